This is an optimization exercise on Yosys and OpenROAD, whose aim is small area, not a production implementation.
At most, simulation tests tie the RTL to the original design; equivalence was not proved.
Order is by start time. A run may have started before the one above it ended, and the first run may already hold edits.
Some runs may be left out. An edit can pass the tests and still lose a function that they never use.
The RTL of runs 2 to 4 and 9 was laid out without a check of its function.
Power is estimated from default activity; no workload was simulated.

`design/flow/run.sh`:
```
#!/bin/bash
# synth_recipe.tcl (not shown) runs the flow's synth.tcl, then flattens the netlist and writes it again
# the make line also repeats each setting of config.mk as NAME=value (left out here)
make -C /OpenROAD-flow-scripts/flow DESIGN_CONFIG=/design/flow/config.mk WORK_HOME=/design/flow/orfs CLKGATE_MAP_FILE= SYNTH_SCRIPT=/design/flow/synth_recipe.tcl finish
```
`design/flow/constraint.sdc`:
```
create_clock -name core_clock -period 6.0 [get_ports {clk}]
set_input_delay 1.2000 -clock core_clock [delete_from_list [all_inputs] [get_ports {clk}]]
set_output_delay 1.2000 -clock core_clock [all_outputs]
set_load 0.01 [all_outputs]
```
`design/flow/design.v`:
```
package keccak_pkg;
    localparam int LANE_W     = 64;
    localparam int STATE_W    = 1600;
    localparam int RATE       = 1088;
    localparam int RATE_WORDS = RATE / LANE_W;
    function automatic integer lane_slot(input integer i);
        lane_slot = 24 - 5 * (i % 5) - (i / 5);
    endfunction
    typedef enum logic [1:0] {
        SQ_IDLE      = 2'd0,
        SQ_STREAM    = 2'd1,
        SQ_WAIT_PERM = 2'd2
    } sq_state_e;
endpackage
import keccak_pkg::*;
module keccak_lane_unmap
(
    input  logic [STATE_W-1:0] state_in,
    output logic [RATE-1:0]    rate_out
);
    for (genvar i = 0; i < RATE_WORDS; i++) begin : g_word
        localparam int SLOT = 24 - 5 * (i % 5) - (i / 5);
        assign rate_out[i*LANE_W +: LANE_W] = state_in[SLOT*LANE_W +: LANE_W];
    end
    logic unused_capacity;
    assign unused_capacity = ^state_in;
endmodule
import keccak_pkg::*;
module keccak_squeeze
#(
    parameter int OUT_WORDS = 40
) (
    input  logic                clk,
    input  logic                rst_n,
    input  logic                start,
    input  logic [STATE_W-1:0]  state_in,
    output logic                perm_req,
    input  logic                perm_done,
    output logic [LANE_W-1:0]   dout,
    output logic                dout_valid,
    input  logic                dout_ready,
    output logic                dout_last,
    output logic                busy,
    output logic                done
);
    localparam logic [7:0] LAST_CNT = 8'(OUT_WORDS - 1);
    localparam logic [4:0] LAST_IDX = 5'(RATE_WORDS - 1);
    keccak_pkg::sq_state_e state_q, state_d;
    logic [RATE-1:0] rate_vec;
    logic [RATE-1:0] buf_q;
    logic [4:0]      word_idx_q;
    logic [7:0]      out_cnt_q;
    logic            perm_req_q, done_q;
    logic            capture, handshake, is_last;
    keccak_lane_unmap u_unmap (
        .state_in (state_in),
        .rate_out (rate_vec)
    );
    assign dout_valid = (state_q == SQ_STREAM);
    assign handshake  = dout_valid & dout_ready;
    assign is_last    = (out_cnt_q == LAST_CNT);
    assign dout       = dout_valid ? buf_q[word_idx_q*LANE_W +: LANE_W] : '0;
    assign dout_last  = dout_valid & is_last;
    assign busy       = (state_q != SQ_IDLE);
    assign perm_req   = perm_req_q;
    assign done       = done_q;
    always_ff @(posedge clk or negedge rst_n) begin
        if (!rst_n) begin
            state_q <= SQ_IDLE;
        end else begin
            state_q <= state_d;
        end
    end
    always_comb begin
        state_d = state_q;
        capture = 1'b0;
        case (state_q)
            SQ_IDLE: begin
                if (start) begin
                    state_d = SQ_STREAM;
                    capture = 1'b1;
                end
            end
            SQ_STREAM: begin
                if (handshake) begin
                    if (is_last) begin
                        state_d = SQ_IDLE;
                    end else if (word_idx_q == LAST_IDX) begin
                        state_d = SQ_WAIT_PERM;
                    end
                end
            end
            SQ_WAIT_PERM: begin
                if (perm_done) begin
                    state_d = SQ_STREAM;
                    capture = 1'b1;
                end
            end
            default: state_d = SQ_IDLE;
        endcase
    end
    always_ff @(posedge clk or negedge rst_n) begin
        if (!rst_n) begin
            buf_q      <= '0;
            word_idx_q <= '0;
            out_cnt_q  <= '0;
            perm_req_q <= 1'b0;
            done_q     <= 1'b0;
        end else begin
            perm_req_q <= handshake & ~is_last & (word_idx_q == LAST_IDX);
            done_q     <= handshake & is_last;
            if (capture) begin
                buf_q      <= rate_vec;
                word_idx_q <= '0;
            end else if (handshake) begin
                word_idx_q <= word_idx_q + 5'd1;
            end
            if (state_q == SQ_IDLE && start) begin
                out_cnt_q <= '0;
            end else if (handshake) begin
                out_cnt_q <= out_cnt_q + 8'd1;
            end
        end
    end
endmodule
```
`design/flow/config.mk`:
```
export PLATFORM = sky130hd
export DESIGN_NAME = keccak_squeeze
export DESIGN_NICKNAME = keccak_squeeze
export VERILOG_FILES = /design/flow/design.v
export SDC_FILE = /design/flow/constraint.sdc
export NUM_CORES = 4
export LEC_CHECK = 0
export CAP_MARGIN = 20
export CORE_AREA = 10 10 590 590
export DIE_AREA = 0 0 600 600
export SLEW_MARGIN = 20
```
==> results of run 1 <==
-- power groups by stage --
| stage | Clock (mW) | Combinational, mW | Sequential (mW) |
|---|---|---|---|
| after CTS | 9.47 | 14.5 | 13.2 |
| final | 9.23 | 14.3 | 13.2 |
| after global placement | 0 | 14.3 | 13.2 |
| after global routing | 9.73 | 15.6 | 13.6 |
| after detailed placement | 0 | 14.4 | 13.3 |
| after floorplan | 0 | 7.72 | 12.3 |
-- area by class of cell --
cell class | instances | area [µm²] | area share (%)
Multi-Input combinational cell | 4303 | 20790 | 28.73
Tap cell | 4387 | 5489 | 7.586
Sequential cell | 1105 | 27660 | 38.23
Timing Repair Buffer | 1308 | 13190 | 18.23
Inverter | 6 | 22.52 | 0.03113
Antenna cell | 100 | 250.2 | 0.3458
Clock inverter | 54 | 778.2 | 1.076
Clock buffer | 199 | 4175 | 5.770
-- worst max-delay path, stage by stage, from the launching register on --
cell and delay, ns:
dfrtp_4 0.74, or3b_2 0.74, buf_4 0.30, o22ai_1 0.82, nor4_1 0.15, o21ai_0 0.21
clkdlybuf4s50_1 0.67
-- placed cells by master (no fill, tap or decap), types with 3 or more instances in the layout --
master / count
inv_6: 5
or3_1: 3
inv_1: 4
bufinv_16: 13
nand3b_1: 6
xnor2_1: 3
clkinv_2: 21
nor2_1: 11
a21oi_1: 5
buf_12: 38
nand2_1: 3330
buf_4: 112
nor3b_1: 3
clkbuf_16: 148
o22ai_2: 3
o22ai_1: 141
o21ai_0: 14
o21ai_1: 31
clkdlybuf4s50_1: 1158
ha_1: 3
nor4_1: 39
clkinv_16: 4
mux4_2: 5
clkinvlp_4: 5
dfrtp_1: 1103
nand3_1: 36
diode_2: 100
a32oi_1: 27
clkbuf_1: 23
clkbuf_8: 28
a22oi_1: 106
mux2i_1: 505
nor2_4: 4
-- cell families (layout without fill, tap and decap cells) --
group,Yosys count,count (layout),synth area share [%]
buffers and inverters,377,1567,3.319
multiplexers,511,511,10.35
XOR/XNOR,5,5,0.08756
adder cells (fa/ha/maj),3,3,0.07504
flip-flops,1105,1105,55.28
AND/OR/NAND/NOR,3450,3450,26.42
AO/OA/AOI/OAI,334,334,4.467
other,0,100,0
-- routing by layer --
layer / global-route usage, % / vias up
li1: - / 20850
met4: 7.349 / 102
met2: 23.35 / 1882
met5: 0 / -
met1: 19.39 / 22400
met3: 5.403 / 589
-- sequential cells by signal, indices dropped and copies added (netlist names) --
name        flops
buf_q        1088
out_cnt_q       8
word_idx_q      5
done_q          1
state_q         2
perm_req_q      1
-- worst paths after layout --
kind / from / to / slack, ns / cells past startpoint
worst min-delay path: rst_n / buf_q[597] / 0.27 / 1
max in group asynchronous: rst_n / word_idx_q[1] / 4.19 / 2
worst max register to register: state_q[1] / buf_q[805] / 3.13 / 5
worst max-delay path: word_idx_q[0] / dout[13] / 0.26 / 6
worst min register to register: buf_q[94] / buf_q[94] / 0.47 / 2
min in group core_clock: buf_q[94] / buf_q[94] / 0.47 / 2
-- per-stage QoR --
| stage | setup WS [ns] | cell area, µm² | power (mW) | cells | hold slack, ns |
|---|---|---|---|---|---|
| finish | 0.2588 | 72360 | 36.72 | 11460 | 0.2678 |
| global route | 0.07626 | 72300 | 38.96 | 11440 | 0.2547 |
| CTS | 0.1211 | 72100 | 37.23 | 11360 | 0.2304 |
| detailed placement | 1.092 | 67150 | 27.77 | 11110 | 0.4611 |
| global placement | 1.083 | 67150 | 27.53 | 11110 | 0.4558 |
| floorplan | 3.079 | 50020 | 20.01 | 5785 | 0.4376 |
==> results.py, run 1 <==
metrics = {
    "yosys": {
        "synthTopCellsByArea": "dfrtp_1, nand2_1, mux2i_1",
        "synth_most_common_cell": "nand2_1",
        "synth_area_leader_cell": "dfrtp_1",
        "ys_warn_count": 1,
        "yosys_register_bits": 1105,
        "netlist_instances": 5785,
        "syn_area_mm2": 0.05002,
        "synth_edf_count": 0,
        "synth_top_area_share_pct": 55.28,
        "synthFlopType": "dfrtp_1",
        "syn_avg_cell_area_um2": 8.647,
        "yosysSeqAreaShare_pct": 55.28,
        "synth_fp_nets": 7393,
        "synth.top_cells.by_count": "nand2_1, dfrtp_1, mux2i_1, clkbuf_1, o22ai_1",
        "post_synth_num_cell_types": 44,
        "synthArstFlopShare_pct": 100.0,
    },
    "floorplan": {
        "core_mm2": 0.3342,
        "io_pins": 1674,
        "die_area_mm2": 0.3600,
        "die_y_um": 600,
        "start_util_pct": 14.97,
        "die_x_um": 600,
        "rows": 212,
    },
    "timing": {
        "tightest_slew_ns": 1.065,
        "setup_viol": 0,
        "fin_worst_skew_ns": 0.05720,
        "min_period_over_period_pct": 95.69,
        "finalCriticalPeriod_ns": 5.741,
        "fmax_ghz": 0.1742,
        "rsz0062_at_grt": "false",
        "fin_setup_tns_ns": 0,
        "hold_violations": 0,
        "slew_headroom_pct": 28.98,
        "drv_slew": 0,
    },
    "routing": {
        "routed_wl_mm": 292.2,
        "met2WireLength_mm": 129.7,
        "drcViolationCount": 0,
        "wl_met3_mm": 27.60,
        "drt.antenna.violating_nets": 0,
        "top_layer": "met5",
        "drt_iter0_drc": 4390,
        "m1WireLength_mm": 120.3,
        "firstDrtPassIters": 5,
        "dr_total_vias": 45810,
        "wl_per_cell_um": 25.49,
        "via_per_inst": 3.997,
    },
    "setup_path": {
        "crit_arrival_ns": 4.54,
        "critPathRequiredTime_ns": 4.80,
        "path_class": "reg -> out",
        "cp_max_fo": 29,
        "endpoint_kind": "primary output",
        "startpoint_type": "register",
    },
    "place": {
        "gp_congestion": 0.8892,
        "hpwl_mm": 230.2,
        "io_buffers": 1161,
    },
    "clock_tree": {
        "postCtsSetupBuffers": 0,
        "cts_buffer_depth": 4,
        "clk_pin_slew_worst_paths_ns": 0.06,
        "clock-sinks": 1105,
        "ctsResizeCount": 0,
        "numCtsBuffers": 147,
        "htreeDepth": 4,
        "cts_hold_buf": 0,
        "clk_latency_ns": 0.84,
        "cts_tree": "done",
        "clockRootBuffer": "clkbuf_16",
    },
    "pwr": {
        "swShare_pct": 40.18,
        "switchingPower_mw": 14.75,
        "p_per_area_mw_per_mm2": 507.4,
        "p_int_mw": 21.96,
        "power_frac_clock_pct": 25.1,
        "ir_worst_vdd_mv": 0.2608,
        "p_seq_share_pct": 36.0,
        "power.static_leakage_nw": 33.82,
        "p_comb_share_pct": 38.8,
    },
    "hold_path": {
        "hp-class": "in -> async",
    },
    "layout": {
        "syn_to_final_growth_pct": 44.65,
        "fin_nets": 8479,
        "fillers": 36830,
        "finalCoreUtilization_pct": 21.65,
        "layout-drive-gt1-share_pct": 5.849,
    },
    "grt": {
        "grt_pass1_vias": 45200,
        "antenna_found_initial": 209,
        "track_usage_pct": 15.37,
        "grt_pass1_wl_mm": 384.3,
        "grt-ovfl-total": 0,
        "grt_max_degree": 171,
    },
    "flow_run": {
        "max_cap_violations": 0,
    },
    "status": {
        "outcome": "timing/DRC/antenna clean",
    },
}
==> inputs of run 2 (changes only) <==
==> design/flow/design.v (replaced) <==
package keccak_pkg;
    localparam int LANE_W     = 64;
    localparam int STATE_W    = 1600;
    localparam int RATE       = 1088;
    localparam int RATE_WORDS = RATE / LANE_W;
    function automatic integer lane_slot(input integer i);
        lane_slot = 24 - 5 * (i % 5) - (i / 5);
    endfunction
    typedef enum logic [1:0] {
        SQ_IDLE      = 2'd0,
        SQ_STREAM    = 2'd1,
        SQ_WAIT_PERM = 2'd2
    } sq_state_e;
endpackage
import keccak_pkg::*;
module keccak_lane_unmap
(
    input  logic [STATE_W-1:0] state_in,
    output logic [RATE-1:0]    rate_out
);
    for (genvar i = 0; i < RATE_WORDS; i++) begin : g_word
        localparam int SLOT = 24 - 5 * (i % 5) - (i / 5);
        assign rate_out[i*LANE_W +: LANE_W] = state_in[SLOT*LANE_W +: LANE_W];
    end
    logic unused_capacity;
    assign unused_capacity = ^state_in;
endmodule
import keccak_pkg::*;
module keccak_squeeze
#(
    parameter int OUT_WORDS = 40
) (
    input  logic                clk,
    input  logic                rst_n,
    input  logic                start,
    input  logic [STATE_W-1:0]  state_in,
    output logic                perm_req,
    input  logic                perm_done,
    output logic [LANE_W-1:0]   dout,
    output logic                dout_valid,
    input  logic                dout_ready,
    output logic                dout_last,
    output logic                busy,
    output logic                done
);
    localparam int LAST_BLK = (OUT_WORDS - 1) / RATE_WORDS;
    localparam int LAST_WRD = (OUT_WORDS - 1) % RATE_WORDS;
    localparam int BLK_W    = (LAST_BLK > 0) ? $clog2(LAST_BLK + 1) : 1;
    logic [RATE-1:0]       rate_vec;
    logic [RATE-1:0]       buf_q;
    logic [RATE_WORDS-1:0] sel_q;
    logic [BLK_W-1:0]      blk_q;
    logic                  busy_q, wait_q, perm_req_q, done_q;
    logic                  cap_start, cap_perm, load, handshake, last_blk, is_last;
    keccak_lane_unmap u_unmap (
        .state_in (state_in),
        .rate_out (rate_vec)
    );
    assign cap_start  = ~busy_q & start;
    assign cap_perm   = wait_q & perm_done;
    assign dout_valid = busy_q & ~wait_q;
    assign handshake  = dout_valid & dout_ready;
    assign last_blk   = (blk_q == BLK_W'(LAST_BLK));
    assign is_last    = sel_q[LAST_WRD] & last_blk;
    assign dout_last  = is_last;
    assign busy       = busy_q;
    assign perm_req   = perm_req_q;
    assign done       = done_q;
    always_comb begin
        dout = '0;
        for (int i = 0; i < RATE_WORDS; i++)
            dout = dout | (buf_q[i*LANE_W +: LANE_W] & {LANE_W{sel_q[i]}});
    end
    assign load = ~busy_q | cap_perm;
    always_ff @(posedge clk) begin
        if (load) buf_q <= rate_vec;
    end
    always_ff @(posedge clk) begin
        if (cap_start)     blk_q <= '0;
        else if (cap_perm) blk_q <= blk_q + 1'b1;
    end
    always_ff @(posedge clk or negedge rst_n) begin
        if (!rst_n) begin
            sel_q      <= '0;
            busy_q     <= 1'b0;
            wait_q     <= 1'b0;
            perm_req_q <= 1'b0;
            done_q     <= 1'b0;
        end else begin
            perm_req_q <= handshake & sel_q[RATE_WORDS-1] & ~is_last;
            done_q     <= handshake & is_last;
            if (cap_start | cap_perm) begin
                sel_q <= RATE_WORDS'(1);
            end else if (handshake) begin
                sel_q <= is_last ? '0 : {sel_q[RATE_WORDS-2:0], 1'b0};
            end
            if (cap_start)
                busy_q <= 1'b1;
            else if (handshake & is_last)
                busy_q <= 1'b0;
            if (cap_perm)
                wait_q <= 1'b0;
            else if (handshake & sel_q[RATE_WORDS-1] & ~is_last)
                wait_q <= 1'b1;
        end
    end
endmodule
--- a/design/flow/config.mk
+++ b/design/flow/config.mk
@@ -8,4 +8,4 @@
 export CAP_MARGIN = 20
-export CORE_AREA = 10 10 590 590
-export DIE_AREA = 0 0 600 600
+export CORE_AREA = 4 4 276 276
+export DIE_AREA = 0 0 280 280
 export SLEW_MARGIN = 20
==> run 2 against run 1 <==
The flow now stops in I/O pin placement (3_2_place_iop). Synthesized cell count fell by 66%. Area after synthesis fell by 21%.
==> results.py, run 2 <==
metrics = {
    "yosys": {
        "syn_avg_cell_area_um2": 19.96,
        "synth_top_area_share_pct": 82.78,
        "yosys_register_bits": 1111,
        "post_synth_num_cell_types": 28,
        "synth_edf_count": 1088,
        "synthArstFlopShare_pct": 1.890,
        "synth.top_cells.by_count": "edfxtp_1, a22oi_1, a221oi_1, a22o_1, buf_2",
        "syn_area_mm2": 0.03947,
        "synthFlopType": "edfxtp_1",
        "ys_warn_count": 1,
        "synth_most_common_cell": "edfxtp_1",
        "synthTopCellsByArea": "edfxtp_1, a22oi_1, a221oi_1",
        "yosysSeqAreaShare_pct": 84.21,
        "synth_area_leader_cell": "edfxtp_1",
        "synth_fp_nets": 3583,
        "netlist_instances": 1977,
    },
    "floorplan": {
        "die_y_um": 280,
        "start_util_pct": 53.91,
        "die_x_um": 280,
        "rows": 99,
    },
    "status": {
        "outcome": "did not finish",
        "stop_stage": "I/O pin placement (3_2_place_iop)",
        "error": "[ERROR PPL-0024] Number of IO pins (1674) exceeds maximum number of available positions (1010). Increase the die perimeter from 1120.00um to 2276.64um.",
    },
}
-- run 2: cell types whose count changed after synthesis, moves of 48 or more --
cell,change
nand2_1,-3264
edfxtp_1,+1088
dfrtp_1,-1084
a22oi_1,+150
and3_1,+65
a221oi_1,+102
a222oi_1,+64
mux2i_1,-505
a22o_1,+79
buf_2,-48
clkbuf_1,-174
o22ai_1,-144
-- run 2: kinds of logic after synthesis --
logic type	synth area share, %
flip-flops	84.21
AO/OA/AOI/OAI	11.60
XOR/XNOR	0.02220
buffers and inverters	1.487
AND/OR/NAND/NOR	2.644
adder cells (fa/ha/maj)	0.03170
==> inputs of run 3 (changes only) <==
--- a/design/flow/config.mk
+++ b/design/flow/config.mk
@@ -8,4 +8,4 @@
 export CAP_MARGIN = 20
-export CORE_AREA = 4 4 276 276
-export DIE_AREA = 0 0 280 280
+export CORE_AREA = 4 4 1096 76
+export DIE_AREA = 0 0 1100 80
 export SLEW_MARGIN = 20
==> run 3 against run 2 <==
The run now finishes clean. Synthesized cell count unchanged. Area after synthesis unchanged.
==> results.py, run 3 <==
metrics = {
    "pwr": {
        "power.static_leakage_nw": 17.61,
        "p_total_mw": 18.14,
        "p_per_area_mw_per_mm2": 333.3,
        "ir_worst_vdd_mv": 0.3041,
    },
    "timing": {
        "setup_viol": 0,
        "finalCriticalPeriod_ns": 4.814,
        "min_period_over_period_pct": 80.24,
        "finalWorstSetupSlack_ns": 1.186,
        "slew_headroom_pct": 24.42,
        "fin_worst_skew_ns": 0.02008,
        "hold_violations": 0,
        "rsz0062_at_grt": "false",
        "tightest_slew_ns": 1.134,
        "hold_slack_ns": 0.5361,
        "drv_slew": 0,
        "fmax_ghz": 0.2077,
        "fin_setup_tns_ns": 0,
    },
    "grt": {
        "antenna_found_initial": 25,
        "grt-ovfl-total": 0,
        "grt_pass1_wl_mm": 189.4,
        "grt_max_degree": 118,
        "grt_pass1_vias": 25230,
        "track_usage_pct": 31.08,
    },
    "layout": {
        "final_cell_mix": "clkdlybuf4s50_1, edfxtp_1, a22oi_1, a221oi_1, a22o_1",
        "layout-drive-gt1-share_pct": 6.252,
        "top_regs": "buf_q x1088, sel_q x17, blk_q x2",
        "fin_nets": 4745,
        "syn_to_final_growth_pct": 37.88,
        "final_common_cell": "clkdlybuf4s50_1",
        "finalCoreUtilization_pct": 73.31,
        "regMostFlops": "buf_q",
        "instances_no_fill": 4254,
        "largest_reg_flops": 1088,
        "final_area_mm2": 0.05442,
    },
    "yosys": {
        "muxShareOfSynthArea_pct": 0,
        "post_synth_num_cell_types": 28,
        "synthTopCellsByArea": "edfxtp_1, a22oi_1, a221oi_1",
        "synth_fp_nets": 3583,
        "synth_comb_area_leader": "compound AO/OA/AOI/OAI gates",
        "synthFlopType": "edfxtp_1",
        "synth-compound-area-share_pct": 11.60,
        "syn_area_mm2": 0.03947,
        "yosys_register_bits": 1111,
        "synth_simple_gate_area_share_pct": 2.644,
        "synth.top_cells.by_count": "edfxtp_1, a22oi_1, a221oi_1, a22o_1, buf_2",
        "synth_edf_count": 1088,
        "synth_top_area_share_pct": 82.78,
        "ys_warn_count": 1,
        "synth_area_leader_cell": "edfxtp_1",
        "yosysSeqAreaShare_pct": 84.21,
        "netlist_instances": 1977,
        "synth-xor-area-share_pct": 0.02219,
        "synth_most_common_cell": "edfxtp_1",
        "synthArstFlopShare_pct": 1.890,
        "syn_avg_cell_area_um2": 19.96,
        "synthAdderAreaFrac_pct": 0.03170,
    },
    "routing": {
        "drcViolationCount": 0,
        "routed_wl_mm": 138.6,
        "wl_met3_mm": 16.19,
        "via_per_inst": 6.169,
        "met2WireLength_mm": 58.19,
        "drt.antenna.violating_nets": 0,
        "top_layer": "met5",
        "m1WireLength_mm": 63.03,
        "dr_total_vias": 26240,
        "firstDrtPassIters": 6,
        "drt_iter0_drc": 3938,
        "wl_per_cell_um": 32.58,
    },
    "clock_tree": {
        "clockRootBuffer": "clkbuf_16",
        "ctsResizeCount": 0,
        "cts_buffer_depth": 3,
        "cts_hold_buf": 0,
        "cts_tree": "done",
        "postCtsSetupBuffers": 0,
        "clk_pin_slew_worst_paths_ns": 0.11,
        "clk_latency_ns": 0.73,
        "numCtsBuffers": 57,
        "clock-sinks": 1111,
        "htreeDepth": 2,
    },
    "place": {
        "placed_area_mm2": 0.05250,
        "place_inst": 4146,
        "hpwl_mm": 103.8,
        "gp_congestion": 0.8496,
        "io_buffers": 1161,
        "pre_cts_ws_ns": 2.060,
    },
    "floorplan": {
        "die_x_mm": 1.100,
        "die_area_mm2": 0.08800,
        "rows": 25,
        "die_y_um": 80,
        "core_mm2": 0.07423,
        "start_util_pct": 53.17,
        "io_pins": 1674,
    },
    "setup_path": {
        "cp_max_fo": 42,
        "path_cells": "buf_4, a22o_1, a221oi_1, and3_1, nand3_1, clkdlybuf4s50_1",
        "path_class": "reg -> out",
        "crit_arrival_ns": 3.61,
        "critPathRequiredTime_ns": 4.80,
        "endpoint_kind": "primary output",
        "cpPeakStageDelay_ns": 0.77,
        "cpMaxStageDelayCell": "dfrtp_4",
        "startpoint_type": "register",
    },
    "hold_path": {
        "hp-class": "reg -> reg",
    },
    "flow_run": {
        "max_cap_violations": 0,
    },
    "status": {
        "outcome": "timing/DRC/antenna clean",
    },
}
run 3: layout make-up:
type,instances,area [µm²]
timing repair buffer,1224,12190
inverter,2,7.507
clock buffer,68,1498
tap,1066,1334
multi-input combinational,743,5663
fill,4691,19810
antenna,5,12.51
sequential,1111,33300
clock inverter,35,410.4
run 3: final timing paths:
| path | start | to | slack (ns) | cells past startpoint |
|---|---|---|---|---|
| max reg2reg | wait_q | buf_q[928] | 3.51 | 3 |
| min | blk_q[1] | blk_q[1] | 0.54 | 2 |
| min reg2reg | blk_q[1] | blk_q[1] | 0.54 | 2 |
| min in group asynchronous | rst_n | perm_req_q | 0.99 | 1 |
| max in group asynchronous | rst_n | sel_q[14] | 4.29 | 1 |
| max | sel_q[1] | dout[25] | 1.19 | 6 |
run 3: cells by family (layout without fill, tap and decap cells):
| group | count (synthesis) | in the layout |
|---|---|---|
| simple gates | 208 | 208 |
| other cells | 0 | 5 |
| buf+inv | 123 | 1329 |
| flops | 1111 | 1111 |
| xor+xnor | 1 | 1 |
| fa+ha+maj | 1 | 1 |
| compound gates | 533 | 533 |
run 3: worst max-delay path, delay by kind of cell (launching register included):
family                 cells  cell delay [ns]
AOI/OAI and AO/OA          2             0.76
buffers and inverters      2             0.93
DFF                        1             0.77
and+or+nand+nor            2             0.34
run 3: metal layers:
| layer | vias to the layer above | GRT usage [%] |
|---|---|---|
| met5 | - | 0 |
| met4 | 36 | 2.419 |
| met3 | 132 | 9.296 |
| met2 | 1442 | 43.58 |
| met1 | 13890 | 49.11 |
| li1 | 10750 | - |
run 3: where the power goes:
group | internal [mW] | switching, mW
Sequential | 8.89 | 0.341
Clock | 2.20 | 2.84
Combinational | 2.08 | 1.79
Total | 13.2 | 4.97
==> inputs of run 4 (changes only) <==
==> design/flow/flow/run.sh (new file) <==
#!/bin/bash
set -euo pipefail
bash standard.sh "BUFFER_PORTS_ARGS=-buffer_cell sky130_fd_sc_hd__buf_1" finish > standard_flow.log 2>&1
==> design/flow/standard.sh (new file) <==
#!/bin/bash
# synth_recipe.tcl (not shown) runs the flow's synth.tcl, then flattens the netlist and writes it again
# the make line also repeats each setting of config.mk as NAME=value (left out here)
make -C /OpenROAD-flow-scripts/flow DESIGN_CONFIG=/design/flow/config.mk WORK_HOME=/design/flow/orfs CLKGATE_MAP_FILE= SYNTH_SCRIPT=/design/flow/synth_recipe.tcl "${@:-finish}"
removed: design/flow/run.sh
==> run 4 against run 3 <==
Highest routed layer unchanged. Largest cell class unchanged. Sequential share of layout area grew 9.3 points. Non-clock buffer count shrank 5. Power shrank 5.9%. Critical path type unchanged. Maximum frequency grew 11%.
==> results.py, run 4 <==
metrics = {
    "grt": {
        "grt_max_degree": 142,
        "grt-ovfl-total": 0,
        "track_usage_pct": 28.76,
        "grt_pass1_wl_mm": 178.2,
        "antenna_found_initial": 20,
        "grt_pass1_vias": 25730,
    },
    "timing": {
        "slew_headroom_pct": 30.84,
        "setup_viol": 0,
        "fin_worst_skew_ns": 0.05815,
        "hold_violations": 0,
        "drv_slew": 0,
        "finalCriticalPeriod_ns": 4.327,
        "fmax_ghz": 0.2311,
        "hold_slack_ns": 0.4871,
        "tightest_slew_ns": 1.037,
        "fin_setup_tns_ns": 0,
        "min_period_over_period_pct": 72.12,
        "rsz0062_at_grt": "false",
    },
    "layout": {
        "fillers": 5529,
        "largest_reg_flops": 1088,
        "final_common_cell": "buf_1",
        "register_area_mm2": 0.03330,
        "regMostFlops": "buf_q",
        "final_cell_mix": "buf_1, edfxtp_1, a22oi_1, a221oi_1, a22o_1",
        "multi_input_area_mm2": 0.005663,
        "fin_nets": 4740,
        "instances_no_fill": 4251,
        "layout-drive-gt1-share_pct": 6.101,
        "top_regs": "buf_q x1088, sel_q x17, blk_q x2",
        "syn_to_final_growth_pct": 19.62,
    },
    "clock_tree": {
        "clockRootBuffer": "clkbuf_16",
        "clk_latency_ns": 0.74,
        "clk_pin_slew_worst_paths_ns": 0.10,
        "ctsResizeCount": 0,
        "clock-sinks": 1111,
        "cts_tree": "done",
        "postCtsSetupBuffers": 0,
        "cts_buffer_depth": 3,
        "numCtsBuffers": 57,
        "cts_hold_buf": 0,
        "htreeDepth": 2,
    },
    "yosys": {
        "synth_simple_gate_area_share_pct": 2.644,
        "synthAdderAreaFrac_pct": 0.03170,
        "post_synth_num_cell_types": 28,
        "yosysSeqAreaShare_pct": 84.21,
        "synthTopCellsByArea": "edfxtp_1, a22oi_1, a221oi_1",
        "synth-xor-area-share_pct": 0.02219,
        "synthArstFlopShare_pct": 1.890,
        "yosys_register_bits": 1111,
        "syn_avg_cell_area_um2": 19.96,
        "synth_fp_nets": 3583,
        "synth_top_area_share_pct": 82.78,
        "netlist_instances": 1977,
        "synth_comb_area_leader": "compound AO/OA/AOI/OAI gates",
        "synth.top_cells.by_count": "edfxtp_1, a22oi_1, a221oi_1, a22o_1, buf_2",
        "synth_most_common_cell": "edfxtp_1",
        "syn_area_mm2": 0.03947,
        "synth-compound-area-share_pct": 11.60,
        "synthFlopType": "edfxtp_1",
        "muxShareOfSynthArea_pct": 0,
        "ys_warn_count": 1,
        "synth_area_leader_cell": "edfxtp_1",
        "synth_edf_count": 1088,
    },
    "setup_path": {
        "crit_arrival_ns": 3.13,
        "reg2reg_setup_slack_ns": 3.58,
        "cpPeakStageDelay_ns": 0.81,
        "startpoint_type": "register",
        "cp_max_fo": 39,
        "path_cells": "a22oi_1, nand2_1, a221oi_1, nand3_1, buf_1",
        "critPathRequiredTime_ns": 4.80,
        "path_class": "reg -> out",
        "worstReg2RegStart": "wait_q",
        "startpoint": "sel_q[16]",
        "cpMaxStageDelayCell": "a221oi_1",
        "endpoint_kind": "primary output",
    },
    "routing": {
        "firstDrtPassIters": 9,
        "via_per_inst": 6.067,
        "drt.antenna.violating_nets": 0,
        "wl_per_cell_um": 30.32,
        "dr_total_vias": 25790,
        "drcViolationCount": 0,
        "routed_wl_mm": 128.9,
        "drt_iter0_drc": 3578,
    },
    "pwr": {
        "p_per_area_mw_per_mm2": 361.5,
        "power.static_leakage_nw": 14.48,
        "ir_worst_vdd_mv": 0.2370,
    },
    "status": {
        "outcome": "timing/DRC/antenna clean",
    },
    "floorplan": {
        "die_x_mm": 1.100,
        "die_y_um": 80,
        "io_pins": 1674,
        "core_mm2": 0.07423,
        "start_util_pct": 53.17,
        "die_area_mm2": 0.08800,
        "rows": 25,
    },
    "hold_path": {
        "hp-class": "in -> async",
    },
    "place": {
        "place_inst": 4141,
        "hpwl_mm": 96.40,
        "io_buffers": 1161,
        "gp_congestion": 0.8478,
    },
    "flow_run": {
        "max_cap_violations": 0,
    },
}
## run 4: cell types whose count changed in the layout (fill, tap and decap cells not counted), sizes merged
cell	delta
buf	+1155
clkbuf	+2
clkdlybuf4s50	-1161
clkinv	-1
inv	+2
## run 4: kinds of logic (layout without fill, tap and decap cells)
kind of cell | count (synthesis) | in the layout
xor gates and xnor gates | 1 | 1
DFF | 1111 | 1111
adders and majority gates | 1 | 1
and+or+nand+nor | 208 | 208
AOI/OAI and AO/OA | 533 | 533
other | 0 | 5
buffers and inverters | 123 | 1326
## run 4: metrics by stage
stage | cell area, µm² | util, % | power (mW) | setup WS [ns]
finish | 47210 | 63.61 | 17.07 | 1.673
global route | 47200 | 63.59 | 17.75 | 1.588
CTS | 47200 | 63.59 | 17.13 | 1.725
detailed placement | 45200 | 60.89 | 12.16 | 2.507
global placement | 45200 | 60.89 | 12.12 | 2.525
floorplan | 39490 | - | 10.82 | 0.01349
## run 4: routing by layer
metal  share of wire (%)  vias to the layer above  GRT usage (%)
met5                0.15                        -              0
met1                  45                    13550          43.29
met4                0.80                       30          2.738
met3                  12                      137          11.17
li1                    -                    10760              -
met2                  42                     1310          40.65
## run 4: area by class of cell
cell class | instances | area share [%]
clock buffers | 69 | 3.363
well taps | 1066 | 2.825
clock inverters | 36 | 0.8745
multi-input cells | 743 | 11.99
inverters | 2 | 0.01590
repair buffers | 1219 | 10.37
diodes | 5 | 0.02650
flip-flops and latches | 1111 | 70.53
## run 4: worst paths after layout
path | to | cells after the start
hold / removal | busy_q | 1
max in group asynchronous | sel_q[1] | 1
min in group core_clock | blk_q[1] | 2
hold reg to reg | blk_q[1] | 2
setup reg to reg | buf_q[84] | 4
setup / recovery | dout[23] | 5
## run 4: worst max-delay path, delay by kind of cell (launching register included)
family,cells,cell delay (ns)
buffers and inverters,1,0.20
AO/OA/AOI/OAI,2,1.10
AND/OR/NAND/NOR,2,0.30
flip-flops,1,0.79
## run 4: report_power, final
group | internal, mW | switching, mW | total (mW)
clock network | 2.30 | 2.77 | 5.08
registers | 8.89 | 0.336 | 9.23
logic | 1.05 | 1.71 | 2.77
==> inputs of run 5 (changes only) <==
--- a/design/flow/design.v
+++ b/design/flow/design.v
@@ -47,3 +47,3 @@
     localparam int LAST_WRD = (OUT_WORDS - 1) % RATE_WORDS;
-    localparam int BLK_W    = (LAST_BLK > 0) ? $clog2(LAST_BLK + 1) : 1;
+    localparam int BLK_W    = (LAST_BLK < 2) ? 1 : (LAST_BLK < 4) ? 2 : (LAST_BLK < 8) ? 3 : 4;
     logic [RATE-1:0]       rate_vec;
==> run 5 against run 4 <==
Largest power group unchanged. Flip-flop and latch count is the same. Final cell count unchanged. Utilization stayed put. Synthesized cell count stayed put. Maximum frequency unchanged. First-iteration DRC count stayed put. Setup slack is the same. Final area is the same. Clock skew unchanged. Die area stayed put.
==> results.py, run 5 <==
metrics = {
    "setup_path": {
        "cpPeakStageDelay_ns": 0.81,
        "startpoint_type": "register",
        "critPathRequiredTime_ns": 4.80,
        "crit_buf_inv": 1,
        "crit_arrival_ns": 3.13,
        "critPathTopFamily": "compound AO/OA/AOI/OAI gates",
        "cpMaxStageDelayCell": "a221oi_1",
        "endpoint_kind": "primary output",
        "path_cells": "a22oi_1, nand2_1, a221oi_1, nand3_1, buf_1",
        "cp_max_fo": 39,
        "path_class": "reg -> out",
    },
    "place": {
        "hpwl_mm": 96.40,
        "gp_congestion": 0.8478,
        "io_buffers": 1161,
        "pre_cts_ws_ns": 2.507,
        "place_inst": 4141,
    },
    "timing": {
        "tightest_slew_ns": 1.037,
        "hold_violations": 0,
        "rsz0062_at_grt": "false",
        "finalWorstSetupSlack_ns": 1.673,
        "fmax_ghz": 0.2311,
        "setup_viol": 0,
        "slew_headroom_pct": 30.84,
        "fin_worst_skew_ns": 0.05815,
        "min_period_over_period_pct": 72.12,
        "fin_setup_tns_ns": 0,
        "drv_slew": 0,
        "finalCriticalPeriod_ns": 4.327,
        "hold_slack_ns": 0.4871,
    },
    "pwr": {
        "p_per_area_mw_per_mm2": 361.5,
        "ir_worst_vdd_mv": 0.2370,
        "power.static_leakage_nw": 14.48,
    },
    "clock_tree": {
        "clk_pin_slew_worst_paths_ns": 0.10,
        "cts_tree": "done",
        "postCtsSetupBuffers": 0,
        "numCtsBuffers": 57,
        "cts_buffer_depth": 3,
        "ctsResizeCount": 0,
        "clockRootBuffer": "clkbuf_16",
        "htreeDepth": 2,
        "clock-sinks": 1111,
        "cts_hold_buf": 0,
        "clk_latency_ns": 0.74,
    },
    "yosys": {
        "yosys_register_bits": 1111,
        "synth.top_cells.by_count": "edfxtp_1, a22oi_1, a221oi_1, a22o_1, buf_2",
        "syn_avg_cell_area_um2": 19.96,
        "syn_area_mm2": 0.03947,
        "synth_area_leader_cell": "edfxtp_1",
        "synth_fp_nets": 3583,
        "synth_top_area_share_pct": 82.78,
        "synth_edf_count": 1088,
        "synthTopCellsByArea": "edfxtp_1, a22oi_1, a221oi_1",
        "synth_most_common_cell": "edfxtp_1",
        "netlist_instances": 1977,
        "post_synth_num_cell_types": 28,
        "ys_warn_count": 1,
        "synthFlopType": "edfxtp_1",
        "yosysSeqAreaShare_pct": 84.21,
        "synthArstFlopShare_pct": 1.890,
    },
    "routing": {
        "drt.antenna.violating_nets": 0,
        "drcViolationCount": 0,
        "firstDrtPassIters": 9,
        "routed_wl_mm": 128.9,
        "via_per_inst": 6.067,
        "drt_iter0_drc": 3578,
        "dr_total_vias": 25790,
        "wl_per_cell_um": 30.32,
    },
    "flow_run": {
        "max_cap_violations": 0,
    },
    "layout": {
        "syn_to_final_growth_pct": 19.62,
        "largest_reg_flops": 1088,
        "top_regs": "buf_q x1088, sel_q x17, blk_q x2",
        "instances_no_fill": 4251,
        "final_common_cell": "buf_1",
        "final_cell_mix": "buf_1, edfxtp_1, a22oi_1, a221oi_1, a22o_1",
        "layout-drive-gt1-share_pct": 6.101,
        "fin_nets": 4740,
        "regMostFlops": "buf_q",
    },
    "grt": {
        "grt-ovfl-total": 0,
        "antenna_found_initial": 20,
        "track_usage_pct": 28.76,
        "grt_pass1_wl_mm": 178.2,
        "grt_max_degree": 142,
        "grt_pass1_vias": 25730,
    },
    "hold_path": {
        "hp-class": "in -> async",
    },
    "floorplan": {
        "die_x_mm": 1.100,
        "core_mm2": 0.07423,
        "rows": 25,
        "die_area_mm2": 0.08800,
        "io_pins": 1674,
        "start_util_pct": 53.17,
        "die_y_um": 80,
    },
    "status": {
        "outcome": "timing/DRC/antenna clean",
    },
}
==> run 5: power by group <==
part | internal, mW | total [mW] | switching, mW
logic | 1.05 | 2.77 | 1.71
registers | 8.89 | 9.23 | 0.336
clock network | 2.30 | 5.08 | 2.77
==> run 5: worst reg2reg max path, delay by kind of cell (launching register included) <==
family | cells | cell delay (ns)
flops | 1 | 0.43
buf+inv | 2 | 0.90
simple gates | 2 | 0.76
==> run 5: per-layer routing <==
metal	global-route usage, %	routed length [µm]	vias to the layer above
met1	43.29	57500	13550
met3	11.17	15500	137
met2	40.65	54670	1310
li1	-	-	10760
met5	0	194	-
met4	2.738	1033	30
==> run 5: cell type report <==
cell class / count / area, µm²
clock buffers: 69 / 1588
flip-flops and latches: 1111 / 33300
clock inverters: 36 / 412.9
fillers: 5529 / 27010
inverters: 2 / 7.507
multi-input cells: 743 / 5663
well taps: 1066 / 1334
diodes: 5 / 12.51
repair buffers: 1219 / 4895
==> run 5: final timing paths <==
| check | slack, ns | depth (start not counted) | to | startpoint |
|---|---|---|---|---|
| worst max-delay path | 1.67 | 5 | dout[23] | sel_q[16] |
| worst min-delay path | 0.49 | 1 | busy_q | rst_n |
| max in group asynchronous | 5.09 | 1 | sel_q[1] | rst_n |
| worst max register to register | 3.58 | 4 | buf_q[84] | wait_q |
| worst min register to register | 0.51 | 2 | blk_q[1] | blk_q[1] |
| min in group core_clock | 0.51 | 2 | blk_q[1] | blk_q[1] |
==> run 5: kinds of logic after synthesis <==
kind of cell	after synthesis	share of synthesized area, %
compound gates	533	11.60
xor+xnor	1	0.02220
fa+ha+maj	1	0.03170
buf+inv	123	1.487
flops	1111	84.21
simple gates	208	2.644
==> run 5: metrics by stage <==
stage	area (µm²)	utilization [%]	power [mW]
global placement	45200	60.89	12.12
floorplan	39490	-	10.82
detailed placement	45200	60.89	12.16
finish	47210	63.61	17.07
CTS	47200	63.59	17.13
global route	47200	63.59	17.75
==> inputs of run 6 (changes only) <==
==> design/flow/flow/run.sh (replaced) <==
#!/bin/bash
set -euo pipefail
bash standard.sh \
  "BUFFER_PORTS_ARGS=-buffer_cell sky130_fd_sc_hd__buf_1" \
  "CTS_ARGS=-sink_clustering_enable -repair_clock_nets -dont_use_dummy_load -buf_list {sky130_fd_sc_hd__clkbuf_4 sky130_fd_sc_hd__clkbuf_8}" \
  finish > standard_flow.log 2>&1
==> run 6 against run 5 <==
Still clean on timing, DRC and antenna. Global-route usage up 0.50 points. Synthesized cell count unchanged. Sequential share of layout area up 0.89 points. Area after synthesis unchanged. Maximum frequency down 3.1%. Count of clock-buffer cells in the layout up 32. Die area unchanged. Final cell count about the same. Largest power group unchanged.
==> results.py, run 6 <==
metrics = {
    "clock_tree": {
        "ctsResizeCount": 0,
        "clock-sinks": 1111,
        "cts_tree": "done",
        "postCtsSetupBuffers": 0,
        "clk_pin_slew_worst_paths_ns": 0.10,
        "clockRootBuffer": "clkbuf_8",
        "numCtsBuffers": 101,
        "cts_hold_buf": 0,
        "htreeDepth": 3,
        "cts_buffer_depth": 4,
        "clk_latency_ns": 0.89,
    },
    "setup_path": {
        "cpMaxStageDelayCell": "dfrtp_4",
        "critPathRequiredTime_ns": 4.80,
        "cp_max_fo": 39,
        "startpoint_type": "register",
        "path_cells": "buf_4, a22o_1, a221oi_1, and3_1, nand3_1, buf_1",
        "crit_arrival_ns": 3.27,
        "path_class": "reg -> out",
        "endpoint_kind": "primary output",
        "cpPeakStageDelay_ns": 0.76,
    },
    "yosys": {
        "syn_avg_cell_area_um2": 19.96,
        "synth_top_area_share_pct": 82.78,
        "ys_warn_count": 1,
        "syn_area_mm2": 0.03947,
        "synthFlopType": "edfxtp_1",
        "synthTopCellsByArea": "edfxtp_1, a22oi_1, a221oi_1",
        "yosysSeqAreaShare_pct": 84.21,
        "synth_fp_nets": 3583,
        "synth_area_leader_cell": "edfxtp_1",
        "netlist_instances": 1977,
        "yosys_register_bits": 1111,
        "synthArstFlopShare_pct": 1.890,
        "synth_edf_count": 1088,
        "synth_most_common_cell": "edfxtp_1",
        "post_synth_num_cell_types": 28,
        "synth.top_cells.by_count": "edfxtp_1, a22oi_1, a221oi_1, a22o_1, buf_2",
    },
    "timing": {
        "fmax_ghz": 0.2239,
        "setup_viol": 0,
        "tightest_slew_ns": 0.9017,
        "finalCriticalPeriod_ns": 4.466,
        "slew_headroom_pct": 39.88,
        "drv_slew": 0,
        "min_period_over_period_pct": 74.43,
        "fin_worst_skew_ns": 0.05625,
        "fin_setup_tns_ns": 0,
        "hold_violations": 0,
        "rsz0062_at_grt": "false",
        "finalWorstSetupSlack_ns": 1.534,
    },
    "floorplan": {
        "start_util_pct": 53.17,
        "rows": 25,
        "die_x_mm": 1.100,
        "die_area_mm2": 0.08800,
        "io_pins": 1674,
        "die_y_um": 80,
        "core_mm2": 0.07423,
    },
    "place": {
        "hpwl_mm": 96.40,
        "gp_congestion": 0.8478,
        "place_inst": 4141,
        "io_buffers": 1161,
        "pre_cts_ws_ns": 2.507,
    },
    "pwr": {
        "p_per_area_mw_per_mm2": 350.6,
        "ir_worst_vdd_mv": 0.1643,
        "power.static_leakage_nw": 14.23,
    },
    "layout": {
        "final_cell_mix": "buf_1, edfxtp_1, a22oi_1, a221oi_1, clkbuf_8",
        "instances_no_fill": 4254,
        "fin_nets": 4785,
        "finalCoreUtilization_pct": 62.81,
        "largest_reg_flops": 1088,
        "syn_to_final_growth_pct": 18.13,
        "top_regs": "buf_q x1088, sel_q x17, blk_q x2",
        "final_common_cell": "buf_1",
        "layout-drive-gt1-share_pct": 6.547,
        "regMostFlops": "buf_q",
    },
    "grt": {
        "antenna_found_initial": 28,
        "grt_max_degree": 142,
        "grt_pass1_vias": 25790,
        "track_usage_pct": 29.27,
        "grt-ovfl-total": 0,
        "grt_pass1_wl_mm": 180.4,
    },
    "routing": {
        "drt_iter0_drc": 3384,
        "routed_wl_mm": 130.9,
        "via_per_inst": 6.078,
        "dr_total_vias": 25850,
        "drt.antenna.violating_nets": 0,
        "wl_per_cell_um": 30.77,
        "firstDrtPassIters": 8,
        "drcViolationCount": 0,
    },
    "hold_path": {
        "hp-class": "in -> async",
    },
    "status": {
        "outcome": "timing/DRC/antenna clean",
    },
    "flow_run": {
        "max_cap_violations": 0,
    },
}
run 6: critical path: cells and delay by family, from the launching register on:
family	cells	cell delay (ns)
AOI/OAI and AO/OA	2	0.63
buffers and inverters	2	0.56
DFF	1	0.76
and+or+nand+nor	2	0.35
run 6: final timing paths:
check,to,slack [ns],cells past startpoint,from
min in group core_clock,buf_q[597],0.43,1,state_in[213]
max,dout[25],1.53,6,sel_q[1]
min reg2reg,blk_q[1],0.51,2,blk_q[1]
max reg2reg,buf_q[276],3.53,4,wait_q
max in group asynchronous,sel_q[12],5.30,1,rst_n
min,sel_q[14],0.26,1,rst_n
run 6: layout make-up:
cell class	count	area [µm²]
antenna	11	27.53
clock buffer	101	1390
fill	5603	27600
inverter	2	7.507
multi-input combinational	743	5663
sequential	1111	33300
tap	1066	1334
timing repair buffer	1220	4902
run 6: power by group:
part	switching [mW]	internal [mW]	total (mW)
clock	2.83	1.51	4.35
sequential	0.338	8.89	9.23
combinational	1.72	1.06	2.77
run 6: logic make-up after synthesis:
kind of cell	count (synthesis)	synth area share [%]
buf+inv	123	1.487
xor+xnor	1	0.02220
fa+ha+maj	1	0.03170
simple gates	208	2.644
compound gates	533	11.60
flops	1111	84.21
run 6: stage by stage:
stage	hold WS, ns	power, mW	instance area, µm²
finish	0.2648	16.35	46620
global route	0.2069	17.05	46610
CTS	0.3550	16.41	46590
detailed placement	0.5012	12.16	45200
global placement	0.4858	12.12	45200
floorplan	0.4585	10.82	39490
run 6: routing by layer:
| metal | up-vias | global-route usage (%) | part of all wire [%] |
|---|---|---|---|
| li1 | 10790 | - | - |
| met2 | 1307 | 40.17 | 41 |
| met1 | 13560 | 44.29 | 45 |
| met3 | 159 | 12.25 | 12 |
| met4 | 40 | 2.871 | 0.79 |
| met5 | - | 0.6904 | 0.19 |
==> inputs of run 7 (changes only) <==
--- a/design/flow/config.mk
+++ b/design/flow/config.mk
@@ -7,5 +7,5 @@
 export LEC_CHECK = 0
-export CAP_MARGIN = 20
+export CAP_MARGIN = 5
 export CORE_AREA = 4 4 1096 76
 export DIE_AREA = 0 0 1100 80
-export SLEW_MARGIN = 20
+export SLEW_MARGIN = 5
==> run 7 against run 6 <==
Clock skew hardly changed. Count of clock-buffer cells in the layout stayed put. Non-clock buffer count stayed put. Sequential power hardly changed. Maximum frequency is 4.4% lower. Largest cell class unchanged.
==> results.py, run 7 <==
metrics = {
    "layout": {
        "final_cell_mix": "buf_1, edfxtp_1, a22oi_1, a221oi_1, clkbuf_8",
        "regMostFlops": "buf_q",
        "instances_no_fill": 4254,
        "syn_to_final_growth_pct": 18.15,
        "final_common_cell": "buf_1",
        "finalCoreUtilization_pct": 62.82,
        "largest_reg_flops": 1088,
        "fin_nets": 4785,
        "top_regs": "buf_q x1088, sel_q x17, blk_q x2",
        "layout-drive-gt1-share_pct": 6.516,
    },
    "yosys": {
        "synthTopCellsByArea": "edfxtp_1, a22oi_1, a221oi_1",
        "yosys_register_bits": 1111,
        "post_synth_num_cell_types": 28,
        "syn_area_mm2": 0.03947,
        "netlist_instances": 1977,
        "synth_area_leader_cell": "edfxtp_1",
        "synth_top_area_share_pct": 82.78,
        "synthArstFlopShare_pct": 1.890,
        "synth_fp_nets": 3583,
        "synth_most_common_cell": "edfxtp_1",
        "yosysSeqAreaShare_pct": 84.21,
        "ys_warn_count": 1,
        "syn_avg_cell_area_um2": 19.96,
        "synth_edf_count": 1088,
        "synth.top_cells.by_count": "edfxtp_1, a22oi_1, a221oi_1, a22o_1, buf_2",
        "synthFlopType": "edfxtp_1",
    },
    "floorplan": {
        "die_x_mm": 1.100,
        "die_area_mm2": 0.08800,
        "core_mm2": 0.07423,
        "io_pins": 1674,
        "start_util_pct": 53.17,
        "die_y_um": 80,
        "rows": 25,
    },
    "timing": {
        "hold_slack_ns": 0.3063,
        "drv_slew": 0,
        "fin_setup_tns_ns": 0,
        "finalCriticalPeriod_ns": 4.673,
        "tightest_slew_ns": 1.183,
        "fmax_ghz": 0.2140,
        "finalWorstSetupSlack_ns": 1.327,
        "fin_worst_skew_ns": 0.05638,
        "min_period_over_period_pct": 77.89,
        "slew_headroom_pct": 21.15,
        "hold_violations": 0,
        "rsz0062_at_grt": "false",
        "setup_viol": 0,
    },
    "setup_path": {
        "path_class": "reg -> out",
        "path_cells": "a22oi_1, nand2_1, a221oi_1, nand3_1, buf_1",
        "critPathRequiredTime_ns": 4.80,
        "worstReg2RegStart": "wait_q",
        "crit_buf_inv": 1,
        "cpPeakStageDelay_ns": 0.92,
        "startpoint": "sel_q[16]",
        "startpoint_type": "register",
        "cp_max_fo": 39,
        "crit_arrival_ns": 3.47,
        "endpoint_kind": "primary output",
        "critPathTopFamily": "compound AO/OA/AOI/OAI gates",
        "cpMaxStageDelayCell": "a221oi_1",
    },
    "routing": {
        "wl_per_cell_um": 30.80,
        "drcViolationCount": 0,
        "via_per_inst": 6.067,
        "dr_total_vias": 25810,
        "firstDrtPassIters": 6,
        "drt_iter0_drc": 3365,
        "drt.antenna.violating_nets": 0,
        "routed_wl_mm": 131.0,
    },
    "flow_run": {
        "max_cap_violations": 0,
    },
    "clock_tree": {
        "cts_buffer_depth": 4,
        "clockRootBuffer": "clkbuf_8",
        "ctsResizeCount": 0,
        "htreeDepth": 3,
        "clock-sinks": 1111,
        "clk_latency_ns": 0.89,
        "clk_pin_slew_worst_paths_ns": 0.10,
        "postCtsSetupBuffers": 0,
        "cts_tree": "done",
        "numCtsBuffers": 101,
        "cts_hold_buf": 0,
    },
    "pwr": {
        "power.static_leakage_nw": 14.23,
        "ir_worst_vdd_mv": 0.1650,
        "power_frac_clock_pct": 26.6,
        "swShare_pct": 29.90,
        "switchingPower_mw": 4.886,
        "p_per_area_mw_per_mm2": 350.5,
        "p_seq_share_pct": 56.5,
        "p_comb_share_pct": 17.0,
        "p_int_mw": 11.46,
    },
    "place": {
        "hpwl_mm": 96.40,
        "pre_cts_ws_ns": 2.507,
        "gp_congestion": 0.8478,
        "place_inst": 4141,
        "io_buffers": 1161,
    },
    "grt": {
        "track_usage_pct": 29.27,
        "grt_pass1_vias": 25790,
        "grt_pass1_wl_mm": 180.4,
        "grt_max_degree": 142,
        "grt-ovfl-total": 0,
        "antenna_found_initial": 28,
    },
    "status": {
        "outcome": "timing/DRC/antenna clean",
    },
    "hold_path": {
        "hp-class": "in -> async",
    },
}
run 7: cell counts after synthesis:
Identical to the previous run, type by type.
run 7: area by class of cell:
class,count,area [µm²]
antenna,11,27.53
clock buffer,101,1390
fill,5599,27600
inverter,2,7.507
multi-input combinational,743,5663
sequential,1111,33300
tap,1066,1334
timing repair buffer,1220,4908
run 7: final timing paths:
check	endpoint	slack, ns	cells past startpoint
worst max-delay path	dout[23]	1.33	5
worst min-delay path	wait_q	0.31	1
worst max register to register	buf_q[341]	3.52	4
worst min register to register	blk_q[1]	0.52	2
max in group asynchronous	sel_q[0]	5.14	2
min in group core_clock	buf_q[597]	0.43	1
run 7: power groups by stage:
stage / registers, mW / logic, mW / clock network [mW]
after detailed placement: 9.39 / 2.77 / 0
final: 9.23 / 2.77 / 4.34
after global routing: 9.25 / 2.98 / 4.82
after floorplan: 9.20 / 1.62 / 0
after global placement: 9.37 / 2.75 / 0
after CTS: 9.21 / 2.78 / 4.42
run 7: per-layer routing:
metal	global-route usage, %	part of all wire, %	wire (µm)
met1	44.29	45	59570
met2	40.17	41	53990
met3	12.25	12	16120
met4	2.871	0.83	1082
met5	0.6904	0.19	253
run 7: worst register-to-register path, cell delays in order, from the launching register on:
cell and delay (ns):
dfrtp_1 0.43, nand2_2 0.15, nand2_8 0.62, buf_12 0.52, buf_12 0.39
run 7: cell families (layout without fill, tap and decap cells):
| kind of cell | Yosys count | after routing | share of synthesized area, % |
|---|---|---|---|
| flip-flops | 1111 | 1111 | 84.21 |
| AO/OA/AOI/OAI | 533 | 533 | 11.60 |
| AND/OR/NAND/NOR | 208 | 208 | 2.644 |
| buffers and inverters | 123 | 1323 | 1.487 |
| adder cells (fa/ha/maj) | 1 | 1 | 0.03170 |
| XOR/XNOR | 1 | 1 | 0.02220 |
| other | 0 | 11 | 0 |
run 7: per-stage QoR:
| stage | total power, mW | instance area (µm²) |
|---|---|---|
| after floorplan | 10.82 | 39490 |
| final | 16.34 | 46630 |
| after global placement | 12.12 | 45200 |
| after global routing | 17.05 | 46620 |
| after detailed placement | 12.16 | 45200 |
| after CTS | 16.41 | 46590 |
==> inputs of run 8 (changes only) <==
--- a/design/flow/design.v
+++ b/design/flow/design.v
@@ -54,6 +54,6 @@
     logic                  cap_start, cap_perm, load, handshake, last_blk, is_last;
-    keccak_lane_unmap u_unmap (
-        .state_in (state_in),
-        .rate_out (rate_vec)
-    );
+    for (genvar i = 0; i < RATE_WORDS; i++) begin : g_word
+        localparam int SLOT = 24 - 5 * (i % 5) - (i / 5);
+        assign rate_vec[i*LANE_W +: LANE_W] = state_in[SLOT*LANE_W +: LANE_W];
+    end
     assign cap_start  = ~busy_q & start;
@@ -68,7 +68,16 @@
     assign done       = done_q;
-    always_comb begin
-        dout = '0;
-        for (int i = 0; i < RATE_WORDS; i++)
-            dout = dout | (buf_q[i*LANE_W +: LANE_W] & {LANE_W{sel_q[i]}});
+    localparam int GROUPS = (RATE_WORDS + 2) / 3;
+    logic [GROUPS*LANE_W-1:0] grp_n;
+    for (genvar g = 0; g < GROUPS; g++) begin : g_grp
+        localparam int N = (RATE_WORDS - 3 * g < 3) ? RATE_WORDS - 3 * g : 3;
+        keccak_sel_aoi #(.N(N)) u_aoi (
+            .words (buf_q[3*g*LANE_W +: N*LANE_W]),
+            .sel   (sel_q[3*g +: N]),
+            .y_n   (grp_n[g*LANE_W +: LANE_W])
+        );
     end
+    keccak_sel_nand #(.N(GROUPS)) u_nand (
+        .a_n (grp_n),
+        .y   (dout)
+    );
     assign load = ~busy_q | cap_perm;
@@ -107 +116,29 @@
 endmodule
+module keccak_sel_aoi
+#(
+    parameter int N = 3
+) (
+    input  logic [N*LANE_W-1:0] words,
+    input  logic [N-1:0]        sel,
+    output logic [LANE_W-1:0]   y_n
+);
+    always_comb begin
+        y_n = '1;
+        for (int k = 0; k < N; k++)
+            y_n = y_n & ~(words[k*LANE_W +: LANE_W] & {LANE_W{sel[k]}});
+    end
+endmodule
+module keccak_sel_nand
+#(
+    parameter int N = 6
+) (
+    input  logic [N*LANE_W-1:0] a_n,
+    output logic [LANE_W-1:0]   y
+);
+    always_comb begin
+        y = '1;
+        for (int k = 0; k < N; k++)
+            y = y & a_n[k*LANE_W +: LANE_W];
+        y = ~y;
+    end
+endmodule
--- a/design/flow/config.mk
+++ b/design/flow/config.mk
@@ -7,5 +7,6 @@
 export LEC_CHECK = 0
-export CAP_MARGIN = 5
+export CAP_MARGIN = 20
 export CORE_AREA = 4 4 1096 76
 export DIE_AREA = 0 0 1100 80
-export SLEW_MARGIN = 5
+export SLEW_MARGIN = 20
+export SYNTH_HIERARCHICAL = 1
==> run 8 against run 7 <==
Still clean. Hold slack worse by 0.083 ns. Critical path depth stayed put. Setup slack worse by 0.0069 ns. Count of clock-buffer cells in the layout is 1 lower. Final area is 1.1% lower. Area after synthesis is 0.45% higher. Non-clock buffer count is 16 lower. Sequential power is 2% higher. Final cell count is 4.3% lower. Flip-flop and latch count stayed put. Combinational power is 5% lower. Largest cell class unchanged.
==> results.py, run 8 <==
metrics = {
    "setup_path": {
        "startpoint_type": "register",
        "reg2reg_setup_slack_ns": 3.42,
        "worstRegToRegCells": 3,
        "reg2reg_to": "buf_q[329]",
        "cp_max_fo": 34,
        "worstReg2RegStart": "wait_q",
        "critPathRequiredTime_ns": 4.80,
        "path_class": "reg -> out",
        "endpoint_kind": "primary output",
        "crit_arrival_ns": 3.48,
    },
    "yosys": {
        "netlist_instances": 1818,
        "synth_most_common_cell": "edfxtp_1",
        "yosysSeqAreaShare_pct": 83.84,
        "post_synth_num_cell_types": 26,
        "synth_area_leader_cell": "edfxtp_1",
        "syn_avg_cell_area_um2": 21.81,
        "synth_top_area_share_pct": 82.41,
        "synthFlopType": "edfxtp_1",
        "syn_area_mm2": 0.03964,
        "synth.top_cells.by_count": "edfxtp_1, a222oi_1, buf_6, nand3_1, and4_1",
        "yosys_register_bits": 1111,
        "synth_fp_nets": 3424,
        "ys_warn_count": 10,
        "synthTopCellsByArea": "edfxtp_1, a222oi_1, buf_6",
        "synthArstFlopShare_pct": 1.890,
        "synth_edf_count": 1088,
    },
    "grt": {
        "grt_pass1_wl_mm": 179.3,
        "antenna_found_initial": 12,
        "track_usage_pct": 29.18,
        "grt_pass1_vias": 25310,
        "grt_max_degree": 135,
        "grt-ovfl-total": 0,
    },
    "clock_tree": {
        "clock-sinks": 1111,
        "clk_pin_slew_worst_paths_ns": 0.11,
        "clockRootBuffer": "clkbuf_8",
        "cts_buffer_depth": 4,
        "cts_hold_buf": 0,
        "ctsResizeCount": 0,
        "numCtsBuffers": 100,
        "clk_latency_ns": 0.92,
        "htreeDepth": 3,
        "cts_tree": "done",
        "postCtsSetupBuffers": 0,
    },
    "layout": {
        "fin_nets": 4605,
        "regMostFlops": "buf_q",
        "top_regs": "buf_q x1088, sel_q x17, blk_q x2",
        "layout-drive-gt1-share_pct": 7.574,
        "final_common_cell": "buf_1",
        "syn_to_final_growth_pct": 16.27,
        "final_area_mm2": 0.04610,
        "final_cell_mix": "buf_1, edfxtp_1, a222oi_1, clkbuf_8, nand3_1",
        "finalCoreUtilization_pct": 62.10,
        "largest_reg_flops": 1088,
    },
    "routing": {
        "routed_wl_mm": 130.8,
        "drcViolationCount": 0,
        "wl_per_cell_um": 32.14,
        "drt_iter0_drc": 4486,
        "drt.antenna.violating_nets": 0,
        "via_per_inst": 6.232,
        "firstDrtPassIters": 9,
        "dr_total_vias": 25370,
    },
    "timing": {
        "min_period_over_period_pct": 78.00,
        "drv_slew": 0,
        "finalWorstSetupSlack_ns": 1.320,
        "rsz0062_at_grt": "false",
        "finalCriticalPeriod_ns": 4.680,
        "fin_setup_tns_ns": 0,
        "hold_violations": 0,
        "slew_headroom_pct": 33.56,
        "setup_viol": 0,
        "fmax_ghz": 0.2137,
        "tightest_slew_ns": 0.9967,
        "fin_worst_skew_ns": 0.09269,
    },
    "place": {
        "io_buffers": 1161,
        "hpwl_mm": 91.99,
        "gp_congestion": 0.8459,
        "pre_cts_ws_ns": 2.431,
        "placed_area_mm2": 0.04467,
    },
    "pwr": {
        "ir_worst_vdd_mv": 0.1897,
        "p_seq_share_pct": 57.5,
        "power.static_leakage_nw": 13.58,
        "p_per_area_mw_per_mm2": 354.8,
        "p_total_mw": 16.35,
        "switchingPower_mw": 4.909,
        "p_int_mw": 11.44,
        "p_comb_share_pct": 16.2,
        "power_frac_clock_pct": 26.4,
        "swShare_pct": 30.02,
    },
    "flow_run": {
        "max_cap_violations": 0,
    },
    "status": {
        "outcome": "timing/DRC/antenna clean",
    },
    "floorplan": {
        "die_x_mm": 1.100,
        "io_pins": 1674,
        "core_mm2": 0.07423,
        "rows": 25,
        "start_util_pct": 53.41,
        "die_area_mm2": 0.08800,
        "die_y_um": 80,
    },
    "hold_path": {
        "hp-class": "in -> async",
    },
}
run 8: cell count changes in the layout (fill, tap and decap cells not counted), moves of 47 or more:
cell,previous run,this run
a221oi_1,102,0
a222oi_1,64,320
a22o_1,79,0
a22oi_1,256,4
a22oi_2,0,60
and3_1,65,0
and4_1,0,64
nand2_1,64,17
run 8: routing by layer:
layer / wire length, µm / global-route usage (%) / vias to the layer above
met1: 55900 / 42.84 / 13160
met4: 1057 / 3.017 / 20
met2: 54650 / 40.68 / 1621
met3: 19030 / 13.38 / 128
met5: 196 / 0.6904 / -
li1: - / - / 10440
run 8: final cells by class:
class	count	area (µm²)
antenna	8	20.02
sequential	1111	33300
timing repair buffer	1204	4815
fill	5509	28130
tap	1066	1334
clock buffer	100	1376
multi-input combinational	579	5239
inverter	3	11.26
run 8: cell families (layout without fill, tap and decap cells):
family | after synthesis | after routing | share of synthesized area [%]
AO/OA/AOI/OAI | 405 | 405 | 10.34
flip-flops | 1111 | 1111 | 83.84
buffers and inverters | 128 | 1307 | 2.995
AND/OR/NAND/NOR | 172 | 172 | 2.771
adder cells (fa/ha/maj) | 1 | 1 | 0.03156
other | 0 | 8 | 0
XOR/XNOR | 1 | 1 | 0.02210
run 8: worst max-delay path by stage:
stage	startpoint	to	slack, ns	depth (start not counted)
detailed placement	sel_q[9]	dout[10]	2.43	5
global placement	sel_q[9]	dout[11]	2.45	5
CTS	sel_q[9]	dout[10]	1.37	5
finish	sel_q[9]	dout[10]	1.32	5
floorplan	perm_done	buf_q[0]	0.04	2
global route	sel_q[9]	dout[10]	1.23	5
run 8: power by group through the flow:
stage,Combinational (mW),Clock (mW),Sequential (mW)
floorplan,1.57,0,9.38
global placement,2.54,0,9.55
detailed placement,2.57,0,9.58
CTS,2.58,4.38,9.40
global route,2.82,4.79,9.42
finish,2.64,4.31,9.40
run 8: worst max-delay path: stages (launching register included):
cell and delay (ns):
dfrtp_4 0.89, buf_4 0.69, a222oi_1 0.26, and4_1 0.32
nand3_1 0.11, buf_1 0.17
run 8: stage by stage:
stage | hold slack (ns) | instances
2_1_floorplan | 0.4883 | 1818
3_3_place_gp | 0.4988 | 3962
3_5_place_dp | 0.5083 | 3962
4_1_cts | 0.3548 | 4062
5_1_grt | 0.1902 | 4066
6_report | 0.2234 | 4071
==> inputs of run 9 (changes only) <==
--- a/design/flow/design.v
+++ b/design/flow/design.v
@@ -68,9 +68,9 @@
     assign done       = done_q;
-    localparam int GROUPS = (RATE_WORDS + 2) / 3;
+    localparam int GROUPS = RATE_WORDS / 3;
+    localparam int REST   = RATE_WORDS - 3 * GROUPS;
     logic [GROUPS*LANE_W-1:0] grp_n;
     for (genvar g = 0; g < GROUPS; g++) begin : g_grp
-        localparam int N = (RATE_WORDS - 3 * g < 3) ? RATE_WORDS - 3 * g : 3;
-        keccak_sel_aoi #(.N(N)) u_aoi (
-            .words (buf_q[3*g*LANE_W +: N*LANE_W]),
-            .sel   (sel_q[3*g +: N]),
+        keccak_sel_aoi #(.N(3)) u_aoi (
+            .words (buf_q[3*g*LANE_W +: 3*LANE_W]),
+            .sel   (sel_q[3*g +: 3]),
             .y_n   (grp_n[g*LANE_W +: LANE_W])
@@ -78,5 +78,7 @@
     end
-    keccak_sel_nand #(.N(GROUPS)) u_nand (
-        .a_n (grp_n),
-        .y   (dout)
+    keccak_sel_tail #(.N(GROUPS), .M(REST)) u_tail (
+        .a_n   (grp_n),
+        .words (buf_q[3*GROUPS*LANE_W +: REST*LANE_W]),
+        .sel   (sel_q[3*GROUPS +: REST]),
+        .y     (dout)
     );
@@ -130,7 +132,10 @@
 endmodule
-module keccak_sel_nand
+module keccak_sel_tail
 #(
-    parameter int N = 6
+    parameter int N = 5,
+    parameter int M = 2
 ) (
     input  logic [N*LANE_W-1:0] a_n,
+    input  logic [M*LANE_W-1:0] words,
+    input  logic [M-1:0]        sel,
     output logic [LANE_W-1:0]   y
@@ -142,2 +147,4 @@
         y = ~y;
+        for (int k = 0; k < M; k++)
+            y = y | (words[k*LANE_W +: LANE_W] & {LANE_W{sel[k]}});
     end
==> run 9 against run 8 <==
Critical path depth unchanged. Wire length is 0.89% higher. Global-route usage grew 0.086 points. Setup slack lost 0.11 ns. Count of clock-buffer cells in the layout up 2. Sequential share of layout area rose by 0.051 points. Area after synthesis is 0.34% lower. Critical path type unchanged. Critical endpoint is now dout[2]. Largest cell class unchanged. Largest power group unchanged.
==> results.py, run 9 <==
metrics = {
    "status": {
        "outcome": "timing/DRC/antenna clean",
    },
    "timing": {
        "min_period_over_period_pct": 79.89,
        "tightest_slew_ns": 1.041,
        "fmax_ghz": 0.2086,
        "setup_viol": 0,
        "fin_setup_tns_ns": 0,
        "finalWorstSetupSlack_ns": 1.207,
        "fin_worst_skew_ns": 0.07237,
        "rsz0062_at_grt": "false",
        "slew_headroom_pct": 30.58,
        "drv_slew": 0,
        "hold_violations": 0,
        "finalCriticalPeriod_ns": 4.793,
    },
    "flow_run": {
        "max_cap_violations": 0,
    },
    "clock_tree": {
        "cts_tree": "done",
        "clock-sinks": 1111,
        "ctsResizeCount": 0,
        "postCtsSetupBuffers": 0,
        "numCtsBuffers": 102,
        "cts_buffer_depth": 4,
        "clk_pin_slew_worst_paths_ns": 0.10,
        "clockRootBuffer": "clkbuf_8",
        "clk_latency_ns": 0.95,
        "cts_hold_buf": 0,
        "htreeDepth": 3,
    },
    "layout": {
        "register_area_mm2": 0.03330,
        "fin_nets": 4683,
        "regMostFlops": "buf_q",
        "multi_input_area_mm2": 0.005104,
        "syn_to_final_growth_pct": 16.59,
        "layout-drive-gt1-share_pct": 6.016,
        "finalCoreUtilization_pct": 62.06,
        "largest_reg_flops": 1088,
        "final_cell_mix": "buf_1, edfxtp_1, a222oi_1, clkbuf_8, nand2_1",
        "fillers": 5574,
        "final_common_cell": "buf_1",
        "top_regs": "buf_q x1088, sel_q x17, blk_q x2",
    },
    "floorplan": {
        "rows": 25,
        "io_pins": 1674,
        "start_util_pct": 53.23,
        "die_area_mm2": 0.08800,
        "die_y_um": 80,
        "core_mm2": 0.07423,
        "die_x_mm": 1.100,
    },
    "setup_path": {
        "cp_max_fo": 34,
        "cpMaxStageDelayCell": "dfrtp_4",
        "critPathTopFamily": "simple AND/OR/NAND/NOR gates",
        "worstReg2RegStart": "wait_q",
        "reg2reg_setup_slack_ns": 3.37,
        "path_class": "reg -> out",
        "crit_arrival_ns": 3.59,
        "reg2reg_to": "buf_q[552]",
        "path_cells": "buf_4, a222oi_1, nand3_1, or3_1, buf_1",
        "critPathRequiredTime_ns": 4.80,
        "worstRegToRegCells": 3,
        "startpoint_type": "register",
        "endpoint_kind": "primary output",
        "crit_buf_inv": 2,
        "cpPeakStageDelay_ns": 0.76,
    },
    "yosys": {
        "post_synth_num_cell_types": 26,
        "synthFlopType": "edfxtp_1",
        "syn_avg_cell_area_um2": 20.99,
        "synth_fp_nets": 3488,
        "synthTopCellsByArea": "edfxtp_1, a222oi_1, buf_6",
        "synthArstFlopShare_pct": 1.890,
        "netlist_instances": 1882,
        "yosysSeqAreaShare_pct": 84.12,
        "syn_area_mm2": 0.03951,
        "synth_most_common_cell": "edfxtp_1",
        "yosys_register_bits": 1111,
        "synth_area_leader_cell": "edfxtp_1",
        "synth_top_area_share_pct": 82.69,
        "synth_edf_count": 1088,
        "synth.top_cells.by_count": "edfxtp_1, a222oi_1, buf_6, nand2_1, nand3_1",
        "ys_warn_count": 9,
    },
    "routing": {
        "dr_total_vias": 25690,
        "drt_iter0_drc": 4863,
        "wl_per_cell_um": 31.81,
        "drcViolationCount": 0,
        "via_per_inst": 6.190,
        "routed_wl_mm": 132.0,
        "firstDrtPassIters": 10,
        "drt.antenna.violating_nets": 0,
    },
    "pwr": {
        "ir_worst_vdd_mv": 0.1767,
        "p_total_mw": 16.54,
        "power.static_leakage_nw": 14.56,
        "p_per_area_mw_per_mm2": 359.1,
    },
    "grt": {
        "grt_pass1_vias": 25510,
        "grt_pass1_wl_mm": 180.6,
        "grt_max_degree": 142,
        "antenna_found_initial": 16,
        "track_usage_pct": 29.27,
        "grt-ovfl-total": 0,
    },
    "place": {
        "hpwl_mm": 93.20,
        "gp_congestion": 0.8588,
        "pre_cts_ws_ns": 2.221,
        "io_buffers": 1161,
    },
    "hold_path": {
        "hp-class": "in -> async",
    },
}
==> run 9: changes by cell type in the layout (fill, tap and decap cells not counted) <==
| cell | change |
|---|---|
| a22oi_1 | -4 |
| diode_2 | +1 |
| or3_1 | +64 |
| clkbuf_8 | +2 |
| nand2_1 | +64 |
| buf_4 | +12 |
| buf_6 | +2 |
| a22oi_2 | -60 |
| buf_12 | -2 |
| a22o_2 | +4 |
| and4_1 | -64 |
| a22o_1 | +60 |
==> run 9: cell type report <==
cell class	instances	area share, %
inverter	3	0.02445
multi-input combinational	643	11.08
tap	1066	2.896
antenna	9	0.04889
sequential	1111	72.29
timing repair buffer	1216	10.61
clock buffer	102	3.048
==> run 9: cell families after synthesis <==
| group | synth area share, % |
|---|---|
| AO/OA/AOI/OAI | 9.833 |
| flip-flops | 84.12 |
| buffers and inverters | 3.005 |
| XOR/XNOR | 0.02217 |
| adder cells (fa/ha/maj) | 0.03166 |
| AND/OR/NAND/NOR | 2.983 |
==> run 9: stage by stage <==
step | hold slack, ns | cells | instance area, µm²
6_report | 0.2503 | 4150 | 46060
5_1_grt | 0.1926 | 4142 | 46040
4_1_cts | 0.3615 | 4140 | 46000
3_5_place_dp | 0.5203 | 4038 | 44600
3_3_place_gp | 0.4966 | 4038 | 44600
2_1_floorplan | 0.4883 | 1882 | 39530
==> run 9: layer usage <==
layer / track usage (%) / routed length (µm) / up-vias
li1: - / - / 10600
met1: 43.44 / 56610 / 13150
met3: 14.32 / 20190 / 165
met4: 3.549 / 1326 / 22
met5: 0.4028 / 138 / -
met2: 39.20 / 53740 / 1751
==> run 9: worst reg2reg max path, stage by stage, from the launching register on <==
cell,delay [ns]
dfrtp_1,0.50
nand2_2,0.16
nand2_8,0.73
buf_12,0.67
==> run 9: worst max path at each step <==
stage                         start       end  cells after the start
after floorplan           perm_done  buf_q[0]                      2
after global placement     sel_q[6]   dout[2]                      5
after detailed placement   sel_q[6]   dout[2]                      5
after CTS                  sel_q[6]   dout[2]                      5
after global routing       sel_q[7]   dout[2]                      5
final                      sel_q[7]   dout[2]                      5
==> run 9: report_power, final <==
group	internal, mW	switching [mW]
clock	1.52	2.83
combinational	0.992	1.84
sequential	9.01	0.341
total	11.5	5.02
==> inputs of run 10 (changes only) <==
--- a/design/flow/design.v
+++ b/design/flow/design.v
@@ -78,4 +78,9 @@
     end
-    keccak_sel_tail #(.N(GROUPS), .M(REST)) u_tail (
-        .a_n   (grp_n),
+    logic [LANE_W-1:0] grp_or;
+    keccak_sel_nand #(.N(GROUPS)) u_nand (
+        .a_n (grp_n),
+        .y   (grp_or)
+    );
+    keccak_sel_tail #(.M(REST)) u_tail (
+        .a     (grp_or),
         .words (buf_q[3*GROUPS*LANE_W +: REST*LANE_W]),
@@ -134,8 +139,20 @@
 #(
-    parameter int N = 5,
     parameter int M = 2
 ) (
-    input  logic [N*LANE_W-1:0] a_n,
+    input  logic [LANE_W-1:0]   a,
     input  logic [M*LANE_W-1:0] words,
     input  logic [M-1:0]        sel,
+    output logic [LANE_W-1:0]   y
+);
+    always_comb begin
+        y = a;
+        for (int k = 0; k < M; k++)
+            y = y | (words[k*LANE_W +: LANE_W] & {LANE_W{sel[k]}});
+    end
+endmodule
+module keccak_sel_nand
+#(
+    parameter int N = 6
+) (
+    input  logic [N*LANE_W-1:0] a_n,
     output logic [LANE_W-1:0]   y
@@ -147,4 +164,2 @@
         y = ~y;
-        for (int k = 0; k < M; k++)
-            y = y | (words[k*LANE_W +: LANE_W] & {LANE_W{sel[k]}});
     end
--- a/design/flow/config.mk
+++ b/design/flow/config.mk
@@ -8,4 +8,4 @@
 export CAP_MARGIN = 20
-export CORE_AREA = 4 4 1096 76
-export DIE_AREA = 0 0 1100 80
+export CORE_AREA = 4 4 696 466
+export DIE_AREA = 0 0 700 470
 export SLEW_MARGIN = 20
==> run 10 against run 9 <==
Wire length is 62% higher. Power increased by 13%. Critical path depth increased by 1. First-iteration DRC count down 4.6%. Global-route usage decreased by 17 points. Final cell count grew 80%.
==> results.py, run 10 <==
metrics = {
    "layout": {
        "regMostFlops": "buf_q",
        "syn_to_final_growth_pct": 30.41,
        "fin_nets": 4720,
        "top_regs": "buf_q x1088, sel_q x17, blk_q x2",
        "final_cell_mix": "buf_1, edfxtp_1, a222oi_1, clkbuf_8, nand3_1",
        "final_common_cell": "buf_1",
        "layout-drive-gt1-share_pct": 9.062,
        "instances_no_fill": 7462,
        "largest_reg_flops": 1088,
    },
    "yosys": {
        "post_synth_num_cell_types": 25,
        "synth_area_leader_cell": "edfxtp_1",
        "synth_comb_area_leader": "compound AO/OA/AOI/OAI gates",
        "synth_edf_count": 1088,
        "yosysSeqAreaShare_pct": 84.48,
        "syn_avg_cell_area_um2": 21.64,
        "synth-xor-area-share_pct": 0.02226,
        "synth_simple_gate_area_share_pct": 2.385,
        "ys_warn_count": 10,
        "synth_top_area_share_pct": 83.04,
        "synthFlopType": "edfxtp_1",
        "synth_fp_nets": 3424,
        "synth-compound-area-share_pct": 10.07,
        "netlist_instances": 1818,
        "synthArstFlopShare_pct": 1.890,
        "yosys_register_bits": 1111,
        "synth_most_common_cell": "edfxtp_1",
        "synthAdderAreaFrac_pct": 0.03180,
        "synth.top_cells.by_count": "edfxtp_1, a222oi_1, buf_6, nand3_1",
        "syn_area_mm2": 0.03934,
        "muxShareOfSynthArea_pct": 0,
        "synthTopCellsByArea": "edfxtp_1, a222oi_1, buf_6",
    },
    "grt": {
        "grt-ovfl-total": 0,
        "busiest_layer": "met2",
        "grt_max_degree": 158,
        "track_usage_pct": 12.39,
        "grt_pass1_wl_mm": 266.2,
        "grt_pass1_vias": 26610,
        "grtUsageMet1_pct": 14.38,
        "antenna_found_initial": 209,
        "met3_usage_pct": 5.927,
        "grtUsageMet2_pct": 19.49,
    },
    "setup_path": {
        "reg2reg_to": "wait_q",
        "worstReg2RegStart": "sel_q[5]",
        "path_class": "reg -> out",
        "critPathRequiredTime_ns": 4.80,
        "worstRegToRegCells": 4,
        "endpoint_kind": "primary output",
        "crit_arrival_ns": 3.72,
        "reg2reg_setup_slack_ns": 3.20,
        "startpoint_type": "register",
        "cp_max_fo": 30,
    },
    "clock_tree": {
        "cts_buffer_depth": 4,
        "clk_latency_ns": 0.88,
        "numCtsBuffers": 181,
        "postCtsSetupBuffers": 0,
        "clockRootBuffer": "clkbuf_8",
        "clock-sinks": 1111,
        "htreeDepth": 4,
        "ctsResizeCount": 0,
        "clk_pin_slew_worst_paths_ns": 0.06,
        "cts_hold_buf": 0,
        "cts_tree": "done",
    },
    "floorplan": {
        "rows": 169,
        "die_x_um": 700,
        "die_y_um": 470,
        "core_mm2": 0.3180,
        "io_pins": 1674,
        "die_area_mm2": 0.3290,
        "start_util_pct": 12.37,
    },
    "place": {
        "gp_congestion": 0.9446,
        "io_buffers": 1161,
        "place_inst": 7205,
        "hpwl_mm": 172.7,
    },
    "timing": {
        "drv_slew": 0,
        "slew_headroom_pct": 20.87,
        "fin_setup_tns_ns": 0,
        "finalCriticalPeriod_ns": 4.915,
        "min_period_over_period_pct": 81.92,
        "fin_worst_skew_ns": 0.1128,
        "rsz0062_at_grt": "false",
        "setup_viol": 0,
        "hold_violations": 0,
        "tightest_slew_ns": 1.187,
        "fmax_ghz": 0.2034,
    },
    "flow_run": {
        "max_cap_violations": 0,
    },
    "routing": {
        "drt_iter0_drc": 4637,
        "routed_wl_mm": 214.4,
        "drt.antenna.violating_nets": 0,
        "via_per_inst": 3.612,
        "drcViolationCount": 0,
        "firstDrtPassIters": 10,
        "wl_per_cell_um": 28.73,
        "dr_total_vias": 26950,
    },
    "pwr": {
        "p_per_area_mw_per_mm2": 363.9,
        "ir_worst_vdd_mv": 0.2641,
        "power.static_leakage_nw": 14.51,
    },
    "hold_path": {
        "hp-class": "in -> async",
    },
    "status": {
        "outcome": "timing/DRC/antenna clean",
    },
}
## run 10: worst max-delay path: stages (launching register included)
cell,delay [ns]
dfrtp_4,0.67
buf_4,0.38
a222oi_1,0.76
and3_1,0.36
nand3_1,0.10
a221o_1,0.31
buf_1,0.14
## run 10: cell families (layout without fill, tap and decap cells)
group / after synthesis / count (layout)
flops: 1111 / 1111
compound gates: 405 / 405
simple gates: 172 / 172
buf+inv: 128 / 1422
fa+ha+maj: 1 / 1
xor+xnor: 1 / 1
other cells: 0 / 75
## run 10: through the flow
step | worst slack (ns) | utilization [%] | power (mW) | hold WS [ns] | area, µm²
after global placement | 1.672 | 15.29 | 13.37 | 0.5030 | 48610
final | 1.085 | 16.13 | 18.67 | 0.2967 | 51310
after detailed placement | 1.798 | 15.29 | 13.38 | 0.5291 | 48620
after global routing | 0.9089 | 16.11 | 19.49 | 0.2132 | 51220
after floorplan | 0.04024 | - | 11.38 | 0.4883 | 39360
after CTS | 0.7591 | 16.07 | 18.93 | 0.1494 | 51120
## run 10: how the worst max path moves through the flow
stage,startpoint,endpoint,slack [ns],cells past startpoint
floorplan,perm_done,buf_q[0],0.04,2
global placement,sel_q[6],dout[46],1.67,5
CTS,sel_q[3],dout[24],0.76,6
finish,sel_q[0],dout[25],1.08,6
global route,sel_q[6],dout[45],0.91,5
detailed placement,sel_q[3],dout[24],1.80,6
## run 10: layout make-up
| type | instances | area [µm²] |
|---|---|---|
| Fill cell | 35020 | 266700 |
| Timing Repair Buffer | 1238 | 5030 |
| Inverter | 3 | 11.26 |
| Sequential cell | 1111 | 33300 |
| Multi-Input combinational cell | 579 | 4938 |
| Tap cell | 4275 | 5349 |
| Clock buffer | 181 | 2491 |
| Antenna cell | 75 | 187.7 |
## run 10: metal layers
metal,part of all wire [%],up-vias
li1,-,10770
met1,36,13560
met2,45,1978
met3,14,534
met4,4.8,116
met5,0.35,-
## run 10: report_power, final
part	total [mW]	switching [mW]	internal, mW
combinational	3.78	2.47	1.31
sequential	9.40	0.366	9.04
clock	5.48	2.83	2.65
total	18.7	5.67	13.0
==> inputs of run 11 (changes only) <==
--- a/design/flow/config.mk
+++ b/design/flow/config.mk
@@ -8,4 +8,4 @@
 export CAP_MARGIN = 20
-export CORE_AREA = 4 4 696 466
-export DIE_AREA = 0 0 700 470
+export CORE_AREA = 4 4 1096 76
+export DIE_AREA = 0 0 1100 80
 export SLEW_MARGIN = 20
==> run 11 against run 10 <==
Final area decreased by 11%. Area after synthesis unchanged. Final cell count decreased by 45%. Register-to-register slack improved by 0.22 ns. Count of clock-buffer cells in the layout decreased by 80. Sequential share of layout area increased by 7.8 points. Die area decreased by 73%. Critical path depth unchanged. Critical endpoint is now dout[2].
==> results.py, run 11 <==
metrics = {
    "yosys": {
        "synthFlopType": "edfxtp_1",
        "syn_area_mm2": 0.03934,
        "synth_edf_count": 1088,
        "synthArstFlopShare_pct": 1.890,
        "synth_area_leader_cell": "edfxtp_1",
        "ys_warn_count": 10,
        "synth_fp_nets": 3424,
        "netlist_instances": 1818,
        "synthTopCellsByArea": "edfxtp_1, a222oi_1, buf_6",
        "synth_most_common_cell": "edfxtp_1",
        "yosysSeqAreaShare_pct": 84.48,
        "yosys_register_bits": 1111,
        "synth_top_area_share_pct": 83.04,
        "syn_avg_cell_area_um2": 21.64,
        "synth.top_cells.by_count": "edfxtp_1, a222oi_1, buf_6, nand3_1",
        "post_synth_num_cell_types": 25,
    },
    "timing": {
        "setup_viol": 0,
        "hold_slack_ns": 0.2601,
        "finalWorstSetupSlack_ns": 1.250,
        "rsz0062_at_grt": "false",
        "slew_headroom_pct": 18.83,
        "min_period_over_period_pct": 79.17,
        "fmax_ghz": 0.2105,
        "fin_setup_tns_ns": 0,
        "drv_slew": 0,
        "hold_violations": 0,
        "tightest_slew_ns": 1.218,
        "finalCriticalPeriod_ns": 4.750,
        "fin_worst_skew_ns": 0.05138,
    },
    "routing": {
        "firstDrtPassIters": 9,
        "routed_wl_mm": 130.2,
        "drt_iter0_drc": 4714,
        "drcViolationCount": 0,
        "drt.antenna.violating_nets": 0,
        "wl_per_cell_um": 32.00,
        "dr_total_vias": 25450,
        "via_per_inst": 6.255,
    },
    "clock_tree": {
        "postCtsSetupBuffers": 0,
        "clk_pin_slew_worst_paths_ns": 0.10,
        "cts_buffer_depth": 4,
        "cts_hold_buf": 0,
        "htreeDepth": 3,
        "clockRootBuffer": "clkbuf_8",
        "ctsResizeCount": 0,
        "numCtsBuffers": 101,
        "clk_latency_ns": 0.93,
        "cts_tree": "done",
        "clock-sinks": 1111,
    },
    "place": {
        "hpwl_mm": 92.91,
        "place_inst": 3966,
        "pre_cts_ws_ns": 2.248,
        "gp_congestion": 0.8277,
        "placed_area_mm2": 0.04439,
        "io_buffers": 1161,
    },
    "setup_path": {
        "path_class": "reg -> out",
        "worstReg2RegStart": "wait_q",
        "crit_arrival_ns": 3.55,
        "cp_max_fo": 35,
        "startpoint_type": "register",
        "critPathRequiredTime_ns": 4.80,
        "startpoint": "sel_q[3]",
        "endpoint_kind": "primary output",
    },
    "grt": {
        "busiest_layer": "met1",
        "grt_max_degree": 131,
        "track_usage_pct": 28.92,
        "grt_pass1_wl_mm": 178.0,
        "antenna_found_initial": 17,
        "grtUsageMet1_pct": 43.28,
        "grtUsageMet2_pct": 39.74,
        "grt-ovfl-total": 0,
        "met3_usage_pct": 12.70,
        "grt_pass1_vias": 25150,
    },
    "layout": {
        "syn_to_final_growth_pct": 16.36,
        "register_area_mm2": 0.03330,
        "instances_no_fill": 4068,
        "regMostFlops": "buf_q",
        "top_regs": "buf_q x1088, sel_q x17, blk_q x2",
        "final_cell_mix": "buf_1, edfxtp_1, a222oi_1, clkbuf_8, nand3_1",
        "finalCoreUtilization_pct": 61.68,
        "final_area_mm2": 0.04578,
        "fillers": 5604,
        "fin_nets": 4609,
        "final_common_cell": "buf_1",
        "layout-drive-gt1-share_pct": 5.698,
        "multi_input_area_mm2": 0.004938,
        "largest_reg_flops": 1088,
    },
    "floorplan": {
        "rows": 25,
        "die_x_mm": 1.100,
        "io_pins": 1674,
        "start_util_pct": 53.00,
        "die_y_um": 80,
        "core_mm2": 0.07423,
        "die_area_mm2": 0.08800,
    },
    "pwr": {
        "ir_worst_vdd_mv": 0.1642,
        "power.static_leakage_nw": 13.79,
        "p_total_mw": 16.96,
        "p_per_area_mw_per_mm2": 370.4,
    },
    "flow_run": {
        "max_cap_violations": 0,
    },
    "status": {
        "outcome": "timing/DRC/antenna clean",
    },
    "hold_path": {
        "hp-class": "in -> async",
    },
}
-- run 11: power breakdown --
part / internal, mW / switching, mW
clock: 1.51 / 2.81
combinational: 1.27 / 1.98
sequential: 9.01 / 0.378
total: 11.8 / 5.17
-- run 11: area by class of cell --
cell class / count / area share (%)
tap: 1066 / 2.913
sequential: 1111 / 72.74
timing repair buffer: 1207 / 10.49
inverter: 3 / 0.02460
multi-input combinational: 579 / 10.79
clock buffer: 101 / 3.036
antenna: 1 / 0.005466
-- run 11: critical path, cell delays in order (launching register included) --
cell      delay [ns]
dfrtp_4         0.74
buf_4           0.40
a222oi_1        0.47
and3_1          0.38
nand3_1         0.13
a221o_1         0.29
buf_1           0.14
-- run 11: path summary, 6_finish.rpt --
| kind | to | slack [ns] | depth (start not counted) |
|---|---|---|---|
| max | dout[2] | 1.25 | 6 |
| min | sel_q[1] | 0.26 | 1 |
| max reg2reg | buf_q[839] | 3.42 | 3 |
| min reg2reg | blk_q[1] | 0.53 | 2 |
| max in group asynchronous | sel_q[11] | 5.31 | 1 |
| min in group core_clock | buf_q[412] | 0.43 | 1 |
-- run 11: kinds of logic (layout without fill, tap and decap cells) --
logic type | count (synthesis) | in the layout | share of synthesized area [%]
other cells | 0 | 1 | 0
flops | 1111 | 1111 | 84.48
simple gates | 172 | 172 | 2.385
fa+ha+maj | 1 | 1 | 0.03180
xor+xnor | 1 | 1 | 0.02227
compound gates | 405 | 405 | 10.07
buf+inv | 128 | 1311 | 3.018
-- run 11: routing by layer --
layer | up-vias | routed length (µm)
li1 | 10440 | -
met1 | 13120 | 55410
met2 | 1716 | 53720
met3 | 139 | 19700
met4 | 28 | 1178
met5 | - | 178

-- separate check: timing with driven ports --
In the flow no input, the clock included, has a driving cell. The finished layouts below were timed again as built, in two steps.
Step 1 sets driving cells, clkbuf_16 on the clock port and buf_2 on the other inputs (assumed; they add their load-dependent delay and slew).
Step 2 times the ports against the registers' clock, not the clock port: input delays grow and output delays shrink by t, the midpoint of the rising clock arrivals with the driver on.
a / b / c = ideal ports / drivers / drivers and shift; a / b = the first two.
| run | t, ns | setup WS [ns] | latest minus earliest clock arrival (ns) | worst data-port slew with drivers (ns) |
|---|---|---|---|---|
| run 1 | 0.907 | 0.259 / 0.168 / 1.075 | 0.063 / 0.063 | 0.42 |
| run 3 | 0.808 | 1.186 / 1.093 / 1.902 | 0.030 / 0.029 | 0.21 |
| run 4 | 0.795 | 1.673 / 1.580 / 2.375 | 0.068 / 0.068 | 0.22 |
| run 5 | 0.795 | 1.673 / 1.580 / 2.375 | 0.068 / 0.068 | 0.22 |
| run 6 | 0.969 | 1.534 / 1.446 / 2.415 | 0.092 / 0.092 | 0.22 |
| run 7 | 0.969 | 1.327 / 1.239 / 2.208 | 0.093 / 0.094 | 0.22 |
| run 8 | 0.965 | 1.320 / 1.237 / 2.202 | 0.107 / 0.108 | 0.13 |
| run 9 | 0.986 | 1.207 / 1.127 / 2.114 | 0.090 / 0.089 | 0.11 |
| run 10 | 0.956 | 1.085 / 0.989 / 1.945 | 0.189 / 0.189 | 0.41 |
| run 11 | 0.975 | 1.250 / 1.168 / 2.143 | 0.071 / 0.071 | 0.12 |
After both steps every run listed still meets setup and hold.
